Source: an optimization exercise on an open RTL-to-GDS flow (aim: small area). Production flows keep margins and buffers that such runs may drop. RTL that was checked went through simulation tests only; none was proved equivalent to the original. The runs stand in the order in which they began. Some may have run side by side, so a run need not build on the results above it, and the first need not be the original design. Not every run is shown, and edits may drop behaviour that the tests do not exercise. For run 2, only the layout was checked, not whether the RTL still works. Power figures rest on the tool's default switching activity, not on a simulated workload.

<file path="design/flow/design.v">
module simple_dmem #(
    parameter int unsigned LAT     = 2,
    parameter logic [7:0]  RO_BASE = 8'hF0
) (
    input  logic       clk,
    input  logic       rst,
    input  logic       mem_req,
    input  logic       mem_we,
    input  logic [7:0] mem_addr,
    input  logic [7:0] mem_wdata,
    output logic [7:0] mem_rdata,
    output logic       mem_ready,
    output logic       err,
    output logic [7:0] rd_cnt,
    output logic [7:0] wr_cnt
);
    localparam int NR = 80;
    logic [1:0] st_q;
    logic [7:0] addr_q;
    logic [7:0] wdata_q;
    logic       we_q;
    logic [1:0] ph_q;        
    logic       rs0_q, rs1_q;  
    logic [7:0] rdata_q;
    logic [7:0] rd_hold_q;
    logic       ready_q;
    logic       err_q;
    logic [7:0] rd_cnt_q;
    logic [7:0] wr_cnt_q;
    logic [7:0] p0_q [NR];
    logic [7:0] p1_q [NR];
    logic [7:0] p2_q [NR];
    logic       idle, accept, done, prot_q, clear, wen;
    logic [7:0] ra;
    logic [3:0] rh;
    logic [15:0] lsel;
    logic [4:0]  qsel;
    logic        hit;
    logic [NR-1:0] act;
    logic [7:0]  rd_mux;
    logic [7:0]  rd_val;
    logic [7:0]  rd_now;
    assign idle   = (st_q == 2'd0);
    assign accept = idle & mem_req;
    assign done   = (st_q == 2'd2);
    assign prot_q = (addr_q >= RO_BASE);
    assign clear  = rst | ~rs1_q;
    assign wen    = ~idle & we_q & ~rst;
    assign ra = idle ? mem_addr : addr_q;
    assign rh = ra[7:4];
    always_comb begin
        for (int l = 0; l < 16; l++) lsel[l] = (ra[3:0] == 4'(l));
    end
    always_comb begin
        qsel = 5'd0;
        hit  = 1'b1;
        for (int h = 0; h < 15; h++) begin
            if (rh == 4'(h)) begin
                hit = (ph_q == 2'((17 - h) % 3));
                qsel[h / 3] = hit;
            end
        end
    end
    always_comb begin
        for (int q = 0; q < 5; q++)
            for (int l = 0; l < 16; l++)
                act[q*16+l] = qsel[q] & lsel[l];
    end
    always_comb begin
        rd_mux = 8'd0;
        for (int a = 0; a < NR; a++) rd_mux = rd_mux | (p2_q[a] & {8{act[a]}});
    end
    assign rd_now = rd_mux & {8{rs1_q}};
    assign rd_val = hit ? rd_now : rd_hold_q;
    always_ff @(posedge clk) begin
        for (int a = 0; a < NR; a++) begin
            p0_q[a] <= (p2_q[a] & {8{~(clear | (wen & act[a]))}}) |
                       (wdata_q & {8{wen & act[a]}});
            p1_q[a] <= p0_q[a];
            p2_q[a] <= p1_q[a];
        end
    end
    always_ff @(posedge clk) begin
        if (accept) begin
            addr_q  <= mem_addr;
            we_q    <= mem_we;
            wdata_q <= mem_wdata;
        end
        if (hit) rd_hold_q <= rd_now;
    end
    always_ff @(posedge clk) begin
        rs0_q <= ~rst;
        rs1_q <= ~rst & rs0_q;
        if (rst) begin
            st_q     <= 2'd0;
            ph_q     <= 2'd0;
            rdata_q  <= 8'd0;
            ready_q  <= 1'b0;
            err_q    <= 1'b0;
            rd_cnt_q <= 8'd0;
            wr_cnt_q <= 8'd0;
        end else begin
            ph_q    <= ph_q[1] ? 2'd0 : ph_q + 2'd1;
            case (st_q)
                2'd0: st_q <= mem_req ? 2'd1 : 2'd0;
                2'd1: st_q <= 2'd2;
                2'd2: st_q <= 2'd3;
                default: st_q <= 2'd0;
            endcase
            ready_q <= done;
            err_q   <= done & we_q & prot_q;
            if (done & ~we_q) begin
                rdata_q <= rd_val;
                if (rd_cnt_q != 8'hFF) rd_cnt_q <= rd_cnt_q + 8'd1;
            end
            if (done & we_q & ~prot_q && wr_cnt_q != 8'hFF) begin
                wr_cnt_q <= wr_cnt_q + 8'd1;
            end
        end
    end
    assign mem_rdata = rdata_q;
    assign mem_ready = ready_q;
    assign err       = err_q;
    assign rd_cnt    = rd_cnt_q;
    assign wr_cnt    = wr_cnt_q;
endmodule
</file>
<file path="design/flow/run.sh">
#!/bin/bash
# synth_recipe.tcl (not shown) runs the flow's synth.tcl, then flattens the netlist and writes it again
# the make line also repeats each setting of config.mk as NAME=value (left out here)
make -C /OpenROAD-flow-scripts/flow DESIGN_CONFIG=/design/flow/config.mk WORK_HOME=/design/flow/orfs CLKGATE_MAP_FILE= SYNTH_SCRIPT=/design/flow/synth_recipe.tcl finish
</file>
<file path="design/flow/config.mk">
export PLATFORM = sky130hd
export DESIGN_NAME = simple_dmem
export DESIGN_NICKNAME = simple_dmem
export VERILOG_FILES = /design/flow/design.v
export SDC_FILE = /design/flow/constraint.sdc
export NUM_CORES = 4
export LEC_CHECK = 0
export CAP_MARGIN = 20
export CORE_MARGIN = 2
export CORE_UTILIZATION = 40
export PLACE_DENSITY = 0.6
export SLEW_MARGIN = 20
</file>
<file path="design/flow/constraint.sdc">
create_clock -name core_clock -period 8.0 [get_ports {clk}]
set_input_delay 1.6000 -clock core_clock [delete_from_list [all_inputs] [get_ports {clk}]]
set_output_delay 1.6000 -clock core_clock [all_outputs]
set_load 0.01 [all_outputs]
</file>
==> results of run 1 <==
-- cells in the final DEF, fill, tap and decap left out, types with 23 or more instances in the layout --
master           instances
nand2_1               1371
a22o_1                  82
clkinv_2                34
nor2_2                  32
buf_4                   94
a22oi_1                122
dfxtp_1               1960
nand4_1                 23
clkbuf_8                38
clkbuf_1                38
nor2_1                 115
a21oi_1                 35
a222oi_1                34
nand3_1                 33
clkdlybuf4s50_1         45
a221oi_1                45
a31oi_1                 32
clkbuf_16              187
o21ai_0                682
-- final timing paths --
path / start / to / slack [ns]
max reg2reg: st_q[1] / p0_q[43][7] / 3.07
min: p1_q[39][6] / p2_q[39][6] / 0.30
min reg2reg: p1_q[39][6] / p2_q[39][6] / 0.30
max: mem_addr[3] / p0_q[43][7] / 2.61
-- where the power goes --
group	switching (W)	internal [W]	leakage [nW]
combinational	0.000719	0.000160	3.81
sequential	0.0000276	0.00989	15.9
clock	0.00377	0.00510	3.06
total	0.00451	0.0151	22.8
-- area by class of cell --
class                           instances  area (um2)
Fill cell                           12237       72100
Sequential cell                      1977       39700
Multi-Input combinational cell       2799       14100
Clock buffer                          263        5350
Tap cell                             1781        2230
Timing Repair Buffer                  145        1280
Clock inverter                         67         837
Inverter                               13        48.8
Antenna cell                            1        2.50
-- state kept, by name, summed over array words and instances, names as in the netlist --
signal / cells
err_q: 1
rs1_q: 1
rdata_q: 8
we_q: 1
ready_q: 1
rd_cnt_q: 8
wdata_q: 8
st_q: 2
wr_cnt_q: 8
addr_q: 8
p2_q: 640
rd_hold_q: 8
rs0_q: 1
p0_q: 640
p1_q: 640
ph_q: 2
-- metal layers --
| layer | GRT usage [%] | wire length, um | up-vias |
|---|---|---|---|
| li1 | - | - | 17093 |
| met1 | 32.5 | 74300 | 17431 |
| met2 | 34.0 | 69600 | 1465 |
| met3 | 4.32 | 12700 | 315 |
| met4 | 9.85 | 6880 | 2 |
| met5 | 0 | 15 | - |
-- cell families after synthesis --
family,count (synthesis)
AOI/OAI and AO/OA,1112
xor gates and xnor gates,11
adders and majority gates,7
buffers and inverters,334
DFF,1977
muxes,11
and+or+nand+nor,1658
-- per-stage QoR --
step / worst slack, ns / hold WS [ns] / cell area [um2] / total power (W) / cells
floorplan: 3.89 / 0.310 / 54800 / 0.0105 / 5110
global placement: 2.03 / 0.310 / 57300 / 0.0110 / 6714
detailed placement: 2.00 / 0.312 / 57300 / 0.0110 / 6715
CTS: 2.82 / 0.304 / 63500 / 0.0197 / 7045
global route: 2.55 / 0.315 / 63500 / 0.0202 / 7045
finish: 2.61 / 0.305 / 63500 / 0.0197 / 7046
==> flow_summary.toml, run 1 <==
[critical_path]
cp_data_required_time_ns = 8.62
reg2reg_depth = 9
max_stage_delay_ns = 0.93
critPathKind = "primary input to flip-flop"
cp_top_family = "simple AND/OR/NAND/NOR gates"
cp.buffers_inverters = 2
cp_max_fo = 22
arrival_ns = 6.01
cp_cell_sequence = "clkdlybuf4s50_1, nand3_1, o22ai_4, buf_4, nand2_1, nor2_1, o21ai_0"
end_kind = "flip-flop"
setup.worst_path.start_class = "primary input"
crit_cells = 7
slowest_stage = "nor2_1"

[route]
drc_errors = 0
vias = 36306
routed_via_density = 5.15
avgRoutedWirePerCell_um = 23.2
drt-initial-drc-count = 4772
drt_pass1_iterations = 7
drt_wl_total_um = 164000
antenna_left = 0

[logic_synthesis]
syn_nets = 5137
synthArstFlopShare_pct = 0
syn_area_um2 = 54800
synth-compound-area-share_pct = 12.4
synth_top_cell_area_share_pct = 71.6
synth-seq-cells = 1977
synth_area_leaders = "dfxtp_1 (72%), nand2_1 (9.4%), o21ai_0 (6.2%), clkbuf_1 (1.8%), a22oi_1 (1.7%)"
yosysWarningCount = 4
synth.most_common_cell = "dfxtp_1"
synth-edff-count = 17
ys.flop_type = "dfxtp_1"
synth_common_cells = "dfxtp_1 (1960), nand2_1 (1371), o21ai_0 (683)"
synth_top_area_cell = "dfxtp_1"
synth_cells = 5110
synth_comb_area_leader = "compound AO/OA/AOI/OAI gates"
yosysUniqueCellTypes = 75
yosys.area_share.simple_pct = 12.0
avgSynthCellArea_um2 = 10.7
synth_mux_area_share_pct = 0.233
synth-xor-area-share_pct = 0.176
synth-seq-area-share_pct = 72.6
synthAdderAreaFrac_pct = 0.160

[worst_hold_path]
whs_path_depth = 0
hold_path.class = "flip-flop to flip-flop"

[clock_network]
cts-root-buf = "clkbuf_16"
cts-resized-gates = 0
clk_pin_slew_ns = 0.06
postCtsHoldBufs = 0
clock_latency_ns = 0.80
htreeDepth = 4
cts_setup_buffers = 0
cts_buffers = 184
clockBufferDepth = 3
cts_tree = "built"
cts.sinks = 1977

[timing]
period_needed_ns = 5.39
skew_ns = 0.0305
finalSetupViolations = 0
finalCritPeriodShare_pct = 67.4
timing.final.hold_violations = 0
slew_viol_final = 0
tns_ns = 0
relSlewSlack_pct = 10.0
rsz0062_at_grt = "false"
fmax_mhz = 186
worst_pin_slew_ns = 1.34

[floorplanning]
start_util_pct = 40.4
rows = 135
ioPinCount = 46
die_h_um = 374
core_area_um2 = 136000
die_w_um = 374
die_area_um2 = 140000

[final_layout]
post-route-util_pct = 46.9
final_nets = 5147
syn_to_final_growth_pct = 16.0
drive_above_1_share_pct = 8.99

[outcome]
status = "no timing/DRC/antenna violations"

[power_and_ir_drop]
p_leak_nw = 22.8
peakVddDrop_v = 0.000225
power_density_nw_per_um2 = 309

[placed_design]
port-buffer-count = 45
gp_congestion = 0.900
hpwl_um = 101000

[global_routing]
grt_overflow = 0
grt_use_total_pct = 22.9
antenna_found_initial = 6
grt_max_degree = 208
grt_pass1_vias = 34615
grt_pass1_wl_um = 237000

[flow_run]
cap_violations = 0
==> run 2, diff against run 1 <==
==> design/flow/design.v (replaced) <==
module simple_dmem #(
    parameter int unsigned LAT     = 2,
    parameter logic [7:0]  RO_BASE = 8'hF0
) (
    input  logic       clk,
    input  logic       rst,
    input  logic       mem_req,
    input  logic       mem_we,
    input  logic [7:0] mem_addr,
    input  logic [7:0] mem_wdata,
    output logic [7:0] mem_rdata,
    output logic       mem_ready,
    output logic       err,
    output logic [7:0] rd_cnt,
    output logic [7:0] wr_cnt
);
    localparam int NL = 16;    
    localparam int NP = 15;    
    logic [1:0] st_q;
    logic [7:0] addr_q;
    logic [7:0] wdata_q;
    logic       we_q;
    logic [3:0] ph_q;        
    logic [1:0] rc_q;        
    logic [7:0] rdata_q;
    logic [7:0] rd_hold_q;
    logic       ready_q;
    logic       err_q;
    logic [7:0] rd_cnt_q;
    logic [7:0] wr_cnt_q;
    logic [7:0] ring_q [NL][NP];
    logic       idle, done, prot_q, clear, wen;
    logic [7:0] ra;
    logic [7:0] wd;
    logic [15:0] lsel;
    logic [4:0]  tsel;       
    logic [3:0]  wsel;       
    logic        hit;
    logic [7:0]  rd_now;
    logic [7:0]  rd_val;
    assign idle   = (st_q == 2'd0);
    assign done   = (st_q == 2'd2);
    assign prot_q = (addr_q >= RO_BASE);
    assign clear  = rst | (rc_q != 2'd3);
    assign ra  = idle ? mem_addr : addr_q;
    assign wd  = idle ? mem_wdata : wdata_q;
    assign wen = ~rst & (idle ? (mem_req & mem_we) : we_q);
    always_comb begin
        for (int l = 0; l < NL; l++) lsel[l] = (ra[3:0] == 4'(l));
    end
    always_comb begin
        tsel = 5'd0;
        wsel = 4'd0;
        hit  = 1'b1;
        for (int h = 0; h < NP; h++) begin
            if (ra[7:4] == 4'(h)) begin
                for (int ph = 0; ph < NP; ph++) begin
                    if (ph_q == 4'(ph)) begin
                        if ((h + ph) % NP % 3 == 2) begin
                            tsel[(h + ph) % NP / 3] = (rc_q >= 2'((h + ph) % NP % 4));
                            hit = 1'b1;
                        end else begin
                            hit = 1'b0;
                        end
                        if ((h + ph + 1) % NP % 4 == 0)
                            wsel[(h + ph + 1) % NP / 4] = 1'b1;
                    end
                end
            end
        end
    end
    logic [7:0] ring_rd [NL];
    for (genvar l = 0; l < NL; l++) begin : g_rd
        simple_dmem_tap5 u_tap (
            .sel (tsel),
            .t0  (ring_q[l][2]),
            .t1  (ring_q[l][5]),
            .t2  (ring_q[l][8]),
            .t3  (ring_q[l][11]),
            .t4  (ring_q[l][14]),
            .q   (ring_rd[l])
        );
    end
    always_comb begin
        rd_now = 8'd0;
        for (int l = 0; l < NL; l++) rd_now = rd_now | (ring_rd[l] & {8{lsel[l]}});
    end
    assign rd_val = hit ? rd_now : rd_hold_q;
    logic [7:0] port_d [NL][4];
    for (genvar l = 0; l < NL; l++) begin : g_ring
        for (genvar j = 0; j < 4; j++) begin : g_port
            logic pw;
            assign pw = wen & lsel[l] & wsel[j];
            simple_dmem_port u_port (
                .keep (~(clear | pw)),
                .wr   (pw),
                .last (ring_q[l][(4 * j + NP - 1) % NP]),
                .wd   (wd),
                .d    (port_d[l][j])
            );
        end
    end
    always_ff @(posedge clk) begin
        for (int l = 0; l < NL; l++) begin
            for (int p = 0; p < NP; p++) begin
                if (p % 4 == 0) ring_q[l][p] <= port_d[l][p / 4];
                else            ring_q[l][p] <= ring_q[l][p - 1];
            end
        end
    end
    always_ff @(posedge clk) begin
        addr_q  <= ra;
        we_q    <= idle ? mem_we : we_q;
        wdata_q <= wd;
        if (hit) rd_hold_q <= rd_now;
    end
    always_ff @(posedge clk) begin
        if (rst) begin
            st_q     <= 2'd0;
            ph_q     <= 4'd0;
            rc_q     <= 2'd0;
            rdata_q  <= 8'd0;
            ready_q  <= 1'b0;
            err_q    <= 1'b0;
            rd_cnt_q <= 8'd0;
            wr_cnt_q <= 8'd0;
        end else begin
            ph_q <= (ph_q >= 4'd14) ? 4'd0 : ph_q + 4'd1;
            if (rc_q != 2'd3) rc_q <= rc_q + 2'd1;
            case (st_q)
                2'd0: st_q <= mem_req ? 2'd1 : 2'd0;
                2'd1: st_q <= 2'd2;
                2'd2: st_q <= 2'd3;
                default: st_q <= 2'd0;
            endcase
            ready_q <= done;
            err_q   <= done & we_q & prot_q;
            if (done & ~we_q) begin
                rdata_q <= rd_val;
                if (rd_cnt_q != 8'hFF) rd_cnt_q <= rd_cnt_q + 8'd1;
            end
            if (done & we_q & ~prot_q && wr_cnt_q != 8'hFF) begin
                wr_cnt_q <= wr_cnt_q + 8'd1;
            end
        end
    end
    assign mem_rdata = rdata_q;
    assign mem_ready = ready_q;
    assign err       = err_q;
    assign rd_cnt    = rd_cnt_q;
    assign wr_cnt    = wr_cnt_q;
endmodule
module simple_dmem_port (
    input  logic       keep,
    input  logic       wr,
    input  logic [7:0] last,
    input  logic [7:0] wd,
    output logic [7:0] d
);
    assign d = (last & {8{keep}}) | (wd & {8{wr}});
endmodule
module simple_dmem_tap5 (
    input  logic [4:0] sel,
    input  logic [7:0] t0,
    input  logic [7:0] t1,
    input  logic [7:0] t2,
    input  logic [7:0] t3,
    input  logic [7:0] t4,
    output logic [7:0] q
);
    assign q = (t0 & {8{sel[0]}}) | (t1 & {8{sel[1]}}) | (t2 & {8{sel[2]}}) |
               (t3 & {8{sel[3]}}) | (t4 & {8{sel[4]}});
endmodule
--- a/design/flow/config.mk
+++ b/design/flow/config.mk
@@ -7,6 +7,10 @@
 export LEC_CHECK = 0
 export CAP_MARGIN = 20
 export CORE_MARGIN = 2
-export CORE_UTILIZATION = 40
-export PLACE_DENSITY = 0.6
+export CORE_UTILIZATION = 70
+export CTS_BUF_LIST = sky130_fd_sc_hd__clkbuf_16
+export CTS_CLUSTER_DIAMETER = 50
+export CTS_CLUSTER_SIZE = 28
+export PLACE_DENSITY = 0.8
 export SLEW_MARGIN = 20
+export SYNTH_HIERARCHICAL = 1
==> run 2 against run 1 <==
Effect of this change:
- cell count is 31% lower
- die area down 44%
- synthesized area is 2.9% lower
- sequential share of layout area is 5.7 points higher
- synthesized cell count shrank 25%
- wire length shrank 20%
- critical endpoint is now rdata_q[3]
- global-route usage up 10 points
- largest cell class unchanged
- clock skew is 0.011 ns higher
- still clean on timing, DRC and antenna
==> flow_summary.toml, run 2 <==
[logic_synthesis]
syn_nets = 3868
synth-seq-cells = 1979
syn_area_um2 = 53200
yosysWarningCount = 11
synth-edff-count = 1
synth_top_cell_area_share_pct = 74.5
synth_area_leaders = "dfxtp_1 (74%), a22o_1 (8.5%), a22oi_1 (3.0%), buf_6 (2.8%), a222oi_1 (2.5%)"
ys.flop_type = "dfxtp_1"
synth-seq-area-share_pct = 74.5
synth_cells = 3837
synth_common_cells = "dfxtp_1 (1978), a22o_1 (516), nand2_1 (231)"
synth_top_area_cell = "dfxtp_1"
avgSynthCellArea_um2 = 13.9
synth.most_common_cell = "dfxtp_1"
yosysUniqueCellTypes = 77
synthArstFlopShare_pct = 0

[critical_path]
cp_data_required_time_ns = 8.64
arrival_ns = 6.46
cp_max_fo = 48
end_kind = "flip-flop"
critPathKind = "primary input to flip-flop"
setup.worst_path.start_class = "primary input"

[route]
vias = 31597
drc_errors = 0
drt_pass1_iterations = 10
avgRoutedWirePerCell_um = 26.7
drt_wl_total_um = 131000
routed_via_density = 6.46
antenna_left = 0
drt-initial-drc-count = 4308

[final_layout]
largest_reg_flops = 1920
layout_common_cells = "dfxtp_1 (1976), a22o_1 (516), nand2_1 (230)"
final_common_cell = "dfxtp_1"
fill_cells = 4348
drive_above_1_share_pct = 8.32
final_nets = 3841
regMostFlops = "ring_q"
syn_to_final_growth_pct = 9.15
antennaDiodeCount = 0

[floorplanning]
rows = 101
die_w_um = 280
core_area_um2 = 75600
ioPinCount = 46
start_util_pct = 70.4
die_area_um2 = 78200
die_h_um = 280

[clock_network]
clockBufferDepth = 3
htreeDepth = 4
clock_latency_ns = 0.76
cts-root-buf = "clkbuf_16"
clk_pin_slew_ns = 0.09
cts_tree = "built"
cts.sinks = 1979
postCtsHoldBufs = 0
cts_setup_buffers = 0
cts_buffers = 131
cts-resized-gates = 0

[timing]
finalCritPeriodShare_pct = 72.8
finalSetupViolations = 0
whs_ns = 0.300
worst_pin_slew_ns = 1.19
slew_viol_final = 0
fmax_mhz = 172
tns_ns = 0
relSlewSlack_pct = 20.5
period_needed_ns = 5.83
skew_ns = 0.0414
rsz0062_at_grt = "false"
timing.final.hold_violations = 0

[placed_design]
port-buffer-count = 45
hpwl_um = 73900
gp_congestion = 0.910

[global_routing]
grt_overflow = 0
grt_use_total_pct = 33.0
antenna_found_initial = 1
grt_max_degree = 76
grt_pass1_vias = 30779
grt_pass1_wl_um = 194000

[flow_run]
cap_violations = 0

[power_and_ir_drop]
power_density_nw_per_um2 = 320
peakVddDrop_v = 0.000284
p_leak_nw = 22.8

[outcome]
status = "no timing/DRC/antenna violations"

[worst_hold_path]
hold_path.class = "flip-flop to flip-flop"
[run 2: cell count changes in the layout (fill, tap and decap cells not counted), sizes merged, moves of 50 or more]
cell / delta
nand2: -1139
o21ai: -651
a22o: +434
clkbuf: -128
a22oi: +105
a222oi: +97
buf: -50
[run 2: final cells by class]
type / count / area (um2) / share of cell area (%)
Clock inverter: 104 / 1190 / 2.06
Timing Repair Buffer: 95 / 946 / 1.63
Multi-Input combinational cell: 1593 / 11600 / 20.0
Inverter: 10 / 37.5 / 0.0647
Clock buffer: 135 / 3380 / 5.82
Tap cell: 978 / 1220 / 2.11
Sequential cell: 1979 / 39600 / 68.3
[run 2: per-module statistics from Yosys (local to each module, per instance)]
module | cells inside | flip-flops and latches | area [um2]
simple_dmem | 2749 | 1979 | 44300
simple_dmem_tap5 | 28 | 0 | 186
simple_dmem_port | 10 | 0 | 92.6
[run 2: logic make-up (layout without fill, tap and decap cells)]
kind of cell	after synthesis	after routing	share of synthesized area, %
DFF	1979	1979	74.5
AOI/OAI and AO/OA	1037	1037	16.4
and+or+nand+nor	503	503	4.18
buffers and inverters	265	344	3.81
muxes	29	29	0.605
xor gates and xnor gates	13	13	0.214
adders and majority gates	11	11	0.259
[run 2: worst max-delay path, stage by stage]
cell and delay [ns]:
clkdlybuf4s50_1 0.52, or3b_1 0.50, a22oi_1 0.46, a22oi_1 0.17, o21ai_1 0.15, a21oi_1 0.05, nor2_1 0.12, nand4b_1 0.14
buf_4 0.36, and2_4 0.80, buf_12 0.31, a222oi_1 0.13, nand2_1 0.17, a22oi_1 0.14, nand4_1 0.25, nor3_1 0.09
and3_1 0.21, o31ai_2 0.23
[run 2: path summary, 6_finish.rpt]
kind | startpoint | to | slack [ns] | depth (start not counted)
hold reg to reg | ring_q[211][7] | ring_q[212][7] | 0.30 | 0
hold / removal | ring_q[211][7] | ring_q[212][7] | 0.30 | 0
setup reg to reg | st_q[0] | rdata_q[3] | 2.79 | 18
setup / recovery | mem_addr[4] | rdata_q[3] | 2.17 | 18
[run 2: power by group]
part / total, W / internal, W / switching, W / leakage [nW]
Sequential: 0.00998 / 0.00992 / 0.0000579 / 15.9
Combinational: 0.00140 / 0.000293 / 0.00111 / 4.58
Clock: 0.00717 / 0.00362 / 0.00355 / 2.24
Total: 0.0186 / 0.0138 / 0.00471 / 22.8
[run 2: layer usage]
metal  routed length (um)  part of all wire (%)  track usage, %  vias up
met3                12500                   9.6            6.13      329
met4                 5320                   4.1            13.5        2
met2                57600                    44            50.1     1841
li1                     -                     -               -    13875
met1                55200                    42            47.0    15550
met5                   13                 0.010               0        -
[run 2: metrics by stage]
stage | setup WS, ns | util [%] | cell area (um2) | cells | total power (W)
after floorplan | 1.14 | - | 53200 | 3837 | 0.0110
after global placement | 1.70 | 70.7 | 53400 | 4653 | 0.0115
after detailed placement | 1.62 | 70.7 | 53400 | 4653 | 0.0115
after CTS | 2.33 | 76.7 | 58000 | 4892 | 0.0185
after global routing | 1.99 | 76.8 | 58000 | 4894 | 0.0190
final | 2.17 | 76.8 | 58000 | 4894 | 0.0186
==> run 3, diff against run 2 <==
--- a/design/flow/design.v
+++ b/design/flow/design.v
@@ -38,6 +38,7 @@
     logic        hit;
     logic [7:0]  rd_now;
     logic [7:0]  rd_val;
+    logic [7:0]  rd_fix;
     assign idle   = (st_q == 2'd0);
     assign done   = (st_q == 2'd2);
     assign prot_q = (addr_q >= RO_BASE);
@@ -85,19 +86,29 @@
         rd_now = 8'd0;
         for (int l = 0; l < NL; l++) rd_now = rd_now | (ring_rd[l] & {8{lsel[l]}});
     end
-    assign rd_val = hit ? rd_now : rd_hold_q;
+    assign rd_fix = rd_now ^ {8{tsel[0] | tsel[2] | tsel[3]}};
+    assign rd_val = hit ? rd_fix : rd_hold_q;
     logic [7:0] port_d [NL][4];
-    for (genvar l = 0; l < NL; l++) begin : g_ring
-        for (genvar j = 0; j < 4; j++) begin : g_port
-            logic pw;
-            assign pw = wen & lsel[l] & wsel[j];
-            simple_dmem_port u_port (
-                .keep (~(clear | pw)),
-                .wr   (pw),
-                .last (ring_q[l][(4 * j + NP - 1) % NP]),
-                .wd   (wd),
-                .d    (port_d[l][j])
-            );
+    logic [7:0] wd_n;
+    logic [NL*4-1:0] p_keep, p_wr;
+    assign wd_n = ~wd;
+    simple_dmem_ctl u_ctl (
+        .lsel  (lsel),
+        .wselw (wsel & {4{wen}}),
+        .clear (clear),
+        .keep  (p_keep),
+        .wr    (p_wr)
+    );
+    always_comb begin
+        for (int l = 0; l < NL; l++) begin
+            for (int j = 0; j < 4; j++) begin
+                if (j % 2 == 0)
+                    port_d[l][j] = ~((ring_q[l][(4 * j + NP - 1) % NP] & {8{p_keep[l*4+j]}}) |
+                                     (wd & {8{p_wr[l*4+j]}}));
+                else
+                    port_d[l][j] = ~((ring_q[l][(4 * j + NP - 1) % NP] | {8{p_keep[l*4+j]}}) &
+                                     (wd_n | {8{p_wr[l*4+j]}}));
+            end
         end
     end
     always_ff @(posedge clk) begin
@@ -112,7 +123,7 @@
         addr_q  <= ra;
         we_q    <= idle ? mem_we : we_q;
         wdata_q <= wd;
-        if (hit) rd_hold_q <= rd_now;
+        if (hit) rd_hold_q <= rd_fix;
     end
     always_ff @(posedge clk) begin
         if (rst) begin
@@ -150,14 +161,25 @@
     assign rd_cnt    = rd_cnt_q;
     assign wr_cnt    = wr_cnt_q;
 endmodule
-module simple_dmem_port (
-    input  logic       keep,
-    input  logic       wr,
-    input  logic [7:0] last,
-    input  logic [7:0] wd,
-    output logic [7:0] d
+module simple_dmem_ctl (
+    input  logic [15:0] lsel,
+    input  logic [3:0]  wselw,
+    input  logic        clear,
+    output logic [63:0] keep,
+    output logic [63:0] wr
 );
-    assign d = (last & {8{keep}}) | (wd & {8{wr}});
+    always_comb begin
+        for (int l = 0; l < 16; l++) begin
+            for (int j = 0; j < 4; j++) begin
+                wr[l*4+j]   = lsel[l] & wselw[j];
+                keep[l*4+j] = ~(clear | wr[l*4+j]);
+                if (j % 2 == 1) begin
+                    wr[l*4+j]   = ~wr[l*4+j];
+                    keep[l*4+j] = ~keep[l*4+j];
+                end
+            end
+        end
+    end
 endmodule
 module simple_dmem_tap5 (
     input  logic [4:0] sel,
==> run 3 against run 2 <==
Effect of this change:
- sequential cell count unchanged
- register-to-register slack got worse by 0.86 ns
- wire length increased by 7.4%
- largest power group unchanged
==> flow_summary.toml, run 3 <==
[route]
antenna_left = 0
drt-initial-drc-count = 5024
drc_errors = 0
vias = 32673
avgRoutedWirePerCell_um = 28.6
drt_pass1_iterations = 9
drt_wl_total_um = 140000
routed_via_density = 6.66

[floorplanning]
die_area_um2 = 76700
die_h_um = 277
rows = 100
start_util_pct = 70.4
die_w_um = 277
ioPinCount = 46
core_area_um2 = 74100

[final_layout]
final_common_cell = "dfxtp_1"
multi_input_area_um2 = 11200
layout_common_cells = "dfxtp_1 (1978), a22oi_1 (462), o22ai_1 (262)"
syn_to_final_growth_pct = 10.5
ff_latch_area_um2 = 39600
final_nets = 3866
largest_reg_flops = 1920
drive_above_1_share_pct = 9.42
final_cells = 4909
regMostFlops = "ring_q"
fill_cells = 4142

[logic_synthesis]
synth-seq-cells = 1979
synth_top_cell_area_share_pct = 75.9
synth_common_cells = "dfxtp_1 (1978), a22oi_1 (462), o22ai_1 (262)"
synth-seq-area-share_pct = 76.0
syn_area_um2 = 52200
synth.most_common_cell = "dfxtp_1"
yosysWarningCount = 13
synth_area_leaders = "dfxtp_1 (76%), a22oi_1 (6.7%), o22ai_1 (3.1%), a222oi_1 (2.5%), nand2_1 (1.7%)"
yosysUniqueCellTypes = 87
synth_cells = 3921
avgSynthCellArea_um2 = 13.3
synth-edff-count = 1
synth_top_area_cell = "dfxtp_1"
ys.flop_type = "dfxtp_1"
syn_nets = 3952
synthArstFlopShare_pct = 0

[placed_design]
gp_congestion = 0.942
port-buffer-count = 45
hpwl_um = 82600
place_inst = 4679

[global_routing]
antenna_found_initial = 0
grt_overflow = 0
grt_pass1_wl_um = 206000
grt_pass1_vias = 31497
grt_use_total_pct = 35.7
grt_max_degree = 129

[critical_path]
arrival_ns = 6.80
crit_end = "rdata_q[2]"
cp_top_family = "compound AO/OA/AOI/OAI gates"
critPathKind = "primary input to flip-flop"
cp_data_required_time_ns = 8.62
reg2reg_depth = 16
cp_cell_sequence = "clkdlybuf4s50_1, nand3b_2, a21boi_0, o311a_1, o31ai_1, a31oi_4, buf_12, a222oi_1, nand2_1, a22oi_1, nand4_1, nor2_1, o31a_2, nor4_2, o31ai_1"
cp.buffers_inverters = 2
setup.worst_path.start_class = "primary input"
regToRegEndpoint = "rdata_q[2]"
rr_startpoint = "st_q[1]"
crit_cells = 15
max_stage_delay_ns = 0.63
path_common_cell = "o31ai_1"
r2r_slack_ns = 1.93
critical_path.startpoint = "mem_addr[4]"
slowest_stage = "a22oi_1"
cp_max_fo = 54
end_kind = "flip-flop"

[power_and_ir_drop]
p_sw_share_pct = 27.9
power_density_nw_per_um2 = 332
peakVddDrop_v = 0.000339
power_frac_clock_pct = 36.6
p_sw_w = 0.00534
sequentialPowerShare_pct = 52.3
combPwrFrac_pct = 11.1
p_total_w = 0.0191
p_leak_nw = 21.8
internal_power_w = 0.0138

[clock_network]
cts-root-buf = "clkbuf_16"
cts_tree = "built"
postCtsHoldBufs = 0
htreeDepth = 3
cts.sinks = 1979
clockBufferDepth = 3
cts_setup_buffers = 0
clk_pin_slew_ns = 0.09
cts-resized-gates = 0
cts_buffers = 120
clock_latency_ns = 0.71

[worst_hold_path]
hold_path.class = "flip-flop to flip-flop"

[timing]
worst_pin_slew_ns = 1.19
finalSetupViolations = 0
slew_viol_final = 0
tns_ns = 0
timing.final.hold_violations = 0
skew_ns = 0.0413
relSlewSlack_pct = 20.0
rsz0062_at_grt = "false"
fmax_mhz = 162
finalCritPeriodShare_pct = 77.2
period_needed_ns = 6.18

[outcome]
status = "no timing/DRC/antenna violations"

[flow_run]
cap_violations = 0
[run 3: cells by family (layout without fill, tap and decap cells)]
kind of cell             after synthesis  count (layout)  synth area share (%)
AO/OA/AOI/OAI                       1091            1091                  15.7
XOR/XNOR                              11              11                 0.185
adder cells (fa/ha/maj)               11              11                 0.264
buffers and inverters                328             346                  2.82
flip-flops                          1979            1979                  76.0
multiplexers                          22              22                 0.465
other                                  0               1                     0
AND/OR/NAND/NOR                      479             479                  4.57
[run 3: power by group through the flow]
| stage | clock (W) | sequential (W) | combinational, W |
|---|---|---|---|
| 2_1_floorplan | 0 | 0.0102 | 0.00114 |
| 3_3_place_gp | 0 | 0.0102 | 0.00199 |
| 3_5_place_dp | 0 | 0.0102 | 0.00202 |
| 4_1_cts | 0.00702 | 0.0100 | 0.00204 |
| 5_1_grt | 0.00740 | 0.0100 | 0.00216 |
| 6_report | 0.00701 | 0.0100 | 0.00213 |
[run 3: worst reg2reg max path, delay by kind of cell, from the launching register on]
family / cells / cell delay (ns)
AOI/OAI and AO/OA: 8 / 3.20
adders and majority gates: 1 / 0.71
buffers and inverters: 2 / 0.42
DFF: 1 / 0.32
and+or+nand+nor: 5 / 1.32
[run 3: layout make-up]
type,instances,share of cell area (%)
multi-input combinational,1614,19.5
antenna,1,0.00434
timing repair buffer,101,1.76
clock buffer,122,5.30
tap,969,2.10
inverter,19,0.124
clock inverter,104,2.45
sequential,1979,68.7
[run 3: worst min-delay path by stage]
stage                    from        endpoint  slack [ns]  cells past startpoint
2_1_floorplan   ring_q[99][0]  ring_q[100][0]        0.31                      0
3_3_place_gp   ring_q[174][5]  ring_q[175][5]        0.31                      0
3_5_place_dp   ring_q[220][6]  ring_q[221][6]        0.31                      0
4_1_cts         ring_q[43][3]   ring_q[44][3]        0.31                      0
5_1_grt         ring_q[43][3]   ring_q[44][3]        0.31                      0
6_report       ring_q[147][6]  ring_q[148][6]        0.31                      0
[run 3: modules after synthesis (local to each module, per instance)]
module            cells  area [um2]  copies in the design
simple_dmem_tap5     28         186                    16
simple_dmem        3326       48300                     1
simple_dmem_ctl     147         890                     1
[run 3: stage by stage]
stage | worst slack [ns] | instance area (um2) | utilization (%) | hold slack (ns)
global placement | 1.46 | 53100 | 71.7 | 0.309
detailed placement | 1.39 | 53100 | 71.7 | 0.312
global route | 1.59 | 57600 | 77.8 | 0.308
finish | 1.82 | 57600 | 77.8 | 0.308
floorplan | 3.05 | 52200 | - | 0.310
CTS | 2.09 | 57600 | 77.8 | 0.314
[run 3: layer usage]
metal  vias up  track usage, %  share of wire (%)
li1      14070               -                  -
met1     16162            49.3                 40
met2      2049            54.8                 45
met3       392            7.17                 10
met4         0            16.8                4.9
met5         -               0                  0
==> run 4, diff against run 3 <==
==> design/flow/flow/run.sh (new file) <==
#!/bin/bash
set -euo pipefail
export CTS_ARGS="-sink_clustering_enable -repair_clock_nets -dont_use_dummy_load -sink_clustering_size 28 -sink_clustering_max_diameter 50 -buf_list sky130_fd_sc_hd__clkbuf_16"
export BUFFER_PORTS_ARGS="-buffer_cell sky130_fd_sc_hd__buf_1"
bash standard.sh > standard.log 2>&1
==> design/flow/standard.sh (new file) <==
#!/bin/bash
# synth_recipe.tcl (not shown) runs the flow's synth.tcl, then flattens the netlist and writes it again
# the make line also repeats each setting of config.mk as NAME=value (left out here)
make -C /OpenROAD-flow-scripts/flow DESIGN_CONFIG=/design/flow/config.mk WORK_HOME=/design/flow/orfs CLKGATE_MAP_FILE= SYNTH_SCRIPT=/design/flow/synth_recipe.tcl "${@:-finish}"
--- a/design/flow/config.mk
+++ b/design/flow/config.mk
@@ -8,9 +8,6 @@
 export CAP_MARGIN = 20
 export CORE_MARGIN = 2
 export CORE_UTILIZATION = 70
-export CTS_BUF_LIST = sky130_fd_sc_hd__clkbuf_16
-export CTS_CLUSTER_DIAMETER = 50
-export CTS_CLUSTER_SIZE = 28
 export PLACE_DENSITY = 0.8
 export SLEW_MARGIN = 20
 export SYNTH_HIERARCHICAL = 1
removed: design/flow/run.sh
==> run 4 against run 3 <==
Effect of this change:
- sequential power barely moved
- wire length decreased by 3.0%
- cell area is 2.6% lower
- critical path type is now flip-flop to flip-flop
- largest power group unchanged
==> flow_summary.toml, run 4 <==
[route]
drc_errors = 0
antenna_left = 0
avgRoutedWirePerCell_um = 28.3
vias = 32343
routed_via_density = 6.71
drt_pass1_iterations = 10
drt_wl_total_um = 136000
drt-initial-drc-count = 4742

[logic_synthesis]
synth-seq-cells = 1979
yosysWarningCount = 13
synth_top_area_cell = "dfxtp_1"
syn_nets = 3952
synth_top_cell_area_share_pct = 75.9
synth_common_cells = "dfxtp_1 (1978), a22oi_1 (462), o22ai_1 (262)"
synth-edff-count = 1
syn_area_um2 = 52200
ys.flop_type = "dfxtp_1"
yosysUniqueCellTypes = 87
synth-seq-area-share_pct = 76.0
synth_cells = 3921
synth_area_leaders = "dfxtp_1 (76%), a22oi_1 (6.7%), o22ai_1 (3.1%), a222oi_1 (2.5%), nand2_1 (1.7%)"
synth.most_common_cell = "dfxtp_1"
synthArstFlopShare_pct = 0
avgSynthCellArea_um2 = 13.3

[clock_network]
cts_buffers = 130
cts-root-buf = "clkbuf_16"
cts_tree = "built"
clockBufferDepth = 3
cts.sinks = 1979
clk_pin_slew_ns = 0.07
clock_latency_ns = 0.75
cts_setup_buffers = 0
htreeDepth = 4
cts-resized-gates = 0
postCtsHoldBufs = 0

[placed_design]
port-buffer-count = 45
placed_area_um2 = 52800
gp_congestion = 0.913
hpwl_um = 77700

[critical_path]
reg2reg_depth = 16
cp.buffers_inverters = 2
end_kind = "flip-flop"
arrival_ns = 6.60
critPathKind = "flip-flop to flip-flop"
max_stage_delay_ns = 0.71
critical_path.startpoint = "st_q[1]"
rr_startpoint = "st_q[1]"
r2r_slack_ns = 1.99
cp_data_required_time_ns = 8.59
cp_cell_sequence = "inv_1, ha_2, or3b_1, a21oi_1, o311a_1, o31ai_1, a31oi_4, buf_12, a222oi_1, nand2_1, a22oi_1, nand2_1, nor4_1, o31a_2, nor4_2, o31ai_1"
slowest_stage = "ha_2"
regToRegEndpoint = "rdata_q[3]"
cp_top_family = "compound AO/OA/AOI/OAI gates"
cp_max_fo = 57
setup.worst_path.start_class = "flip-flop"

[timing]
tns_ns = 0
period_needed_ns = 6.01
timing.final.hold_violations = 0
slew_viol_final = 0
skew_ns = 0.0760
worst_pin_slew_ns = 1.25
finalCritPeriodShare_pct = 75.1
relSlewSlack_pct = 16.7
rsz0062_at_grt = "false"
finalSetupViolations = 0
fmax_mhz = 166

[outcome]
status = "no timing/DRC/antenna violations"

[final_layout]
ff_latch_area_um2 = 39600
fin_area_um2 = 56100
drive_above_1_share_pct = 7.33
regMostFlops = "ring_q"
layout_common_cells = "dfxtp_1 (1978), a22oi_1 (462), o22ai_1 (262)"
multi_input_area_um2 = 11200
final_common_cell = "dfxtp_1"
fill_cells = 4391
syn_to_final_growth_pct = 7.62
largest_reg_flops = 1920
final_nets = 3878

[floorplanning]
die_w_um = 277
die_h_um = 277
core_area_um2 = 74100
start_util_pct = 70.4
rows = 100
die_area_um2 = 76700
ioPinCount = 46

[global_routing]
grt_max_degree = 129
grt_use_total_pct = 34.7
antenna_found_initial = 3
grt_pass1_vias = 31534
grt_pass1_wl_um = 200000
grt_overflow = 0

[power_and_ir_drop]
peakVddDrop_v = 0.000403
power_density_nw_per_um2 = 320
p_leak_nw = 21.1

[worst_hold_path]
hold_path.class = "flip-flop to flip-flop"
hold_end = "ring_q[211][0]"
whs_path_depth = 0
min_from = "ring_q[210][0]"

[flow_run]
cap_violations = 0
==> run 4: cell types whose count changed in the layout (fill, tap and decap cells not counted), sizes merged <==
cell and change:
clkinv -35, bufinv -9, diode +2, buf +47, clkdlybuf4s50 -45, clkbuf +8
clkinvlp -6, inv -54
==> run 4: worst max path at each step <==
stage | endpoint | slack (ns) | depth (start not counted)
2_1_floorplan | rdata_q[7] | 3.05 | 14
3_3_place_gp | rdata_q[3] | 1.67 | 17
3_5_place_dp | rdata_q[3] | 1.59 | 17
4_1_cts | rdata_q[3] | 2.03 | 16
5_1_grt | rdata_q[3] | 1.70 | 19
6_report | rdata_q[3] | 1.99 | 16
==> run 4: per-stage QoR <==
stage,total power (W),setup WS [ns],std cells,utilization [%],hold WS [ns]
2_1_floorplan,0.0113,3.05,3921,-,0.310
3_3_place_gp,0.0122,1.67,4682,71.3,0.310
3_5_place_dp,0.0122,1.59,4683,71.3,0.312
4_1_cts,0.0179,2.03,4813,75.7,0.270
5_1_grt,0.0184,1.70,4816,75.8,0.284
6_report,0.0180,1.99,4817,75.8,0.278
==> run 4: per-module statistics from Yosys, one instance, submodules excluded <==
module            cell area, um2  cells inside
simple_dmem                48300          3326
simple_dmem_ctl              890           147
simple_dmem_tap5             186            28
==> run 4: cell type report <==
| type | instances | share of cell area [%] |
|---|---|---|
| antenna | 3 | 0.0134 |
| clock buffer | 130 | 5.80 |
| tap | 969 | 2.16 |
| timing repair buffer | 103 | 1.28 |
| inverter | 19 | 0.127 |
| multi-input combinational | 1614 | 20.0 |
| sequential | 1979 | 70.6 |
==> run 4: cells by family (layout without fill, tap and decap cells) <==
kind of cell             count (synthesis)  after routing  share of synthesized area [%]
AO/OA/AOI/OAI                         1091           1091                           15.7
flip-flops                            1979           1979                           76.0
XOR/XNOR                                11             11                          0.185
other                                    0              3                              0
adder cells (fa/ha/maj)                 11             11                          0.264
multiplexers                            22             22                          0.465
AND/OR/NAND/NOR                        479            479                           4.57
buffers and inverters                  328            252                           2.82
==> run 4: per-layer routing <==
| layer | part of all wire [%] | GRT usage, % | vias to the layer above |
|---|---|---|---|
| met2 | 46 | 53.8 | 1906 |
| li1 | - | - | 13958 |
| met5 | 0 | 0 | - |
| met1 | 41 | 48.3 | 16130 |
| met3 | 9.6 | 5.96 | 349 |
| met4 | 4.3 | 15.5 | 0 |
==> run 4: where the power goes <==
group | internal (W) | switching (W) | total, W | leakage (nW)
combinational | 0.000523 | 0.00158 | 0.00210 | 3.56
sequential | 0.00994 | 0.0000647 | 0.0100 | 16.0
clock | 0.00288 | 0.00300 | 0.00587 | 1.60
total | 0.0133 | 0.00464 | 0.0180 | 21.1
==> run 5, diff against run 4 <==
--- a/design/flow/design.v
+++ b/design/flow/design.v
@@ -70,22 +70,20 @@
             end
         end
     end
-    logic [7:0] ring_rd [NL];
-    for (genvar l = 0; l < NL; l++) begin : g_rd
-        simple_dmem_tap5 u_tap (
-            .sel (tsel),
-            .t0  (ring_q[l][2]),
-            .t1  (ring_q[l][5]),
-            .t2  (ring_q[l][8]),
-            .t3  (ring_q[l][11]),
-            .t4  (ring_q[l][14]),
-            .q   (ring_rd[l])
-        );
+    logic [79:0]      tap_sel;
+    logic [79:0][7:0] taps;
+    always_comb begin
+        for (int l = 0; l < NL; l++)
+            for (int k = 0; k < 5; k++) begin
+                tap_sel[l*5+k] = lsel[l] & tsel[k];
+                taps[l*5+k]    = ring_q[l][3*k+2];
+            end
     end
-    always_comb begin
-        rd_now = 8'd0;
-        for (int l = 0; l < NL; l++) rd_now = rd_now | (ring_rd[l] & {8{lsel[l]}});
-    end
+    simple_dmem_rdmux u_rd (
+        .sel  (tap_sel),
+        .taps (taps),
+        .q    (rd_now)
+    );
     assign rd_fix = rd_now ^ {8{tsel[0] | tsel[2] | tsel[3]}};
     assign rd_val = hit ? rd_fix : rd_hold_q;
     logic [7:0] port_d [NL][4];
@@ -181,15 +179,13 @@
         end
     end
 endmodule
-module simple_dmem_tap5 (
-    input  logic [4:0] sel,
-    input  logic [7:0] t0,
-    input  logic [7:0] t1,
-    input  logic [7:0] t2,
-    input  logic [7:0] t3,
-    input  logic [7:0] t4,
-    output logic [7:0] q
+module simple_dmem_rdmux (
+    input  logic [79:0]      sel,
+    input  logic [79:0][7:0] taps,
+    output logic [7:0]       q
 );
-    assign q = (t0 & {8{sel[0]}}) | (t1 & {8{sel[1]}}) | (t2 & {8{sel[2]}}) |
-               (t3 & {8{sel[3]}}) | (t4 & {8{sel[4]}});
+    always_comb begin
+        q = 8'd0;
+        for (int i = 0; i < 80; i++) q = q | (taps[i] & {8{sel[i]}});
+    end
 endmodule
==> design/flow/flow/run.sh (replaced) <==
#!/bin/bash
set -euo pipefail
export CTS_ARGS="-sink_clustering_enable -repair_clock_nets -dont_use_dummy_load -sink_clustering_size 18 -sink_clustering_max_diameter 38 -buf_list sky130_fd_sc_hd__clkbuf_16 -root_buf sky130_fd_sc_hd__clkbuf_16 -tree_buf sky130_fd_sc_hd__clkbuf_16 -sink_clustering_buffer sky130_fd_sc_hd__clkbuf_8"
export BUFFER_PORTS_ARGS="-buffer_cell sky130_fd_sc_hd__buf_1"
bash standard.sh > standard.log 2>&1
--- a/design/flow/config.mk
+++ b/design/flow/config.mk
@@ -7,7 +7,7 @@
 export LEC_CHECK = 0
 export CAP_MARGIN = 20
 export CORE_MARGIN = 2
-export CORE_UTILIZATION = 70
-export PLACE_DENSITY = 0.8
+export CORE_UTILIZATION = 84
+export PLACE_DENSITY = 0.9
 export SLEW_MARGIN = 20
 export SYNTH_HIERARCHICAL = 1
==> run 5 against run 4 <==
Effect of this change:
- the run now fails in global routing (5_1_grt)
- synthesized area barely moved
- synthesized cell count fell by 0.31%
==> flow_summary.toml, run 5 <==
[global_routing]
grt_pass1_wl_um = 328000
grt_pass1_vias = 40552
grt_overflow = 515
grt_max_degree = 48
grt_use_total_pct = 74.0

[outcome]
error = "[ERROR GRT-0116] Global routing finished with congestion. Check the congestion regions in the DRC Viewer."
haltStage = "global routing (5_1_grt)"
status = "aborted with a tool error"

[clock_network]
cts-resized-gates = 0
cts_buffers = 150
clockBufferDepth = 3
cts_setup_buffers = 0
cts.sinks = 1979
cts-root-buf = "clkbuf_16"
htreeDepth = 4
postCtsHoldBufs = 0

[floorplanning]
ioPinCount = 46
rows = 91
die_w_um = 253
start_util_pct = 84.7
die_h_um = 253

[logic_synthesis]
synth_top_area_cell = "dfxtp_1"
synth.most_common_cell = "dfxtp_1"
yosysWarningCount = 11
avgSynthCellArea_um2 = 13.4
syn_area_um2 = 52200
synth_top_cell_area_share_pct = 75.9
synth_cells = 3909
ys.flop_type = "dfxtp_1"
synth_area_leaders = "dfxtp_1 (76%), a22oi_1 (4.6%), o22ai_1 (3.2%), a22o_1 (2.2%), a221oi_1 (2.1%)"
synth-seq-cells = 1979
synth-seq-area-share_pct = 75.9
syn_nets = 3940
synth-edff-count = 1
yosysUniqueCellTypes = 83
synthArstFlopShare_pct = 0
synth_common_cells = "dfxtp_1 (1978), a22oi_1 (323), o22ai_1 (267)"

[placed_design]
placed_area_um2 = 52200
gp_congestion = 1.74
port-buffer-count = 45
hpwl_um = 135000
run 5: changes by cell type after synthesis, moves of 18 or more:
cell	delta
nand2_1	-149
a22o_1	+127
a22oi_2	-19
nor2_1	+100
clkbuf_2	-18
a221oi_1	+116
a21oi_1	-19
buf_6	+29
a222oi_1	-125
a22oi_1	-139
clkbuf_1	-39
nand4_1	+43
buf_2	+50
inv_1	+22
run 5: worst max-delay path by stage:
| stage | startpoint | end | slack, ns | cells past startpoint |
|---|---|---|---|---|
| after floorplan | mem_addr[6] | rdata_q[0] | 2.79 | 20 |
| after global placement | mem_addr[6] | rdata_q[7] | 1.89 | 16 |
| after detailed placement | mem_addr[6] | rdata_q[7] | 1.66 | 16 |
| after CTS | mem_addr[6] | rdata_q[6] | 2.29 | 19 |
run 5: logic make-up after synthesis:
| logic type | after synthesis | synth area share [%] |
|---|---|---|
| AO/OA/AOI/OAI | 1056 | 15.1 |
| XOR/XNOR | 21 | 0.352 |
| adder cells (fa/ha/maj) | 11 | 0.264 |
| buffers and inverters | 364 | 3.49 |
| flip-flops | 1979 | 75.9 |
| multiplexers | 30 | 0.650 |
| AND/OR/NAND/NOR | 448 | 4.18 |
run 5: per-module statistics from Yosys, one instance, submodules excluded:
module,times used,cell area (um2),flops+latches,cells
simple_dmem_ctl,1,890,0,147
simple_dmem_rdmux,1,3820,0,472
simple_dmem,1,47500,1979,3290
run 5: per-layer routing:
layer | track usage, % | GRT overflow
met4 | 63.6 | 118
met2 | 88.8 | 172
met1 | 77.2 | 110
met3 | 61.3 | 105
met5 | 37.2 | 10
run 5: power groups by stage:
stage	combinational [W]	clock, W	sequential [W]
after detailed placement	0.00151	0	0.0102
after CTS	0.00153	0.00478	0.0100
after global placement	0.00146	0	0.0102
after floorplan	0.000829	0	0.0102
run 5: stage by stage:
| step | cells | worst slack [ns] | power, W |
|---|---|---|---|
| 4_1_cts | 4659 | 2.29 | 0.0163 |
| 3_5_place_dp | 4509 | 1.66 | 0.0117 |
| 3_3_place_gp | 4508 | 1.89 | 0.0117 |
| 2_1_floorplan | 3909 | 2.79 | 0.0110 |
==> run 6, diff against run 5 <==
==> design/flow/flow/run.sh (replaced) <==
#!/bin/bash
set -euo pipefail
export CTS_ARGS="-sink_clustering_enable -repair_clock_nets -dont_use_dummy_load -sink_clustering_size 10 -sink_clustering_max_diameter 30 -buf_list sky130_fd_sc_hd__clkbuf_16 -root_buf sky130_fd_sc_hd__clkbuf_16 -tree_buf sky130_fd_sc_hd__clkbuf_16 -sink_clustering_buffer sky130_fd_sc_hd__clkbuf_4"
export BUFFER_PORTS_ARGS="-buffer_cell sky130_fd_sc_hd__buf_1"
bash standard.sh > standard.log 2>&1
==> run 6 against run 5 <==
Effect of this change:
- the flow again stops in global routing (5_1_grt)
- synthesized cell count is the same
- synthesized area did not move
==> flow_summary.toml, run 6 <==
[logic_synthesis]
syn_nets = 3940
synth_cells = 3909
synthArstFlopShare_pct = 0
synth_common_cells = "dfxtp_1 (1978), a22oi_1 (323), o22ai_1 (267)"
synth_top_cell_area_share_pct = 75.9
ys.flop_type = "dfxtp_1"
yosysWarningCount = 11
yosysUniqueCellTypes = 83
synth-seq-area-share_pct = 75.9
synth_area_leaders = "dfxtp_1 (76%), a22oi_1 (4.6%), o22ai_1 (3.2%), a22o_1 (2.2%), a221oi_1 (2.1%)"
syn_area_um2 = 52200
synth-edff-count = 1
synth.most_common_cell = "dfxtp_1"
synth-seq-cells = 1979
avgSynthCellArea_um2 = 13.4
synth_top_area_cell = "dfxtp_1"

[placed_design]
post-place-ws_ns = 1.66
port-buffer-count = 45
placed_area_um2 = 52200
gp_congestion = 1.74
hpwl_um = 135000

[clock_network]
htreeDepth = 4
cts_buffers = 224
cts-resized-gates = 0
postCtsHoldBufs = 0
cts_setup_buffers = 0
cts-root-buf = "clkbuf_16"
cts.sinks = 1979
clockBufferDepth = 3

[outcome]
error = "[ERROR GRT-0116] Global routing finished with congestion. Check the congestion regions in the DRC Viewer."
haltStage = "global routing (5_1_grt)"
status = "aborted with a tool error"

[floorplanning]
start_util_pct = 84.7
die_h_um = 253
rows = 91
die_w_um = 253
ioPinCount = 46

[global_routing]
grt_pass1_wl_um = 330000
grt_max_degree = 48
grt_use_total_pct = 74.4
grt_pass1_vias = 41340
grt_overflow = 580
run 6: cell counts after synthesis:
No cell type changed its count.
run 6: logic make-up after synthesis:
logic type               count (synthesis)  share of synthesized area [%]
multiplexers                            30                          0.650
buffers and inverters                  364                           3.49
AO/OA/AOI/OAI                         1056                           15.1
adder cells (fa/ha/maj)                 11                          0.264
XOR/XNOR                                21                          0.352
AND/OR/NAND/NOR                        448                           4.18
flip-flops                            1979                           75.9
run 6: how the worst min path moves through the flow:
stage                    from             end  depth (start not counted)
2_1_floorplan   ring_q[99][0]  ring_q[100][0]                          0
3_3_place_gp   ring_q[156][3]  ring_q[157][3]                          0
3_5_place_dp   ring_q[121][0]  ring_q[122][0]                          0
4_1_cts        ring_q[126][5]  ring_q[127][5]                          0
run 6: through the flow:
step	hold WS [ns]	cells
after floorplan	0.310	3909
after global placement	0.309	4508
after detailed placement	0.312	4509
after CTS	0.276	4733
run 6: power by group through the flow:
stage	logic, W	clock network, W	registers [W]
CTS	0.00153	0.00451	0.0100
detailed placement	0.00151	0	0.0102
global placement	0.00146	0	0.0102
floorplan	0.000829	0	0.0102
run 6: modules after synthesis (local to each module, per instance):
module | cells inside | flip-flops and latches | copies in the design | cell area, um2
simple_dmem | 3290 | 1979 | 1 | 47500
simple_dmem_ctl | 147 | 0 | 1 | 890
simple_dmem_rdmux | 472 | 0 | 1 | 3820
run 6: routing by layer:
layer / GRT overflow / track usage, %
met1: 94 / 77.5
met3: 132 / 62.5
met4: 136 / 62.0
met5: 22 / 39.4
met2: 196 / 89.3
==> run 7, diff against run 6 <==
--- a/design/flow/design.v
+++ b/design/flow/design.v
@@ -70,20 +70,22 @@
             end
         end
     end
-    logic [79:0]      tap_sel;
-    logic [79:0][7:0] taps;
+    logic [7:0] ring_rd [NL];
+    for (genvar l = 0; l < NL; l++) begin : g_rd
+        simple_dmem_tap5 u_tap (
+            .sel (tsel),
+            .t0  (ring_q[l][2]),
+            .t1  (ring_q[l][5]),
+            .t2  (ring_q[l][8]),
+            .t3  (ring_q[l][11]),
+            .t4  (ring_q[l][14]),
+            .q   (ring_rd[l])
+        );
+    end
     always_comb begin
-        for (int l = 0; l < NL; l++)
-            for (int k = 0; k < 5; k++) begin
-                tap_sel[l*5+k] = lsel[l] & tsel[k];
-                taps[l*5+k]    = ring_q[l][3*k+2];
-            end
+        rd_now = 8'd0;
+        for (int l = 0; l < NL; l++) rd_now = rd_now | (ring_rd[l] & {8{lsel[l]}});
     end
-    simple_dmem_rdmux u_rd (
-        .sel  (tap_sel),
-        .taps (taps),
-        .q    (rd_now)
-    );
     assign rd_fix = rd_now ^ {8{tsel[0] | tsel[2] | tsel[3]}};
     assign rd_val = hit ? rd_fix : rd_hold_q;
     logic [7:0] port_d [NL][4];
@@ -179,13 +181,15 @@
         end
     end
 endmodule
-module simple_dmem_rdmux (
-    input  logic [79:0]      sel,
-    input  logic [79:0][7:0] taps,
-    output logic [7:0]       q
+module simple_dmem_tap5 (
+    input  logic [4:0] sel,
+    input  logic [7:0] t0,
+    input  logic [7:0] t1,
+    input  logic [7:0] t2,
+    input  logic [7:0] t3,
+    input  logic [7:0] t4,
+    output logic [7:0] q
 );
-    always_comb begin
-        q = 8'd0;
-        for (int i = 0; i < 80; i++) q = q | (taps[i] & {8{sel[i]}});
-    end
+    assign q = (t0 & {8{sel[0]}}) | (t1 & {8{sel[1]}}) | (t2 & {8{sel[2]}}) |
+               (t3 & {8{sel[3]}}) | (t4 & {8{sel[4]}});
 endmodule
==> design/flow/flow/run.sh (replaced) <==
#!/bin/bash
set -euo pipefail
export CTS_ARGS="-sink_clustering_enable -repair_clock_nets -dont_use_dummy_load -sink_clustering_size 16 -sink_clustering_max_diameter 35 -buf_list sky130_fd_sc_hd__clkbuf_16 -root_buf sky130_fd_sc_hd__clkbuf_16 -tree_buf sky130_fd_sc_hd__clkbuf_16 -sink_clustering_buffer sky130_fd_sc_hd__clkbuf_8"
export BUFFER_PORTS_ARGS="-buffer_cell sky130_fd_sc_hd__buf_1"
bash standard.sh > standard.log 2>&1
--- a/design/flow/config.mk
+++ b/design/flow/config.mk
@@ -7,7 +7,7 @@
 export LEC_CHECK = 0
 export CAP_MARGIN = 20
 export CORE_MARGIN = 2
-export CORE_UTILIZATION = 84
-export PLACE_DENSITY = 0.9
+export CORE_UTILIZATION = 78
+export PLACE_DENSITY = 0.86
 export SLEW_MARGIN = 20
 export SYNTH_HIERARCHICAL = 1
==> run 7 against run 6 <==
Effect of this change:
- now clean on timing, DRC and antenna
- synthesized area barely moved
- synthesized cell count is 0.31% higher
==> flow_summary.toml, run 7 <==
[route]
drt_wl_total_um = 151000
drc_errors = 0
wl_met2_um = 67700
drt_pass1_iterations = 8
drt-initial-drc-count = 5096
antenna_left = 0
avgRoutedWirePerCell_um = 31.6
routed_via_density = 7.15
met3WireLength_um = 17900
wl_met1_um = 53800
top_layer = "met5"
vias = 34047

[critical_path]
cp_data_required_time_ns = 8.59
max_stage_delay_ns = 0.61
arrival_ns = 6.38
cp_top_family = "compound AO/OA/AOI/OAI gates"
setup.worst_path.start_class = "primary input"
critPathKind = "primary input to flip-flop"
cp_cell_sequence = "buf_1, or3b_1, nand2_1, and2_1, a221oi_1, nor3_1, a211oi_1, nor2_4, buf_12, a222oi_1, nand2_1, a22oi_1, nand4_1, nor3_1, o31a_2, nor4_2, o31ai_1"
slowest_stage = "a211oi_1"
cp_max_fo = 128
cp.buffers_inverters = 2
end_kind = "flip-flop"

[timing]
whs_ns = 0.278
timing.final.hold_violations = 0
rsz0062_at_grt = "false"
tns_ns = 0
skew_ns = 0.0921
relSlewSlack_pct = 18.4
slew_viol_final = 0
fmax_mhz = 173
worst_pin_slew_ns = 1.22
finalSetupViolations = 0
finalCritPeriodShare_pct = 72.3
period_needed_ns = 5.78

[logic_synthesis]
yosysWarningCount = 13
synth_cells = 3921
syn_area_um2 = 52200
ys.flop_type = "dfxtp_1"
syn_nets = 3952
synth_common_cells = "dfxtp_1 (1978), a22oi_1 (462), o22ai_1 (262)"
synth-edff-count = 1
synth_top_cell_area_share_pct = 75.9
synthArstFlopShare_pct = 0
synth-seq-area-share_pct = 76.0
yosysUniqueCellTypes = 87
avgSynthCellArea_um2 = 13.3
synth_area_leaders = "dfxtp_1 (76%), a22oi_1 (6.7%), o22ai_1 (3.1%), a222oi_1 (2.5%), nand2_1 (1.7%)"
synth-seq-cells = 1979
synth_top_area_cell = "dfxtp_1"
synth.most_common_cell = "dfxtp_1"

[global_routing]
grt_overflow = 0
antenna_found_initial = 4
grt_pass1_vias = 34539
grt_use_total_pct = 42.7
grt_pass1_wl_um = 219000
grt_max_degree = 129

[floorplanning]
ioPinCount = 46
die_h_um = 263
die_area_um2 = 69000
core_area_um2 = 66000
rows = 94
die_w_um = 263
start_util_pct = 79.0

[clock_network]
postCtsHoldBufs = 0
clock_latency_ns = 0.75
clk_pin_slew_ns = 0.08
htreeDepth = 4
cts-resized-gates = 0
cts_tree = "built"
cts.sinks = 1979
cts_setup_buffers = 0
cts_buffers = 169
clockBufferDepth = 3
cts-root-buf = "clkbuf_16"

[final_layout]
post-route-util_pct = 84.0
regMostFlops = "ring_q"
drive_above_1_share_pct = 8.38
final_nets = 3925
fin_area_um2 = 55400
fill_cells = 3023
layout_common_cells = "dfxtp_1 (1978), a22oi_1 (462), o22ai_1 (262)"
final_common_cell = "dfxtp_1"
syn_to_final_growth_pct = 6.28
largest_reg_flops = 1920

[power_and_ir_drop]
power_density_nw_per_um2 = 311
peakVddDrop_v = 0.000238
p_leak_nw = 20.9

[flow_run]
cap_violations = 0

[placed_design]
hpwl_um = 87200
gp_congestion = 0.935
placed_area_um2 = 52800
port-buffer-count = 45

[outcome]
status = "no timing/DRC/antenna violations"

[worst_hold_path]
hold_path.class = "flip-flop to flip-flop"
## run 7: worst reg2reg max path: cells and delay by family, from the launching register on
family / cells / cell delay, ns
buffers and inverters: 2 / 0.44
AO/OA/AOI/OAI: 8 / 3.10
flip-flops: 1 / 0.31
AND/OR/NAND/NOR: 5 / 1.23
adder cells (fa/ha/maj): 1 / 0.53
## run 7: Yosys stat by module (local to each module, per instance)
module,flops+latches,cell area [um2]
simple_dmem_ctl,0,890
simple_dmem,1979,48300
simple_dmem_tap5,0,186
## run 7: layout make-up
cell class              count  area, um2  share of cell area [%]
well taps                 864       1080                    1.95
repair buffers            111        881                    1.59
flip-flops and latches   1979      39600                    71.5
clock buffers             169       2520                    4.54
multi-input cells        1614      11200                    20.3
diodes                      4       10.0                  0.0181
inverters                  19       72.6                   0.131
## run 7: kinds of logic (layout without fill, tap and decap cells)
group / Yosys count / after routing / synth area share, %
fa+ha+maj: 11 / 11 / 0.264
mux: 22 / 22 / 0.465
xor+xnor: 11 / 11 / 0.185
compound gates: 1091 / 1091 / 15.7
simple gates: 479 / 479 / 4.57
other cells: 0 / 4 / 0
flops: 1979 / 1979 / 76.0
buf+inv: 328 / 299 / 2.82
## run 7: layer usage
metal	up-vias	GRT usage [%]
met4	2	29.7
met1	16555	53.1
met5	-	0.485
met3	695	10.8
met2	2783	65.8
li1	14012	-
## run 7: path summary, 6_finish.rpt
check,startpoint,to,slack (ns),cells after the start
worst min register to register,ring_q[70][4],ring_q[71][4],0.28,0
worst max register to register,st_q[1],rdata_q[5],2.31,16
worst min-delay path,ring_q[70][4],ring_q[71][4],0.28,0
worst max-delay path,mem_addr[4],rdata_q[5],2.22,17
## run 7: report_power, final
group | internal, W | switching [W]
Sequential | 0.00994 | 0.0000680
Clock | 0.00208 | 0.00298
Combinational | 0.000528 | 0.00165
Total | 0.0125 | 0.00471
## run 7: through the flow
step           total power, W  instances  worst slack (ns)
6_report               0.0173       4760              2.22
2_1_floorplan          0.0113       3921              3.05
5_1_grt                0.0176       4759              1.89
3_3_place_gp           0.0122       4582              1.76
3_5_place_dp           0.0122       4584              1.83
4_1_cts                0.0171       4753              2.51
==> run 8, diff against run 7 <==
==> design/flow/flow/run.sh (replaced) <==
#!/bin/bash
set -euo pipefail
export CTS_ARGS="-sink_clustering_enable -repair_clock_nets -dont_use_dummy_load -sink_clustering_size 10 -sink_clustering_max_diameter 30 -buf_list sky130_fd_sc_hd__clkbuf_16 -root_buf sky130_fd_sc_hd__clkbuf_16 -tree_buf sky130_fd_sc_hd__clkbuf_16 -sink_clustering_buffer sky130_fd_sc_hd__clkbuf_4"
export BUFFER_PORTS_ARGS="-buffer_cell sky130_fd_sc_hd__buf_1"
bash standard.sh > standard.log 2>&1
==> run 8 against run 7 <==
Effect of this change:
- still clean
- register-to-register slack got worse by 0.36 ns
- clock-buffer cell count rose by 59
- combinational power barely moved
- hold slack improved by 0.016 ns
- sequential power barely moved
- critical path depth did not move
- synthesized area did not move
- non-clock buffer count fell by 1
- largest cell class unchanged
- largest power group unchanged
- highest routed layer unchanged
==> flow_summary.toml, run 8 <==
[logic_synthesis]
synth_top_area_cell = "dfxtp_1"
synth-seq-area-share_pct = 76.0
synth-seq-cells = 1979
yosysWarningCount = 13
synthArstFlopShare_pct = 0
synth_top_cell_area_share_pct = 75.9
synth-edff-count = 1
syn_nets = 3952
synth.most_common_cell = "dfxtp_1"
syn_area_um2 = 52200
synth_area_leaders = "dfxtp_1 (76%), a22oi_1 (6.7%), o22ai_1 (3.1%), a222oi_1 (2.5%), nand2_1 (1.7%)"
ys.flop_type = "dfxtp_1"
synth_cells = 3921
avgSynthCellArea_um2 = 13.3
yosysUniqueCellTypes = 87
synth_common_cells = "dfxtp_1 (1978), a22oi_1 (462), o22ai_1 (262)"

[timing]
timing.final.hold_violations = 0
finalSetupViolations = 0
fmax_mhz = 164
finalCritPeriodShare_pct = 76.0
skew_ns = 0.0955
relSlewSlack_pct = 14.5
rsz0062_at_grt = "false"
fin_ws_ns = 1.92
period_needed_ns = 6.08
tns_ns = 0
worst_pin_slew_ns = 1.28
slew_viol_final = 0

[floorplanning]
core_area_um2 = 66000
die_h_um = 263
die_area_um2 = 69000
rows = 94
die_w_um = 263
start_util_pct = 79.0
ioPinCount = 46

[clock_network]
cts_setup_buffers = 0
postCtsHoldBufs = 0
cts-resized-gates = 0
cts.sinks = 1979
cts-root-buf = "clkbuf_16"
clockBufferDepth = 3
cts_tree = "built"
clock_latency_ns = 0.75
cts_buffers = 228
clk_pin_slew_ns = 0.11
htreeDepth = 4

[critical_path]
critPathKind = "primary input to flip-flop"
setup.worst_path.start_class = "primary input"
end_kind = "flip-flop"
cp_max_fo = 128
slowest_stage = "a22oi_1"
cp_data_required_time_ns = 8.62
arrival_ns = 6.70
cp_cell_sequence = "buf_1, or3b_1, nand2_1, and2_1, a221oi_1, nor3_1, a211oi_1, nor2_4, buf_12, a222oi_1, nand2_1, a22oi_1, nand4_1, nor3_1, o31a_2, nor4_2, o31ai_1"
cp_top_family = "compound AO/OA/AOI/OAI gates"
max_stage_delay_ns = 0.79
cp.buffers_inverters = 2

[final_layout]
ff_latch_area_um2 = 39600
final_nets = 3983
syn_to_final_growth_pct = 5.26
regMostFlops = "ring_q"
final_common_cell = "dfxtp_1"
fill_cells = 3166
layout_common_cells = "dfxtp_1 (1978), a22oi_1 (462), o22ai_1 (262)"
largest_reg_flops = 1920
multi_input_area_um2 = 11200
drive_above_1_share_pct = 9.72

[global_routing]
grt_max_degree = 129
grt_overflow = 0
grt_use_total_pct = 42.0
antenna_found_initial = 5
grt_pass1_vias = 34759
grt_pass1_wl_um = 217000

[route]
routed_via_density = 7.08
avgRoutedWirePerCell_um = 30.7
drt_wl_total_um = 148000
vias = 34103
drt_pass1_iterations = 9
antenna_left = 0
drt-initial-drc-count = 5060
drc_errors = 0

[worst_hold_path]
hold_path.class = "flip-flop to flip-flop"

[placed_design]
hpwl_um = 87200
port-buffer-count = 45
post-place-ws_ns = 1.83
gp_congestion = 0.935

[power_and_ir_drop]
peakVddDrop_v = 0.000226
p_leak_nw = 20.8
power_density_nw_per_um2 = 304

[outcome]
status = "no timing/DRC/antenna violations"

[flow_run]
cap_violations = 0
==> run 8: cell counts after synthesis <==
Identical to the previous run, type by type.
==> run 8: cell type report <==
cell class	count	share of cell area, %
multi-input cells	1614	20.5
diodes	3	0.0137
well taps	864	1.97
inverters	19	0.132
repair buffers	110	1.56
flip-flops and latches	1979	72.2
clock buffers	228	3.66
==> run 8: where the power goes <==
group / internal [W] / total [W] / switching, W / leakage [nW]
Sequential: 0.00994 / 0.0100 / 0.0000674 / 16.0
Clock: 0.00161 / 0.00455 / 0.00295 / 1.18
Combinational: 0.000528 / 0.00216 / 0.00163 / 3.61
Total: 0.0121 / 0.0167 / 0.00464 / 20.8
==> run 8: stage by stage <==
step           instance area [um2]  instances  utilization, %  hold WS (ns)  total power, W
2_1_floorplan                52200       3921               -         0.310          0.0113
5_1_grt                      54900       4816            83.2         0.290          0.0171
6_report                     54900       4817            83.2         0.293          0.0167
3_3_place_gp                 52800       4582            80.0         0.309          0.0122
3_5_place_dp                 52800       4584            80.1         0.312          0.0122
4_1_cts                      54900       4812            83.1         0.291          0.0166
==> run 8: path summary, 6_finish.rpt <==
path / to / startpoint / cells after the start / slack, ns
max: rdata_q[5] / mem_addr[4] / 17 / 1.92
min: ring_q[122][1] / ring_q[121][1] / 0 / 0.29
max reg2reg: rdata_q[5] / st_q[1] / 16 / 1.95
min reg2reg: ring_q[122][1] / ring_q[121][1] / 0 / 0.29
==> run 8: layer usage <==
metal | track usage [%] | up-vias | wire length [um]
met3 | 10.4 | 625 | 17200
met5 | 0 | - | 39
li1 | - | 14177 | -
met2 | 64.5 | 2780 | 66600
met4 | 27.9 | 6 | 10100
met1 | 53.2 | 16515 | 53800
==> run 8: kinds of logic (layout without fill, tap and decap cells) <==
logic type | count (synthesis) | in the layout | synth area share (%)
flip-flops | 1979 | 1979 | 76.0
AO/OA/AOI/OAI | 1091 | 1091 | 15.7
AND/OR/NAND/NOR | 479 | 479 | 4.57
buffers and inverters | 328 | 357 | 2.82
multiplexers | 22 | 22 | 0.465
adder cells (fa/ha/maj) | 11 | 11 | 0.264
XOR/XNOR | 11 | 11 | 0.185
other | 0 | 3 | 0
==> run 8: Yosys stat by module (local to each module, per instance) <==
module	flops+latches	copies in the design	cells inside	area [um2]
simple_dmem	1979	1	3326	48300
simple_dmem_ctl	0	1	147	890
simple_dmem_tap5	0	16	28	186

## port drivers added, routing unchanged
The flow's constraints put no driver on any port. The routed layouts listed below were extracted and timed again, unchanged, in two steps. Step 1, drivers: a clkbuf_16 drives clk and a buf_2 each remaining input, both assumed. Step 2 also shifts input and output timing later by t, the mid clock arrival at the registers, as if the neighbouring blocks saw the same clock. Three values: ideal, step 1, step 2; two values: the first two.
| run | t (ns) | setup WS [ns] | worst register clock-pin slew, ns |
|---|---|---|---|
| run 1 | 0.856 | 2.610 / 2.524 / 1.668 | 0.07 / 0.07 |
| run 2 | 0.805 | 2.173 / 2.221 / 1.416 | 0.10 / 0.10 |
| run 3 | 0.758 | 1.821 / 1.860 / 1.103 | 0.10 / 0.10 |
| run 4 | 0.780 | 1.990 / 1.990 / 1.454 | 0.10 / 0.10 |
| run 7 | 0.762 | 2.217 / 2.257 / 1.495 | 0.11 / 0.11 |
| run 8 | 0.767 | 1.921 / 1.947 / 1.195 | 0.12 / 0.12 |
After both steps every run listed still meets setup and hold. The setup slack of run 1, which loses most, moves by -0.086 ns with the drivers and by -0.942 ns with both steps.
